This design comes from an exercise in tuning for small area, a short achievable clock period and few clock cycles on the open sky130 flow, not from production work. Only simulation tests tie the RTL to the original design; equivalence was not proved. The runs stand in the order in which they began. Some may have run side by side, so a run need not build on the results above it, and the first need not be the original design. Not every run is shown, and edits may drop behaviour that the tests do not exercise. Power figures rest on the tool's default switching activity, not on a simulated workload.

==> flow/design.v <==
`timescale 1ns/1ps
module kitten_tile_top (
    input  logic                                clk,
    input  logic                                rst_n,
    input  logic                                psel,
    input  logic                                penable,
    input  logic                                pwrite,
    input  logic [8-1:0]      paddr,
    input  logic [32-1:0]      pwdata,
    output logic                                pready,
    output logic [32-1:0]      prdata,
    output logic                                pslverr,
    input  logic                                tick_start,
    output logic                                tick_done,
    input  logic [3-1:0]          activity_hint,
    input  logic [16-1:0]        thresh_base,
    input  logic [8-1:0]         thresh_scale,
    input  logic [4*8-1:0] layer_key,
    output logic [4-1:0]              spike_out,
    output logic                                spike_valid,
    output logic [4*8-1:0] axis_state_out,
    output logic                                axis_write_en,
    output logic [3-1:0]          max_active_idx,
    output logic                                early_exit_flag
);
    localparam int LANES = 4;
    localparam int DEPTH = 8;
    localparam int V     = 16;
    localparam int W     = 8;
    localparam int SLOTS = LANES * DEPTH;
    localparam int SUM_W = V + 3;
    localparam int PROD_W = 16 + 8;
    assign pready  = 1'b1;
    assign prdata  = '0;
    assign pslverr = 1'b0;
    logic             wr_acc_q;
    logic [4:0]       wr_slot_q;
    logic             upd_q;
    logic [1:0]       upd_lane_q;
    logic [V-1:0]     new_q;
    logic [V-1:0]     old_q;
    logic             consume;
    always_ff @(posedge clk or negedge rst_n) begin
        if (!rst_n) begin
            wr_acc_q <= 1'b0;
            upd_q    <= 1'b0;
        end else begin
            wr_acc_q <= psel & ~penable & pwrite;
            upd_q    <= wr_acc_q;
        end
    end
    always_ff @(posedge clk) begin
        wr_slot_q  <= paddr[4:0];
        upd_lane_q <= wr_slot_q[1:0];
        new_q      <= pwdata[V-1:0];
    end
    logic [V-1:0]     bank [SLOTS];
    logic [SLOTS-1:0] nz_q;
    logic [DEPTH-1:0] active;
    for (genvar s = 0; s < SLOTS; s++) begin : g_slot
        always_ff @(posedge clk) begin
            if (wr_acc_q && wr_slot_q == s)
                bank[s] <= pwdata[V-1:0];
        end
    end
    always_ff @(posedge clk or negedge rst_n) begin
        if (!rst_n)
            nz_q <= '0;
        else if (consume)
            nz_q <= '0;
        else if (wr_acc_q)
            nz_q[wr_slot_q] <= |pwdata[V-1:0];
    end
    for (genvar w = 0; w < DEPTH; w++) begin : g_act
        assign active[w] = |nz_q[w*LANES +: LANES];
    end
    always_ff @(posedge clk)
        old_q <= nz_q[wr_slot_q] ? bank[wr_slot_q] : '0;
    logic [SUM_W-1:0] sum_q [LANES];
    logic [SUM_W-1:0] sum_upd;
    assign sum_upd = sum_q[upd_lane_q] + {{(SUM_W-V){1'b0}}, new_q}
                                       - {{(SUM_W-V){1'b0}}, old_q};
    for (genvar l = 0; l < LANES; l++) begin : g_sum
        always_ff @(posedge clk or negedge rst_n) begin
            if (!rst_n)
                sum_q[l] <= '0;
            else if (consume)
                sum_q[l] <= '0;
            else if (upd_q && upd_lane_q == l)
                sum_q[l] <= sum_upd;
        end
    end
    logic st1_q, st2_q, done_q;
    always_ff @(posedge clk or negedge rst_n) begin
        if (!rst_n) begin
            st1_q  <= 1'b0;
            st2_q  <= 1'b0;
            done_q <= 1'b0;
        end else begin
            st1_q  <= tick_start;
            st2_q  <= st1_q;
            done_q <= st2_q;
        end
    end
    assign consume       = st2_q;
    assign tick_done     = done_q;
    assign spike_valid   = done_q;
    assign axis_write_en = done_q;
    logic                          seen_q;
    logic [16-1:0]  base_q;
    logic [8-1:0]   scale_q;
    logic [DEPTH-1:0]              below;
    for (genvar w = 0; w < DEPTH; w++) begin : g_below
        assign below[w] = (w < activity_hint);
    end
    always_ff @(posedge clk) begin
        seen_q  <= |(active & below);
        base_q  <= thresh_base;
        scale_q <= thresh_scale;
    end
    logic [PROD_W-1:0] prod;
    logic [V:0]        thr_q;
    logic [V:0]        n_q [LANES];
    logic [V-1:0]      mem_q [LANES];
    assign prod = base_q * scale_q;
    always_ff @(posedge clk)
        thr_q <= prod[PROD_W-1:7];
    for (genvar l = 0; l < LANES; l++) begin : g_lane
        logic [V-1:0] leak;
        logic [V-1:0] cur;
        logic         spk;
        assign leak = mem_q[l] - (mem_q[l] >> 3);
        assign cur  = !seen_q ? '0 :
                      (|sum_q[l][SUM_W-1:V]) ? '1 : sum_q[l][V-1:0];
        always_ff @(posedge clk)
            n_q[l] <= {1'b0, leak} + {1'b0, cur};
        assign spk = (n_q[l] >= thr_q);
        always_ff @(posedge clk or negedge rst_n) begin
            if (!rst_n)
                mem_q[l] <= '0;
            else if (st2_q)
                mem_q[l] <= spk ? '0 : (n_q[l][V] ? '1 : n_q[l][V-1:0]);
        end
        always_ff @(posedge clk) begin
            if (st2_q) begin
                spike_out[l] <= spk;
                axis_state_out[l*W +: W] <= spk ? 8'(layer_key[l*W +: W] * 8'd127) : '0;
            end
        end
    end
    logic [3-1:0] top_idx;
    always_comb begin
        top_idx = '0;
        for (int w = 0; w < DEPTH; w++)
            if (active[w])
                top_idx = w[3-1:0];
    end
    always_ff @(posedge clk) begin
        if (st2_q) begin
            early_exit_flag <= ~seen_q;
            max_active_idx  <= seen_q ? top_idx : '0;
        end
    end
endmodule
==> flow/run.sh <==
#!/bin/bash
# synth_recipe.tcl (not shown) runs the flow's synth.tcl, then flattens the netlist and writes it again
# the make line also repeats each setting of config.mk as NAME=value (left out here)
make -C /OpenROAD-flow-scripts/flow DESIGN_CONFIG=/design/flow/config.mk WORK_HOME=/design/flow/orfs CLKGATE_MAP_FILE= SYNTH_SCRIPT=/design/flow/synth_recipe.tcl finish
==> flow/config.mk <==
export PLATFORM = sky130hd
export DESIGN_NAME = kitten_tile_top
export DESIGN_NICKNAME = kitten_tile_top
export VERILOG_FILES = /design/flow/design.v
export SDC_FILE = /design/flow/constraint.sdc
export NUM_CORES = 4
export LEC_CHECK = 0
export CAP_MARGIN = 20
export CORE_MARGIN = 2
export CORE_UTILIZATION = 40
export SLEW_MARGIN = 20
==> flow/constraint.sdc <==
create_clock -name core_clock -period 10.0 [get_ports {clk}]
set_input_delay 2.0000 -clock core_clock [delete_from_list [all_inputs] [get_ports {clk}]]
set_output_delay 2.0000 -clock core_clock [all_outputs]
set_load 0.01 [all_outputs]
==> results.json, run 1 <==
{
  "grt_pass1_vias": 32500,
  "rows": 125,
  "hold_class": "reg2reg",
  "htreeDepth": 3,
  "crit_path_end_kind": "register",
  "cts_tree": "done",
  "yosys-top-cells-count": "edfxtp_1 (552), nor2_1 (361), inv_1 (297)",
  "slew_viol_final": 0,
  "synth_top_area_frac": 0.354,
  "die_width_microns": 346,
  "chipHeight_microns": 346,
  "start_kind": "input port",
  "synthDistinctLibCells": 97,
  "yosys.area.top_type": "edfxtp_1",
  "cts.repair.resized": 0,
  "worstPathRequired_ns": 10.39,
  "grt_max_degree": 68,
  "path_max_fanout": 4,
  "min_path_cells": 0,
  "dr.pass1.iters": 5,
  "cts_setup_buffers": 0,
  "drc_errors": 0,
  "gp_congestion": 0.902,
  "drive_gt1_frac": 0.0897,
  "finalCritPeriodShare": 0.507,
  "critical_path_depth": 11,
  "hold_viol_final": 0,
  "p_leak_nw": 21.0,
  "first_iter_violations": 3193,
  "routedWlPerCell_microns": 23.6,
  "synthArstFlopShare": 0.202,
  "clk_pin_slew_ns": 0.06,
  "syn_to_final_growth_pct": 14.1,
  "dpl_cell_area_sq_um": 50300,
  "cts_root_buf": "clkbuf_16",
  "fin_area_sq_um": 53400,
  "fin_ws_ns": 4.93,
  "powerDensity_nw_per_um2": 266,
  "fill_cells": 10500,
  "io_pins": 182,
  "via_count": 32900,
  "slowest_stage": "clkdlybuf4s50_1",
  "fin_crit_ns": 5.07,
  "portBuffers": 128,
  "die_area_sq_um": 120000,
  "finalSetupViolCount": 0,
  "overflow": 0,
  "cts_buffer_depth": 3,
  "synth-main-ff-cell": "edfxtp_1",
  "cp.arrival_ns": 5.46,
  "maxCapViolCount": 0,
  "crit_buf_inv": 3,
  "outcome": "finished clean",
  "slew-limit-headroom": 0.175,
  "wl_microns": 137000,
  "place_ws_ns": 4.23,
  "postCtsHoldBufs": 0,
  "grt_pass1_wl_microns": 205000,
  "numCtsBuffers": 95,
  "crit_chain": "clkdlybuf4s50_1, fa_1, fa_1, inv_1, fa_1, inv_1, fa_1, ha_1, a21oi_1, xnor2_1, nor2_1",
  "viasPerCell": 5.68,
  "clock_sinks": 878,
  "tightestPinTransition_ns": 1.24,
  "tns_ns": 0,
  "grt_util_all_layers": 0.226,
  "antenna_found_initial": 0,
  "synth_edf_count": 552,
  "finalClockSkew_ns": 0.0545,
  "synth_most_common_cell": "edfxtp_1",
  "ff2ff_path_depth": 13,
  "synth_seq_cells": 878,
  "seq_area_frac_synth": 0.513,
  "fin_nets": 4740,
  "initial_utilization": 0.403,
  "syn_avg_cell_area_sq_um": 11.7,
  "rsz0062_at_grt": "no",
  "peakVddDrop_uv": 161,
  "drtAntennaViolNets": 0,
  "worst_path_dominant_cell_family": "adder cells",
  "worst_path_most_repeated_cell": "fa_1",
  "coreArea_sq_um": 116000,
  "max_freq_mhz": 197,
  "netlist_area_sq_um": 46800,
  "dpl.hpwl_microns": 95500,
  "max_stage_delay_ns": 0.60,
  "ys_warn_count": 5,
  "synth.area.top_cells": "edfxtp_1 (35%), dfrtp_1 (9.5%), ha_1 (7.9%), fa_1 (6.5%), dfxtp_1 (6.4%)",
  "diodes": 0,
  "syn_inst": 4003,
  "clkLatencyLatePin_ns": 0.70,
  "path_class": "in2reg"
}
-- kinds of logic after synthesis --
| family | Yosys count | share of synthesized area |
|---|---|---|
| xor+xnor | 179 | 0.0335 |
| other cells | 2 | 0.000160 |
| buf+inv | 475 | 0.0424 |
| compound gates | 903 | 0.135 |
| flops | 878 | 0.513 |
| mux | 93 | 0.0291 |
| fa+ha+maj | 445 | 0.143 |
| simple gates | 1028 | 0.104 |
-- path summary, 6_finish.rpt --
kind                              start                 to  slack [ns]
max reg2reg                  scale_q[3]          thr_q[13]        5.14
min in group asynchronous         rst_n       mem_q[0][13]        1.36
max in group asynchronous         rst_n              st2_q        6.62
min reg2reg                       st1_q              st2_q        0.35
max                        layer_key[4]  axis_state_out[7]        4.93
min                               st1_q              st2_q        0.35
-- layout by cell type, fill, tap and decap left out, drive strengths merged, types with 18 or more instances in the layout --
cell,netlist,layout
a31oi,30,30
dfxtp,149,149
a21o,64,64
clkinv,0,43
xnor2,145,145
nand3,56,56
nand4,20,20
buf,81,107
clkdlybuf4s50,0,127
inv,298,304
nand2b,27,27
nor4,20,20
o21a,18,18
fa,151,151
dfrtp,177,177
a32oi,21,21
mux2,22,22
clkbuf,96,119
nor3,80,80
o21bai,18,18
nor2b,38,38
xor2,34,34
edfxtp,552,552
nor2,362,362
a211oi,38,38
a22o,36,36
mux2i,42,42
nand2,227,227
o22ai,52,52
mux4,29,29
conb,2,34
a21oi,195,195
and2,129,129
a221oi,31,31
ha,294,294
o21ai,132,132
a22oi,112,112
-- sequential cells by signal (all words and copies together), names as in the netlist, 5 cells and up --
| signal | cells |
|---|---|
| nz_q | 32 |
| new_q | 16 |
| thr_q | 17 |
| scale_q | 8 |
| axis_state_out | 32 |
| mem_q | 64 |
| n_q | 68 |
| sum_q | 76 |
| bank | 512 |
| wr_slot_q | 5 |
| old_q | 16 |
| base_q | 16 |
-- report_power, final --
part	switching, W	total, W	leakage (nW)	internal [W]
clock network	0.00152	0.00353	1.52	0.00201
logic	0.00338	0.00603	10.9	0.00265
registers	0.000263	0.00462	8.61	0.00436
-- metal layers --
layer	vias up	track usage	share of wire
met5	-	0	0
met4	0	0.0983	0.046
met3	303	0.0353	0.082
met2	1435	0.367	0.47
met1	16200	0.300	0.41
li1	14900	-	-
-- worst reg2reg max path: stages (launching register included) --
cell     delay [ns]
dfxtp_1        0.68
and2_1         0.25
fa_1           0.45
fa_1           0.51
fa_1           0.49
inv_1          0.05
fa_1           0.47
inv_1          0.04
ha_1           0.22
o41ai_1        0.69
a31oi_1        0.33
a41o_1         0.34
a21oi_1        0.15
xnor2_1        0.13
-- metrics by stage --
step	instances	hold slack, ns	total power (W)	utilization
3_5_place_dp	5616	0.339	0.0107	0.433
4_1_cts	5793	0.352	0.0143	0.460
6_report	5794	0.350	0.0142	0.460
5_1_grt	5794	0.368	0.0152	0.460
3_3_place_gp	5615	0.339	0.0106	0.433
2_1_floorplan	4035	0.331	0.00913	-
-- final cells by class --
type / count / area, sq um / area share
clock buffer: 118 / 2550 / 0.0478
sequential: 878 / 24000 / 0.449
timing repair buffer: 235 / 2090 / 0.0392
clock inverter: 59 / 562 / 0.0105
inverter: 298 / 1120 / 0.0209
multi-input combinational: 2682 / 21200 / 0.397
tap: 1524 / 1910 / 0.0357
Testbench counts, summed over its fixed seeds: cycles 49,384.
==> inputs of run 2 (changes only) <==
--- a/flow/design.v
+++ b/flow/design.v
@@ -78,8 +78,16 @@
         old_q <= nz_q[wr_slot_q] ? bank[wr_slot_q] : '0;
     logic [SUM_W-1:0] sum_q [LANES];
     logic [SUM_W-1:0] sum_upd;
-    assign sum_upd = sum_q[upd_lane_q] + {{(SUM_W-V){1'b0}}, new_q}
-                                       - {{(SUM_W-V){1'b0}}, old_q};
+    logic [SUM_W-1:0] u0, u1, u2, us, uc;
+    logic [SUM_W-1:0] sel_q;
+    always_ff @(posedge clk)
+        sel_q <= sum_q[wr_slot_q[1:0]];
+    assign u0 = sel_q;
+    assign u1 = {{(SUM_W-V){1'b0}}, new_q};
+    assign u2 = ~{{(SUM_W-V){1'b0}}, old_q};
+    assign us = u0 ^ u1 ^ u2;
+    assign uc = ((u0 & u1) | (u0 & u2) | (u1 & u2)) << 1;
+    assign sum_upd = us + uc + 1'b1;
     for (genvar l = 0; l < LANES; l++) begin : g_sum
         always_ff @(posedge clk or negedge rst_n) begin
             if (!rst_n)
@@ -118,33 +126,85 @@
         base_q  <= thresh_base;
         scale_q <= thresh_scale;
     end
-    logic [PROD_W-1:0] prod;
-    logic [V:0]        thr_q;
-    logic [V:0]        n_q [LANES];
-    logic [V-1:0]      mem_q [LANES];
-    assign prod = base_q * scale_q;
-    always_ff @(posedge clk)
-        thr_q <= prod[PROD_W-1:7];
+    localparam int PW = PROD_W;
+    localparam int SH = 7;
+    localparam int TW = PW - SH;
+    logic [PW-1:0] pp [8];
+    logic [PW-1:0] r1 [6];
+    logic [PW-1:0] r2 [4];
+    logic [PW-1:0] r3 [3];
+    logic [PW-1:0] ps, pc;
+    for (genvar j = 0; j < 8; j++) begin : g_pp
+        assign pp[j] = scale_q[j] ? (PW'(base_q) << j) : '0;
+    end
+    assign r1[0] = pp[0] ^ pp[1] ^ pp[2];
+    assign r1[1] = ((pp[0] & pp[1]) | (pp[0] & pp[2]) | (pp[1] & pp[2])) << 1;
+    assign r1[2] = pp[3] ^ pp[4] ^ pp[5];
+    assign r1[3] = ((pp[3] & pp[4]) | (pp[3] & pp[5]) | (pp[4] & pp[5])) << 1;
+    assign r1[4] = pp[6];
+    assign r1[5] = pp[7];
+    assign r2[0] = r1[0] ^ r1[1] ^ r1[2];
+    assign r2[1] = ((r1[0] & r1[1]) | (r1[0] & r1[2]) | (r1[1] & r1[2])) << 1;
+    assign r2[2] = r1[3] ^ r1[4] ^ r1[5];
+    assign r2[3] = ((r1[3] & r1[4]) | (r1[3] & r1[5]) | (r1[4] & r1[5])) << 1;
+    assign r3[0] = r2[0] ^ r2[1] ^ r2[2];
+    assign r3[1] = ((r2[0] & r2[1]) | (r2[0] & r2[2]) | (r2[1] & r2[2])) << 1;
+    assign r3[2] = r2[3];
+    assign ps = r3[0] ^ r3[1] ^ r3[2];
+    assign pc = ((r3[0] & r3[1]) | (r3[0] & r3[2]) | (r3[1] & r3[2])) << 1;
+    logic [SH:0]   lo_sum;
+    logic [TW-1:0] ps_q, pc_q;
+    logic          c7_q;
+    assign lo_sum = {1'b0, ps[SH-1:0]} + {1'b0, pc[SH-1:0]};
+    always_ff @(posedge clk) begin
+        ps_q <= ps[PW-1:SH];
+        pc_q <= pc[PW-1:SH];
+        c7_q <= lo_sum[SH];
+    end
+    logic [V:0]   n_q [LANES];
+    logic [V-1:0] mem_q [LANES];
     for (genvar l = 0; l < LANES; l++) begin : g_lane
-        logic [V-1:0] leak;
         logic [V-1:0] cur;
+        logic [V:0]   a0, a1, a2, ns, nc, n_next;
+        logic [V+2:0] b0, b1, b2, bs, bc, diff;
         logic         spk;
-        assign leak = mem_q[l] - (mem_q[l] >> 3);
-        assign cur  = !seen_q ? '0 :
-                      (|sum_q[l][SUM_W-1:V]) ? '1 : sum_q[l][V-1:0];
+        logic [W-1:0] key, kneg;
+        assign cur = !seen_q ? '0 :
+                     (|sum_q[l][SUM_W-1:V]) ? '1 : sum_q[l][V-1:0];
+        assign a0 = {1'b0, mem_q[l]};
+        assign a1 = ~{4'b0, mem_q[l][V-1:3]};
+        assign a2 = {1'b0, cur};
+        assign ns = a0 ^ a1 ^ a2;
+        assign nc = ((a0 & a1) | (a0 & a2) | (a1 & a2)) << 1;
+        assign n_next = ns + nc + 1'b1;
         always_ff @(posedge clk)
-            n_q[l] <= {1'b0, leak} + {1'b0, cur};
-        assign spk = (n_q[l] >= thr_q);
+            n_q[l] <= n_next;
+        assign b0 = {2'b0, n_q[l]};
+        assign b1 = ~{2'b0, ps_q};
+        assign b2 = ~{2'b0, pc_q};
+        assign bs = b0 ^ b1 ^ b2;
+        assign bc = {((b0 & b1) | (b0 & b2) | (b1 & b2)), ~c7_q};
+        assign diff = bs + bc + 1'b1;
+        assign spk = ~diff[V+2];
         always_ff @(posedge clk or negedge rst_n) begin
             if (!rst_n)
                 mem_q[l] <= '0;
             else if (st2_q)
                 mem_q[l] <= spk ? '0 : (n_q[l][V] ? '1 : n_q[l][V-1:0]);
         end
+        assign key = layer_key[l*W +: W];
+        for (genvar b = 0; b < W; b++) begin : g_neg
+            if (b == 0)
+                assign kneg[b] = key[0];
+            else if (b == W - 1)
+                assign kneg[b] = key[b] ^ (|key[b-1:0]) ^ key[0];
+            else
+                assign kneg[b] = key[b] ^ (|key[b-1:0]);
+        end
         always_ff @(posedge clk) begin
             if (st2_q) begin
                 spike_out[l] <= spk;
-                axis_state_out[l*W +: W] <= spk ? 8'(layer_key[l*W +: W] * 8'd127) : '0;
+                axis_state_out[l*W +: W] <= spk ? kneg : '0;
             end
         end
     end
==> flow/flow/run.sh (new file) <==
#!/bin/bash
set -euo pipefail
cd "$(dirname "$0")/.."
bash standard.sh SETUP_SLACK_MARGIN=7 finish > make_finish.log 2>&1 || { tail -n 40 make_finish.log; exit 1; }
tail -n 5 make_finish.log
test -f out/final.def
==> flow/standard.sh (new file) <==
#!/bin/bash
# synth_recipe.tcl (not shown) runs the flow's synth.tcl, then flattens the netlist and writes it again
# the make line also repeats each setting of config.mk as NAME=value (left out here)
make -C /OpenROAD-flow-scripts/flow DESIGN_CONFIG=/design/flow/config.mk WORK_HOME=/design/flow/orfs CLKGATE_MAP_FILE= SYNTH_SCRIPT=/design/flow/synth_recipe.tcl "${@:-finish}"
--- a/flow/config.mk
+++ b/flow/config.mk
@@ -7,5 +7,5 @@
 export LEC_CHECK = 0
 export CAP_MARGIN = 20
 export CORE_MARGIN = 2
-export CORE_UTILIZATION = 40
+export CORE_UTILIZATION = 60
 export SLEW_MARGIN = 20
removed: flow/run.sh
==> run 2 against run 1 <==
Against the previous run:
- critical path type is now reg2reg
- clock power is 5% higher
- global-route usage is 14 points higher
- sequential power is 5.4% higher
- largest cell class unchanged
- die area is 33% lower
- worst setup slack better by 1.6 ns
- clock-buffer cell count is 10 higher
- cell count is 8.4% lower
- routed wire length is 8.2% higher
- still clean
==> results.json, run 2 <==
{
  "fin_nets": 4699,
  "finalClockSkew_ns": 0.0352,
  "synthDistinctLibCells": 87,
  "synth_comb_area_leader": "adder cells",
  "crit_path_end_kind": "register",
  "yosys.area_share.adder": 0.146,
  "path_max_fanout": 8,
  "rows": 102,
  "place_ws_ns": 5.42,
  "synthMuxAreaShare": 0.0295,
  "fin_ws_ns": 6.53,
  "antenna_found_initial": 3,
  "cts_buffer_depth": 3,
  "synth_xor_area_frac": 0.0151,
  "viasPerCell": 6.37,
  "worst_path_dominant_cell_family": "simple AND/OR/NAND/NOR gates",
  "syn_avg_cell_area_sq_um": 12.0,
  "drc_errors": 0,
  "synth-main-ff-cell": "edfxtp_1",
  "dr.pass1.iters": 10,
  "reg_top3": "bank x512, sum_q x76, n_q x68",
  "tns_ns": 0,
  "powerDensity_nw_per_um2": 276,
  "routedWlPerCell_microns": 27.9,
  "final_common_cell": "edfxtp_1",
  "worst_path_most_repeated_cell": "nor2_4",
  "synth_edf_count": 552,
  "ys_warn_count": 9,
  "numCtsBuffers": 97,
  "chipHeight_microns": 282,
  "regMostFlops": "bank",
  "synthSimpleGateAreaFrac": 0.0997,
  "io_pins": 182,
  "cp.arrival_ns": 4.06,
  "slew_viol_final": 0,
  "tightestPinTransition_ns": 1.14,
  "initial_utilization": 0.603,
  "hold_viol_final": 0,
  "start_kind": "register",
  "postCtsHoldBufs": 0,
  "rsz0062_at_grt": "yes",
  "final_cell_mix": "edfxtp_1 (552), inv_1 (359), fa_1 (211), nand2_1 (208), dfrtp_1 (173)",
  "syn_inst": 3885,
  "slowest_stage": "fa_1",
  "min_from": "st1_q",
  "outcome": "finished clean",
  "slew-limit-headroom": 0.236,
  "synthArstFlopShare": 0.194,
  "die_width_microns": 282,
  "synth-compound-area-share": 0.125,
  "grt_util_all_layers": 0.370,
  "cts_root_buf": "clkbuf_16",
  "maxCapViolCount": 0,
  "synth.area.top_cells": "edfxtp_1 (36%), fa_1 (9.6%), dfrtp_1 (9.5%), dfxtp_1 (8.0%), ha_1 (5.0%)",
  "p_leak_nw": 21.9,
  "htreeDepth": 3,
  "grt_pass1_wl_microns": 216000,
  "finalSetupViolCount": 0,
  "reg2reg_setup_slack_ns": 6.53,
  "yosys.area.top_type": "edfxtp_1",
  "yosys-top-cells-count": "edfxtp_1 (552), inv_1 (398), nor2_1 (236)",
  "coreArea_sq_um": 77100,
  "fin_crit_ns": 3.47,
  "peakVddDrop_uv": 222,
  "regToRegEndpoint": "n_q[1][14]",
  "wl_microns": 148000,
  "min_path_cells": 0,
  "clk_pin_slew_ns": 0.06,
  "grt_pass1_vias": 33900,
  "seq_area_frac_synth": 0.532,
  "die_area_sq_um": 79700,
  "drive_gt1_frac": 0.205,
  "dpl.hpwl_microns": 94300,
  "first_iter_violations": 3699,
  "final-seq-area_sq_um": 24800,
  "grt_max_degree": 219,
  "fill_cells": 5295,
  "clock_sinks": 914,
  "multi_input_area_sq_um": 21400,
  "largest_register_ffs": 512,
  "clkLatencyLatePin_ns": 0.69,
  "synth_seq_cells": 914,
  "via_count": 33800,
  "overflow": 0,
  "reg2reg_from": "sum_q[1][16]",
  "hold_class": "reg2reg",
  "cts_tree": "done",
  "drtAntennaViolNets": 0,
  "portBuffers": 128,
  "ff2ff_path_depth": 12,
  "worstPathRequired_ns": 10.59,
  "syn_to_final_growth_pct": 20.7,
  "finalCritPeriodShare": 0.347,
  "hold_path_end": "st2_q",
  "max_stage_delay_ns": 0.52,
  "max_freq_mhz": 288,
  "synth_top_area_frac": 0.357,
  "path_class": "reg2reg",
  "synth_most_common_cell": "edfxtp_1",
  "gp_congestion": 0.925,
  "netlist_area_sq_um": 46500,
  "crit_buf_inv": 0,
  "crit_chain": "or3_4, nor2_4, nor2_4, fa_1, ha_4, nor2b_4, o21ai_2, a21oi_2, o41ai_4, a31oi_4, or4_1, nand4_1"
}
==> run 2: timing repair <==
item	CTS	global route
pin swaps	107	104
hold endpoints to repair	0	0
gates cloned	16	1
setup buffers	84	59
endpoints found under the setup margin	788	359
resized for setup	592	166
==> run 2: cell type report <==
cell class / instances / share of cell area
Clock inverter: 55 / 0.0105
Multi-Input combinational cell: 2403 / 0.382
Clock buffer: 128 / 0.0488
Timing Repair Buffer: 369 / 0.0661
Sequential cell: 914 / 0.442
Antenna cell: 1 / 0.0000446
Inverter: 399 / 0.0274
Tap cell: 1040 / 0.0232
==> run 2: how the worst max path moves through the flow <==
stage | startpoint | depth (start not counted) | slack [ns] | endpoint
2_1_floorplan | sum_q[1][16] | 14 | 6.66 | n_q[1][14]
3_3_place_gp | pwdata[12] | 8 | 5.55 | nz_q[29]
3_5_place_dp | pwdata[12] | 8 | 5.42 | nz_q[25]
4_1_cts | sum_q[2][17] | 12 | 6.54 | n_q[2][12]
5_1_grt | sum_q[1][16] | 12 | 6.44 | n_q[1][11]
6_report | sum_q[1][16] | 12 | 6.53 | n_q[1][14]
==> run 2: cell families after synthesis <==
logic type               Yosys count
AND/OR/NAND/NOR                  923
flip-flops                       914
AO/OA/AOI/OAI                    832
XOR/XNOR                          80
buffers and inverters            604
adder cells (fa/ha/maj)          410
multiplexers                     120
other                              2
==> run 2: per-stage QoR <==
stage	cells	util	total power [W]	hold WS [ns]	area, sq um
global route	5308	0.728	0.0164	0.366	56100
finish	5309	0.728	0.0155	0.353	56100
detailed placement	4965	0.640	0.0103	0.336	49300
CTS	5248	0.714	0.0148	0.359	55000
global placement	4965	0.639	0.0101	0.338	49300
floorplan	3917	-	0.00879	0.331	47100
==> run 2: report_power, final <==
part           internal (W)  leakage [nW]  switching, W
Combinational       0.00324          11.4       0.00366
Clock               0.00213          1.63       0.00157
Sequential          0.00448          8.93      0.000394
==> run 2: worst reg2reg max path, cell delays in order, from the launching register on <==
cell     delay, ns
dfrtp_1       0.40
or3_4         0.51
nor2_4        0.18
nor2_4        0.05
fa_1          0.52
ha_4          0.23
nor2b_4       0.13
o21ai_2       0.14
a21oi_2       0.10
o41ai_4       0.44
a31oi_4       0.17
or4_1         0.43
nand4_1       0.10
==> run 2: routing by layer <==
metal / share of wire / vias up / GRT usage
met3: 0.089 / 555 / 0.0660
met5: 0.00018 / - / 0
li1: - / 14500 / -
met2: 0.48 / 1989 / 0.617
met4: 0.081 / 4 / 0.249
met1: 0.35 / 16700 / 0.442
Testbench counts for the RTL of run 2, summed over its fixed seeds: cycles 49,384.
==> inputs of run 3 (changes only) <==
==> flow/design.v (replaced) <==
`timescale 1ns/1ps
module kitten_tile_top (
    input  logic                                clk,
    input  logic                                rst_n,
    input  logic                                psel,
    input  logic                                penable,
    input  logic                                pwrite,
    input  logic [8-1:0]      paddr,
    input  logic [32-1:0]      pwdata,
    output logic                                pready,
    output logic [32-1:0]      prdata,
    output logic                                pslverr,
    input  logic                                tick_start,
    output logic                                tick_done,
    input  logic [3-1:0]          activity_hint,
    input  logic [16-1:0]        thresh_base,
    input  logic [8-1:0]         thresh_scale,
    input  logic [4*8-1:0] layer_key,
    output logic [4-1:0]              spike_out,
    output logic                                spike_valid,
    output logic [4*8-1:0] axis_state_out,
    output logic                                axis_write_en,
    output logic [3-1:0]          max_active_idx,
    output logic                                early_exit_flag
);
    localparam int LANES = 4;
    localparam int DEPTH = 8;
    localparam int V     = 16;
    localparam int W     = 8;
    localparam int AB    = 3;
    localparam int SLOTS = LANES * DEPTH;
    localparam int SUM_W = V + AB;
    localparam int PW    = 16 + 8;
    localparam int XW    = PW + 2;
    assign pready  = 1'b1;
    assign prdata  = '0;
    assign pslverr = 1'b0;
    logic [V-1:0]     bank [SLOTS];
    logic [SLOTS-1:0] nz_q;
    logic [SUM_W-1:0] sum_q [LANES];
    logic [V-1:0]     leak_q [LANES];
    logic             consume;
    logic [DEPTH-1:0] active;
    for (genvar w = 0; w < DEPTH; w++) begin : g_act
        assign active[w] = |nz_q[w*LANES +: LANES];
    end
    logic             wr_acc_q;
    logic [4:0]       wr_slot_q;
    logic             upd_q;
    logic [1:0]       upd_lane_q;
    logic [V-1:0]     new_q;
    logic [V-1:0]     old_q;
    logic [SUM_W-1:0] sel_q;
    logic [SLOTS-1:0] hit;
    logic [V-1:0]     old_rd;
    always_ff @(posedge clk or negedge rst_n) begin
        if (!rst_n) begin
            wr_acc_q <= 1'b0;
            upd_q    <= 1'b0;
        end else begin
            wr_acc_q <= psel & ~penable & pwrite;
            upd_q    <= wr_acc_q;
        end
    end
    for (genvar s = 0; s < SLOTS; s++) begin : g_hit
        assign hit[s] = (wr_slot_q == s);
    end
    always_comb begin
        old_rd = '0;
        for (int s = 0; s < SLOTS; s++)
            old_rd = old_rd | (bank[s] & {V{hit[s] & nz_q[s]}});
    end
    always_ff @(posedge clk) begin
        wr_slot_q  <= paddr[4:0];
        upd_lane_q <= wr_slot_q[1:0];
        new_q      <= pwdata[V-1:0];
        old_q      <= old_rd;
        sel_q      <= sum_q[wr_slot_q[1:0]];
    end
    for (genvar s = 0; s < SLOTS; s++) begin : g_slot
        always_ff @(posedge clk) begin
            if (wr_acc_q && hit[s])
                bank[s] <= pwdata[V-1:0];
        end
    end
    always_ff @(posedge clk or negedge rst_n) begin
        if (!rst_n)
            nz_q <= '0;
        else if (consume)
            nz_q <= '0;
        else if (wr_acc_q)
            nz_q[wr_slot_q] <= |pwdata[V-1:0];
    end
    logic [SUM_W-1:0] sum_upd;
    assign sum_upd = sel_q + {{AB{1'b0}}, new_q} - {{AB{1'b0}}, old_q};
    for (genvar l = 0; l < LANES; l++) begin : g_sum
        always_ff @(posedge clk or negedge rst_n) begin
            if (!rst_n)
                sum_q[l] <= '0;
            else if (consume)
                sum_q[l] <= '0;
            else if (upd_q && upd_lane_q == l)
                sum_q[l] <= sum_upd;
        end
    end
    logic st1_q, st2_q, done_q;
    always_ff @(posedge clk or negedge rst_n) begin
        if (!rst_n) begin
            st1_q  <= 1'b0;
            st2_q  <= 1'b0;
            done_q <= 1'b0;
        end else begin
            st1_q  <= tick_start;
            st2_q  <= st1_q;
            done_q <= st2_q;
        end
    end
    assign consume       = st2_q;
    assign tick_done     = done_q;
    assign spike_valid   = done_q;
    assign axis_write_en = done_q;
    logic [DEPTH-1:0]             below;
    logic                         seen_q;
    logic [16-1:0] base_q;
    logic [8-1:0]  scale_q;
    for (genvar w = 0; w < DEPTH; w++) begin : g_below
        assign below[w] = (w < activity_hint);
    end
    always_ff @(posedge clk) begin
        seen_q  <= |(active & below);
        base_q  <= thresh_base;
        scale_q <= thresh_scale;
    end
    logic [PW-1:0] pp [8];
    logic [PW-1:0] r1 [6];
    logic [PW-1:0] r2 [4];
    logic [PW-1:0] r3 [3];
    logic [PW-1:0] ps, pc, ps_q, pc_q;
    for (genvar j = 0; j < 8; j++) begin : g_pp
        assign pp[j] = scale_q[j] ? (PW'(base_q) << j) : '0;
    end
    assign r1[0] = pp[0] ^ pp[1] ^ pp[2];
    assign r1[1] = ((pp[0] & pp[1]) | (pp[0] & pp[2]) | (pp[1] & pp[2])) << 1;
    assign r1[2] = pp[3] ^ pp[4] ^ pp[5];
    assign r1[3] = ((pp[3] & pp[4]) | (pp[3] & pp[5]) | (pp[4] & pp[5])) << 1;
    assign r1[4] = pp[6];
    assign r1[5] = pp[7];
    assign r2[0] = r1[0] ^ r1[1] ^ r1[2];
    assign r2[1] = ((r1[0] & r1[1]) | (r1[0] & r1[2]) | (r1[1] & r1[2])) << 1;
    assign r2[2] = r1[3] ^ r1[4] ^ r1[5];
    assign r2[3] = ((r1[3] & r1[4]) | (r1[3] & r1[5]) | (r1[4] & r1[5])) << 1;
    assign r3[0] = r2[0] ^ r2[1] ^ r2[2];
    assign r3[1] = ((r2[0] & r2[1]) | (r2[0] & r2[2]) | (r2[1] & r2[2])) << 1;
    assign r3[2] = r2[3];
    assign ps = r3[0] ^ r3[1] ^ r3[2];
    assign pc = ((r3[0] & r3[1]) | (r3[0] & r3[2]) | (r3[1] & r3[2])) << 1;
    always_ff @(posedge clk) begin
        ps_q <= ps;
        pc_q <= pc;
    end
    logic [AB-1:0] top_idx;
    always_comb begin
        top_idx = '0;
        for (int w = 0; w < DEPTH; w++)
            if (active[w])
                top_idx = w[AB-1:0];
    end
    logic [V:0] n_q [LANES];
    for (genvar l = 0; l < LANES; l++) begin : g_lane
        logic [V-1:0]  cur;
        logic [XW-1:0] a, b, c, us, uc, x;
        logic [V-1:0]  nsat, leak_next;
        logic          spk;
        logic [W-1:0]  key, kbind;
        assign cur = !seen_q ? '0 :
                     (|sum_q[l][SUM_W-1:V]) ? '1 : sum_q[l][V-1:0];
        always_ff @(posedge clk)
            n_q[l] <= {1'b0, leak_q[l]} + {1'b0, cur};
        assign a   = {2'b0, ps_q};
        assign b   = {2'b0, pc_q};
        assign c   = ~{{(XW-V-8){1'b0}}, n_q[l], 7'h7f};
        assign us  = a ^ b ^ c;
        assign uc  = ((a & b) | (a & c) | (b & c)) << 1;
        assign x   = us + uc;
        assign spk = x[XW-1];
        assign nsat      = n_q[l][V] ? '1 : n_q[l][V-1:0];
        assign leak_next = nsat - (nsat >> 3);
        always_ff @(posedge clk or negedge rst_n) begin
            if (!rst_n)
                leak_q[l] <= '0;
            else if (st2_q)
                leak_q[l] <= spk ? '0 : leak_next;
        end
        assign key = layer_key[l*W +: W];
        for (genvar b = 0; b < W; b++) begin : g_bind
            if (b == 0)
                assign kbind[b] = key[0];
            else if (b == W - 1)
                assign kbind[b] = key[b] ^ (|key[b-1:0]) ^ key[0];
            else
                assign kbind[b] = key[b] ^ (|key[b-1:0]);
        end
        always_ff @(posedge clk) begin
            if (st2_q) begin
                spike_out[l] <= spk;
                axis_state_out[l*W +: W] <= spk ? kbind : '0;
            end
        end
    end
    always_ff @(posedge clk) begin
        if (st2_q) begin
            early_exit_flag <= ~seen_q;
            max_active_idx  <= seen_q ? top_idx : '0;
        end
    end
endmodule
==> run 3 against run 2 <==
Against the previous run:
- register-to-register slack better by 0.36 ns
- sequential share of layout area increased by 0.56 points
- cell area decreased by 1.1%
- via count down 1.7%
- routed wire length fell by 7.1%
- critical path type is now reg2out
- critical endpoint is now spike_valid
==> results.json, run 3 <==
{
  "first_iter_violations": 3296,
  "synth.area.top_cells": "edfxtp_1 (36%), dfrtp_1 (9.5%), dfxtp_1 (8.1%), fa_1 (7.7%), ha_1 (6.3%)",
  "grt_pass1_vias": 31800,
  "powerDensity_nw_per_um2": 256,
  "dr.pass1.iters": 9,
  "peakVddDrop_uv": 214,
  "syn_inst": 4039,
  "drive_gt1_frac": 0.181,
  "synthMuxAreaShare": 0.00559,
  "htreeDepth": 3,
  "final_cell_mix": "edfxtp_1 (552), inv_1 (419), nor2_1 (260), nand2_1 (206), ha_1 (199)",
  "cts_buffer_depth": 3,
  "die_area_sq_um": 79800,
  "synthSimpleGateAreaFrac": 0.117,
  "netlist_area_sq_um": 46500,
  "regMostFlops": "bank",
  "min_path_cells": 0,
  "syn_avg_cell_area_sq_um": 11.5,
  "hold_viol_final": 0,
  "seq_area_frac_synth": 0.532,
  "cts_root_buf": "clkbuf_16",
  "overflow": 0,
  "crit_buf_inv": 1,
  "synth_seq_cells": 917,
  "ys_warn_count": 9,
  "p_leak_nw": 22.5,
  "worst_path_dominant_cell_family": "flip-flops",
  "reg2reg_setup_slack_ns": 6.89,
  "regToRegEndpoint": "leak_q[2][12]",
  "slowest_stage": "dfrtp_1",
  "use_met1": 0.442,
  "wl_microns": 138000,
  "fin_nets": 4838,
  "grt-busiest-layer": "met2",
  "clock_sinks": 917,
  "postCtsHoldBufs": 0,
  "hold_class": "reg2reg",
  "yosys.area.top_type": "edfxtp_1",
  "synthArstFlopShare": 0.193,
  "max_freq_mhz": 311,
  "synth_comb_area_leader": "adder cells",
  "grtUsageMet2": 0.575,
  "worstPathRequired_ns": 8.00,
  "finalCritPeriodShare": 0.322,
  "dpl_cell_area_sq_um": 48900,
  "synth_xor_area_frac": 0.0217,
  "final_core_util": 0.719,
  "tightestPinTransition_ns": 1.10,
  "maxCapViolCount": 0,
  "min_from": "st1_q",
  "synth_most_common_cell": "edfxtp_1",
  "final_common_cell": "edfxtp_1",
  "reg_top3": "bank x512, sum_q x76, n_q x68",
  "cts_tree": "done",
  "slew-limit-headroom": 0.267,
  "clkLatencyLatePin_ns": 0.69,
  "crit_chain": "buf_2",
  "io_pins": 182,
  "drtAntennaViolNets": 0,
  "chipHeight_microns": 282,
  "cp.arrival_ns": 1.22,
  "max_stage_delay_ns": 0.40,
  "rows": 102,
  "syn_to_final_growth_pct": 19.2,
  "die_width_microns": 282,
  "path_class": "reg2out",
  "grt_pass1_wl_microns": 201000,
  "fin_area_sq_um": 55500,
  "drc_errors": 0,
  "coreArea_sq_um": 77100,
  "antenna_found_initial": 1,
  "portBuffers": 128,
  "yosys-top-cells-count": "edfxtp_1 (552), inv_1 (453), nor2_1 (291)",
  "diodes": 0,
  "finalSetupViolCount": 0,
  "outcome": "finished clean",
  "synth_top_area_frac": 0.356,
  "viasPerCell": 6.11,
  "grt.met3_usage": 0.0559,
  "fin_crit_ns": 3.22,
  "crit_path_end_kind": "output port",
  "yosys.area_share.adder": 0.140,
  "gp_congestion": 0.901,
  "synthDistinctLibCells": 84,
  "slew_viol_final": 0,
  "clk_pin_slew_ns": 0.06,
  "initial_utilization": 0.604,
  "reg2reg_from": "pc_q[20]",
  "dpl.hpwl_microns": 86200,
  "largest_register_ffs": 512,
  "numCtsBuffers": 94,
  "whs_ns": 0.349,
  "via_count": 33200,
  "tns_ns": 0,
  "rsz0062_at_grt": "yes",
  "hold_path_end": "st2_q",
  "start_kind": "register",
  "path_max_fanout": 3,
  "synth-main-ff-cell": "edfxtp_1",
  "synth-compound-area-share": 0.123,
  "grt_max_degree": 76,
  "finalClockSkew_ns": 0.0644,
  "synth_edf_count": 552,
  "routedWlPerCell_microns": 25.3,
  "ff2ff_path_depth": 15,
  "grt_util_all_layers": 0.345
}
run 3: cells by family after synthesis:
group | Yosys count
adders and majority gates | 412
muxes | 26
buffers and inverters | 656
other | 2
DFF | 917
and+or+nand+nor | 1092
AOI/OAI and AO/OA | 819
xor gates and xnor gates | 115
run 3: report_power, final:
group	switching, W	total [W]	internal [W]
combinational	0.00328	0.00600	0.00272
clock	0.00152	0.00351	0.00199
sequential	0.000270	0.00466	0.00439
total	0.00507	0.0142	0.00910
run 3: metrics by stage:
stage	total power, W	setup WS [ns]	cells
floorplan	0.00796	6.90	4071
global placement	0.00916	5.39	5117
detailed placement	0.00924	5.31	5117
CTS	0.0134	6.77	5372
global route	0.0151	6.74	5443
finish	0.0142	6.78	5443
run 3: per-layer routing:
metal | wire, microns | part of all wire
met1 | 51400 | 0.37
met4 | 7740 | 0.056
met2 | 66800 | 0.49
met5 | 13 | 0.000094
met3 | 11600 | 0.084
run 3: worst max path at each step:
| stage | from | end | slack, ns | depth (start not counted) |
|---|---|---|---|---|
| after floorplan | pwdata[2] | nz_q[1] | 6.90 | 5 |
| after CTS | done_q | axis_write_en | 6.77 | 1 |
| after global placement | pwdata[0] | nz_q[25] | 5.39 | 8 |
| after global routing | done_q | tick_done | 6.74 | 1 |
| final | done_q | spike_valid | 6.78 | 1 |
| after detailed placement | pwdata[12] | nz_q[25] | 5.31 | 8 |
run 3: area by class of cell:
type | count | area [sq um]
flip-flops and latches | 917 | 24800
repair buffers | 352 | 3610
multi-input cells | 2498 | 20900
well taps | 1040 | 1300
inverters | 457 | 1770
clock inverters | 42 | 444
fillers | 5544 | 21600
clock buffers | 136 | 2650
repair inverters | 1 | 7.51
run 3: repair_timing:
action	CTS	global route
resized for setup	417	272
setup buffers	63	67
cloned	14	3
pin swaps	73	126
setup endpoints to repair	409	330
Testbench counts for the RTL of run 3, summed over its fixed seeds: cycles 49,384.
==> inputs of run 4 (changes only) <==
--- a/flow/design.v
+++ b/flow/design.v
@@ -40,7 +40,16 @@
     logic [SUM_W-1:0] sum_q [LANES];
     logic [V-1:0]     leak_q [LANES];
     logic             consume;
+    logic             clear;
     logic [DEPTH-1:0] active;
+    logic init_q;
+    always_ff @(posedge clk or negedge rst_n) begin
+        if (!rst_n)
+            init_q <= 1'b0;
+        else
+            init_q <= 1'b1;
+    end
+    assign clear = consume | ~init_q;
     for (genvar w = 0; w < DEPTH; w++) begin : g_act
         assign active[w] = |nz_q[w*LANES +: LANES];
     end
@@ -83,10 +92,8 @@
                 bank[s] <= pwdata[V-1:0];
         end
     end
-    always_ff @(posedge clk or negedge rst_n) begin
-        if (!rst_n)
-            nz_q <= '0;
-        else if (consume)
+    always_ff @(posedge clk) begin
+        if (clear)
             nz_q <= '0;
         else if (wr_acc_q)
             nz_q[wr_slot_q] <= |pwdata[V-1:0];
@@ -94,10 +101,8 @@
     logic [SUM_W-1:0] sum_upd;
     assign sum_upd = sel_q + {{AB{1'b0}}, new_q} - {{AB{1'b0}}, old_q};
     for (genvar l = 0; l < LANES; l++) begin : g_sum
-        always_ff @(posedge clk or negedge rst_n) begin
-            if (!rst_n)
-                sum_q[l] <= '0;
-            else if (consume)
+        always_ff @(posedge clk) begin
+            if (clear)
                 sum_q[l] <= '0;
             else if (upd_q && upd_lane_q == l)
                 sum_q[l] <= sum_upd;
@@ -185,8 +190,8 @@
         assign spk = x[XW-1];
         assign nsat      = n_q[l][V] ? '1 : n_q[l][V-1:0];
         assign leak_next = nsat - (nsat >> 3);
-        always_ff @(posedge clk or negedge rst_n) begin
-            if (!rst_n)
+        always_ff @(posedge clk) begin
+            if (!init_q)
                 leak_q[l] <= '0;
             else if (st2_q)
                 leak_q[l] <= spk ? '0 : leak_next;
--- a/flow/config.mk
+++ b/flow/config.mk
@@ -7,5 +7,7 @@
 export LEC_CHECK = 0
 export CAP_MARGIN = 20
 export CORE_MARGIN = 2
-export CORE_UTILIZATION = 60
+export CORE_UTILIZATION = 70
+export CTS_CLUSTER_SIZE = 30
+export PLACE_DENSITY = 0.78
 export SLEW_MARGIN = 20
==> run 4 against run 3 <==
Against the previous run:
- combinational power is 21% lower
- worst hold slack worse by 0.00083 ns
- first-iteration DRC count is 43% higher
- synthesized cell count is 0.92% lower
- clock skew hardly changed
- synthesized area is 2.4% lower
- critical path depth stayed put
- routed wire length is 0.94% higher
- register-to-register slack hardly changed
- clock power is 5% higher
- sequential share of layout area is 0.22 points higher
- cell count is 5.1% lower
- critical path type unchanged
- largest power group unchanged
==> results.json, run 4 <==
{
  "outcome": "finished clean",
  "first_iter_violations": 4725,
  "path_class": "reg2out",
  "numCtsBuffers": 92,
  "yosys.area.top_type": "edfxtp_1",
  "tns_ns": 0,
  "netlist_area_sq_um": 45400,
  "hold_viol_final": 0,
  "worstPathRequired_ns": 8.00,
  "htreeDepth": 3,
  "ff2ff_path_depth": 13,
  "clkLatencyLatePin_ns": 0.71,
  "syn_to_final_growth_pct": 17.5,
  "final-seq-area_sq_um": 24000,
  "whs_ns": 0.348,
  "fin_area_sq_um": 53300,
  "grt_max_degree": 89,
  "grt_pass1_vias": 33700,
  "crit_buf_inv": 1,
  "initial_utilization": 0.707,
  "p_total_w": 0.0129,
  "synth_most_common_cell": "edfxtp_1",
  "dpl_cell_area_sq_um": 47800,
  "synth_xor_area_frac": 0.0239,
  "synthArstFlopShare": 0.00654,
  "synth_edf_count": 552,
  "ys_warn_count": 9,
  "antenna_found_initial": 0,
  "dpl.hpwl_microns": 82500,
  "postCtsHoldBufs": 0,
  "via_count": 34000,
  "hold_class": "reg2reg",
  "synthDistinctLibCells": 80,
  "slowest_stage": "dfrtp_1",
  "synth-main-ff-cell": "edfxtp_1",
  "rows": 93,
  "slew-limit-headroom": 0.250,
  "dp.cells": 4903,
  "start_kind": "register",
  "finalSetupViolCount": 0,
  "final_common_cell": "edfxtp_1",
  "gp_congestion": 0.927,
  "syn_avg_cell_area_sq_um": 11.3,
  "fin_crit_ns": 3.21,
  "reg2reg_from": "pc_q[7]",
  "syn_inst": 4002,
  "clock_sinks": 918,
  "drive_gt1_frac": 0.166,
  "portBuffers": 128,
  "tightestPinTransition_ns": 1.12,
  "path_max_fanout": 3,
  "regMostFlops": "bank",
  "cts_tree": "done",
  "reg_top3": "bank x512, sum_q x76, n_q x68",
  "maxCapViolCount": 0,
  "wl_microns": 139000,
  "cp.arrival_ns": 1.21,
  "dr.pass1.iters": 9,
  "crit_path_end_kind": "output port",
  "overflow": 0,
  "peakVddDrop_uv": 241,
  "fill_cells": 3574,
  "synthSimpleGateAreaFrac": 0.121,
  "finalClockSkew_ns": 0.0642,
  "slew_viol_final": 0,
  "max_stage_delay_ns": 0.39,
  "final_cell_mix": "edfxtp_1 (552), inv_1 (408), dfxtp_1 (328), nor2_1 (252), nand2_1 (235)",
  "regToRegEndpoint": "leak_q[2][3]",
  "die_width_microns": 259,
  "powerDensity_nw_per_um2": 243,
  "synth_seq_cells": 918,
  "min_path_cells": 0,
  "synth-compound-area-share": 0.123,
  "chipHeight_microns": 259,
  "max_freq_mhz": 311,
  "grt_util_all_layers": 0.408,
  "drc_errors": 0,
  "rsz0062_at_grt": "yes",
  "reg2reg_setup_slack_ns": 6.90,
  "io_pins": 182,
  "finalCritPeriodShare": 0.321,
  "routedWlPerCell_microns": 26.9,
  "p_leak_nw": 21.1,
  "min_from": "st1_q",
  "seq_area_frac_synth": 0.527,
  "cts_root_buf": "clkbuf_16",
  "synthMuxAreaShare": 0.00463,
  "fin_nets": 4748,
  "synth_comb_area_leader": "adder cells",
  "yosys-top-cells-count": "edfxtp_1 (552), inv_1 (437), dfxtp_1 (360)",
  "coreArea_sq_um": 64200,
  "drtAntennaViolNets": 0,
  "viasPerCell": 6.58,
  "synth_top_area_frac": 0.365,
  "largest_register_ffs": 512,
  "synth.area.top_cells": "edfxtp_1 (37%), dfxtp_1 (16%), fa_1 (7.8%), ha_1 (6.4%), inv_1 (3.6%)",
  "cts_buffer_depth": 3,
  "yosys.area_share.adder": 0.143,
  "worst_path_dominant_cell_family": "flip-flops",
  "instances_no_fill": 5167,
  "hold_path_end": "st2_q",
  "die_area_sq_um": 66900,
  "clk_pin_slew_ns": 0.07,
  "crit_chain": "buf_2",
  "multi_input_area_sq_um": 20300,
  "grt_pass1_wl_microns": 202000
}
-- run 4: changes by cell type in the layout (fill, tap and decap cells not counted), sizes merged, moves of 17 or more --
cell     delta
a22oi      -39
dfrtp     -171
a21oi      +55
o21a       -17
clkbuf     -23
nor2b      -22
nand2      +26
dfxtp     +172
a22o       +56
o21ai      -55
buf        -47
and3       -31
o2bb2ai    -28
-- run 4: where the power goes --
part | switching (W) | internal [W]
logic | 0.00261 | 0.00211
registers | 0.000223 | 0.00432
clock network | 0.00159 | 0.00209
-- run 4: cell type report --
cell class	instances	area share
clock buffer	121	0.0466
antenna	1	0.0000469
tap	855	0.0201
timing repair buffer	296	0.0574
clock inverter	53	0.0135
inverter	438	0.0318
sequential	918	0.450
multi-input combinational	2485	0.381
-- run 4: through the flow --
stage	setup WS (ns)	utilization
finish	6.79	0.830
global route	6.77	0.830
CTS	6.77	0.814
detailed placement	5.25	0.744
global placement	5.30	0.744
floorplan	6.95	-
-- run 4: per-layer routing --
layer	GRT usage	up-vias	share of wire
met2	0.670	2388	0.47
met1	0.473	16200	0.32
met3	0.0923	737	0.11
li1	-	14700	-
met5	0	-	0
met4	0.295	0	0.088
-- run 4: logic make-up (layout without fill, tap and decap cells) --
kind of cell,count (synthesis),after routing
and+or+nand+nor,1103,1104
DFF,918,918
AOI/OAI and AO/OA,788,789
buffers and inverters,634,908
adders and majority gates,412,412
xor gates and xnor gates,124,124
muxes,21,21
other,2,36
-- run 4: repair_timing --
action / in CTS / in global routing
gates resized for setup: 408 / 208
setup endpoints to repair: 254 / 234
pin swaps: 34 / 86
gates cloned: 18 / 3
setup buffers: 34 / 34
-- run 4: how the worst max path moves through the flow --
stage	startpoint	endpoint	slack, ns	cells after the start
after floorplan	pwdata[2]	nz_q[26]	6.95	5
after global placement	pwdata[0]	nz_q[31]	5.30	8
after detailed placement	pwdata[0]	nz_q[27]	5.25	8
after CTS	done_q	axis_write_en	6.77	1
after global routing	done_q	axis_write_en	6.77	1
final	done_q	axis_write_en	6.79	1
Testbench counts for the RTL of run 4, summed over its fixed seeds: cycles 49,384.
==> inputs of run 5 (changes only) <==
--- a/flow/design.v
+++ b/flow/design.v
@@ -31,7 +31,6 @@
     localparam int SLOTS = LANES * DEPTH;
     localparam int SUM_W = V + AB;
     localparam int PW    = 16 + 8;
-    localparam int XW    = PW + 2;
     assign pready  = 1'b1;
     assign prdata  = '0;
     assign pslverr = 1'b0;
@@ -140,7 +139,7 @@
     logic [PW-1:0] r1 [6];
     logic [PW-1:0] r2 [4];
     logic [PW-1:0] r3 [3];
-    logic [PW-1:0] ps, pc, ps_q, pc_q;
+    logic [PW-1:0] ps, pc;
     for (genvar j = 0; j < 8; j++) begin : g_pp
         assign pp[j] = scale_q[j] ? (PW'(base_q) << j) : '0;
     end
@@ -159,9 +158,16 @@
     assign r3[2] = r2[3];
     assign ps = r3[0] ^ r3[1] ^ r3[2];
     assign pc = ((r3[0] & r3[1]) | (r3[0] & r3[2]) | (r3[1] & r3[2])) << 1;
-    always_ff @(posedge clk) begin
-        ps_q <= ps;
-        pc_q <= pc;
+    localparam int SH = 7;
+    localparam int TW = PW - SH;
+    logic [SH:0]   lo_sum;
+    logic [TW-1:0] ps_q, pc_q;
+    logic          c7_q;
+    assign lo_sum = {1'b0, ps[SH-1:0]} + {1'b0, pc[SH-1:0]};
+    always_ff @(posedge clk) begin
+        ps_q <= ps[PW-1:SH];
+        pc_q <= pc[PW-1:SH];
+        c7_q <= lo_sum[SH];
     end
     logic [AB-1:0] top_idx;
     always_comb begin
@@ -173,7 +179,7 @@
     logic [V:0] n_q [LANES];
     for (genvar l = 0; l < LANES; l++) begin : g_lane
         logic [V-1:0]  cur;
-        logic [XW-1:0] a, b, c, us, uc, x;
+        logic [V+1:0]  a, b, c, us, uc, x;
         logic [V-1:0]  nsat, leak_next;
         logic          spk;
         logic [W-1:0]  key, kbind;
@@ -181,13 +187,13 @@
                      (|sum_q[l][SUM_W-1:V]) ? '1 : sum_q[l][V-1:0];
         always_ff @(posedge clk)
             n_q[l] <= {1'b0, leak_q[l]} + {1'b0, cur};
-        assign a   = {2'b0, ps_q};
-        assign b   = {2'b0, pc_q};
-        assign c   = ~{{(XW-V-8){1'b0}}, n_q[l], 7'h7f};
+        assign a   = {1'b0, ps_q};
+        assign b   = {1'b0, pc_q};
+        assign c   = ~{1'b0, n_q[l]};
         assign us  = a ^ b ^ c;
-        assign uc  = ((a & b) | (a & c) | (b & c)) << 1;
-        assign x   = us + uc;
-        assign spk = x[XW-1];
+        assign uc  = ((a & b) | (a & c) | (b & c));
+        assign x   = us + {uc[V:0], c7_q};
+        assign spk = x[V+1];
         assign nsat      = n_q[l][V] ? '1 : n_q[l][V-1:0];
         assign leak_next = nsat - (nsat >> 3);
         always_ff @(posedge clk) begin
==> run 5 against run 4 <==
Against the previous run:
- still clean on timing, DRC and antenna
- sequential share of layout area up 0.20 points
- via count down 0.49%
- register-to-register slack worse by 0.07 ns
- fmax up 0.58%
- cell area down 0.60%
- clock power down 6.3%
- critical path type unchanged
- largest power group unchanged
- highest routed layer is now met5
==> results.json, run 5 <==
{
  "clkLatencyLatePin_ns": 0.70,
  "wl_microns": 136000,
  "die_width_microns": 259,
  "final_common_cell": "edfxtp_1",
  "max_freq_mhz": 313,
  "yosys-top-cells-count": "edfxtp_1 (552), inv_1 (450), dfxtp_1 (357)",
  "reg_top3": "bank x512, sum_q x76, n_q x68",
  "fin_ws_ns": 6.81,
  "powerDensity_nw_per_um2": 266,
  "path_class": "reg2out",
  "coreArea_sq_um": 64200,
  "instances_no_fill": 5180,
  "swShare": 0.362,
  "rsz0062_at_grt": "yes",
  "viasPerCell": 6.53,
  "slew_viol_final": 0,
  "dr.pass1.iters": 8,
  "power.net_switching_w": 0.00510,
  "critical_path_depth": 1,
  "synth_edf_count": 552,
  "final_cell_mix": "edfxtp_1 (552), inv_1 (418), dfxtp_1 (323), nor2_1 (237), nand2_1 (235)",
  "antenna_found_initial": 6,
  "syn_inst": 4015,
  "htreeDepth": 3,
  "numCtsBuffers": 91,
  "fill_cells": 3579,
  "netlist_area_sq_um": 45400,
  "max_stage_delay_ns": 0.37,
  "synth.area.top_cells": "edfxtp_1 (37%), dfxtp_1 (16%), fa_1 (7.7%), ha_1 (6.5%), inv_1 (3.7%)",
  "synth_seq_cells": 915,
  "p_comb_frac": 0.434,
  "cp.arrival_ns": 1.19,
  "synth_top_area_frac": 0.365,
  "finalCritPeriodShare": 0.319,
  "tns_ns": 0,
  "fin_crit_ns": 3.19,
  "first_iter_violations": 4250,
  "rows": 93,
  "clk_pin_slew_ns": 0.06,
  "grt_pass1_vias": 33700,
  "place_ws_ns": 4.62,
  "cts_tree": "done",
  "slowest_stage": "edfxtp_1",
  "via_count": 33800,
  "ys_warn_count": 9,
  "maxCapViolCount": 0,
  "dpl.hpwl_microns": 81700,
  "drive_gt1_frac": 0.163,
  "synth-main-ff-cell": "edfxtp_1",
  "seq_area_frac_synth": 0.526,
  "die_area_sq_um": 66900,
  "reg2reg_setup_slack_ns": 6.83,
  "clock_sinks": 915,
  "peakVddDrop_uv": 227,
  "fin_nets": 4760,
  "slew-limit-headroom": 0.251,
  "synth_most_common_cell": "edfxtp_1",
  "portBuffers": 128,
  "clkPwrFrac": 0.244,
  "synthArstFlopShare": 0.00656,
  "regToRegEndpoint": "axis_state_out[17]",
  "cts_root_buf": "clkbuf_16",
  "drtAntennaViolNets": 0,
  "ff2ff_path_depth": 15,
  "hold_class": "reg2reg",
  "grt_util_all_layers": 0.407,
  "initial_utilization": 0.706,
  "outcome": "finished clean",
  "cts_buffer_depth": 3,
  "routedWlPerCell_microns": 26.3,
  "crit_path_end_kind": "output port",
  "gp_congestion": 0.934,
  "overflow": 0,
  "crit_path_end": "axis_state_out[13]",
  "tightestPinTransition_ns": 1.12,
  "path_max_fanout": 1,
  "synthDistinctLibCells": 87,
  "largest_register_ffs": 512,
  "worstPathRequired_ns": 8.00,
  "final_core_util": 0.825,
  "reg2reg_from": "ps_q[10]",
  "finalSetupViolCount": 0,
  "worst_path_dominant_cell_family": "flip-flops",
  "finalClockSkew_ns": 0.0570,
  "drc_errors": 0,
  "hold_viol_final": 0,
  "p_seq_frac": 0.322,
  "io_pins": 182,
  "grt_pass1_wl_microns": 202000,
  "syn_avg_cell_area_sq_um": 11.3,
  "crit_buf_inv": 1,
  "grt_max_degree": 94,
  "p_leak_nw": 20.9,
  "start_kind": "register",
  "startpoint": "axis_state_out[13]",
  "dp.cells": 4919,
  "regMostFlops": "bank",
  "syn_to_final_growth_pct": 16.9,
  "chipHeight_microns": 259,
  "crit_chain": "buf_2",
  "yosys.area.top_type": "edfxtp_1",
  "p_int_w": 0.00898
}
run 5: routing by layer:
metal | vias to the layer above | wire length, microns | GRT usage
li1 | 14700 | - | -
met1 | 16200 | 44800 | 0.472
met2 | 2255 | 64500 | 0.669
met3 | 676 | 14700 | 0.0937
met4 | 8 | 12000 | 0.294
met5 | - | 50 | 0
run 5: cells by family (layout without fill, tap and decap cells):
kind of cell	count (synthesis)	in the layout	synth area share
other cells	2	37	0.000166
mux	24	24	0.00530
simple gates	1052	1054	0.115
buf+inv	643	916	0.0585
flops	915	915	0.526
xor+xnor	123	123	0.0239
fa+ha+maj	408	408	0.141
compound gates	848	848	0.130
run 5: power by group through the flow:
stage	Combinational, W	Clock [W]	Sequential [W]
6_report	0.00611	0.00344	0.00453
5_1_grt	0.00677	0.00358	0.00455
4_1_cts	0.00582	0.00342	0.00452
3_5_place_dp	0.00501	0	0.00459
3_3_place_gp	0.00488	0	0.00459
2_1_floorplan	0.00379	0	0.00454
run 5: worst min path at each step:
stage / start / end / slack [ns] / cells after the start
floorplan: st1_q / st2_q / 0.33 / 0
global route: st1_q / st2_q / 0.37 / 0
CTS: st1_q / st2_q / 0.36 / 0
global placement: st1_q / st2_q / 0.33 / 0
detailed placement: st1_q / st2_q / 0.34 / 0
finish: st1_q / st2_q / 0.35 / 0
run 5: layout make-up:
class | count | area, sq um | area share
Antenna cell | 2 | 5.00 | 0.0000944
Clock buffer | 133 | 2580 | 0.0486
Clock inverter | 36 | 425 | 0.00803
Inverter | 453 | 1740 | 0.0329
Multi-Input combinational cell | 2492 | 20300 | 0.383
Sequential cell | 915 | 23900 | 0.452
Tap cell | 855 | 1070 | 0.0202
Timing Repair Buffer | 294 | 2950 | 0.0556
run 5: stage by stage:
step           power [W]  hold slack (ns)  cell area, sq um
4_1_cts           0.0138            0.357             52300
3_3_place_gp     0.00947            0.332             47700
3_5_place_dp     0.00961            0.344             47700
5_1_grt           0.0149            0.369             53000
6_report          0.0141            0.354             53000
2_1_floorplan    0.00832            0.331             45700
run 5: worst reg2reg max path: stages (launching register included):
cell        delay [ns]
dfxtp_2           0.34
clkinvlp_4        0.16
buf_6             0.17
buf_6             0.11
fa_1              0.52
inv_2             0.05
ha_4              0.21
o21a_1            0.10
o21ai_1           0.14
a211oi_1          0.09
a221o_1           0.39
xor2_2            0.17
buf_6             0.16
buf_6             0.13
inv_8             0.05
and2_1            0.15
run 5: timing repair:
action,in CTS,in global routing
setup endpoints to repair,276,255
hold buffers,0,0
cloned,15,0
pin swaps,95,79
setup buffers,51,24
gates resized for setup,465,145
Testbench counts for the RTL of run 5, summed over its fixed seeds: cycles 49,384.
==> inputs of run 6 (changes only) <==
--- a/flow/design.v
+++ b/flow/design.v
@@ -31,6 +31,7 @@
     localparam int SLOTS = LANES * DEPTH;
     localparam int SUM_W = V + AB;
     localparam int PW    = 16 + 8;
+    localparam int XW    = PW + 2;
     assign pready  = 1'b1;
     assign prdata  = '0;
     assign pslverr = 1'b0;
@@ -139,7 +140,7 @@
     logic [PW-1:0] r1 [6];
     logic [PW-1:0] r2 [4];
     logic [PW-1:0] r3 [3];
-    logic [PW-1:0] ps, pc;
+    logic [PW-1:0] ps, pc, ps_q, pc_q;
     for (genvar j = 0; j < 8; j++) begin : g_pp
         assign pp[j] = scale_q[j] ? (PW'(base_q) << j) : '0;
     end
@@ -158,16 +159,9 @@
     assign r3[2] = r2[3];
     assign ps = r3[0] ^ r3[1] ^ r3[2];
     assign pc = ((r3[0] & r3[1]) | (r3[0] & r3[2]) | (r3[1] & r3[2])) << 1;
-    localparam int SH = 7;
-    localparam int TW = PW - SH;
-    logic [SH:0]   lo_sum;
-    logic [TW-1:0] ps_q, pc_q;
-    logic          c7_q;
-    assign lo_sum = {1'b0, ps[SH-1:0]} + {1'b0, pc[SH-1:0]};
-    always_ff @(posedge clk) begin
-        ps_q <= ps[PW-1:SH];
-        pc_q <= pc[PW-1:SH];
-        c7_q <= lo_sum[SH];
+    always_ff @(posedge clk) begin
+        ps_q <= ps;
+        pc_q <= pc;
     end
     logic [AB-1:0] top_idx;
     always_comb begin
@@ -179,7 +173,7 @@
     logic [V:0] n_q [LANES];
     for (genvar l = 0; l < LANES; l++) begin : g_lane
         logic [V-1:0]  cur;
-        logic [V+1:0]  a, b, c, us, uc, x;
+        logic [XW-1:0] a, b, c, us, uc, x;
         logic [V-1:0]  nsat, leak_next;
         logic          spk;
         logic [W-1:0]  key, kbind;
@@ -187,13 +181,13 @@
                      (|sum_q[l][SUM_W-1:V]) ? '1 : sum_q[l][V-1:0];
         always_ff @(posedge clk)
             n_q[l] <= {1'b0, leak_q[l]} + {1'b0, cur};
-        assign a   = {1'b0, ps_q};
-        assign b   = {1'b0, pc_q};
-        assign c   = ~{1'b0, n_q[l]};
+        assign a   = {2'b0, ps_q};
+        assign b   = {2'b0, pc_q};
+        assign c   = ~{{(XW-V-8){1'b0}}, n_q[l], 7'h7f};
         assign us  = a ^ b ^ c;
-        assign uc  = ((a & b) | (a & c) | (b & c));
-        assign x   = us + {uc[V:0], c7_q};
-        assign spk = x[V+1];
+        assign uc  = ((a & b) | (a & c) | (b & c)) << 1;
+        assign x   = us + uc;
+        assign spk = x[XW-1];
         assign nsat      = n_q[l][V] ? '1 : n_q[l][V-1:0];
         assign leak_next = nsat - (nsat >> 3);
         always_ff @(posedge clk) begin
--- a/flow/config.mk
+++ b/flow/config.mk
@@ -11,3 +11,4 @@
 export CTS_CLUSTER_SIZE = 30
 export PLACE_DENSITY = 0.78
 export SLEW_MARGIN = 20
+export TNS_END_PERCENT = 30
==> run 6 against run 5 <==
Against the previous run:
- global-route usage is 2.7 points lower
- worst hold slack better by 0.00080 ns
- synthesized cell count is 0.32% lower
- largest power group is now sequential cells
==> results.json, run 6 <==
{
  "syn_avg_cell_area_sq_um": 11.3,
  "hold_viol_final": 0,
  "whs_ns": 0.355,
  "cp.arrival_ns": 1.19,
  "synthArstFlopShare": 0.00654,
  "synthDistinctLibCells": 80,
  "fin_nets": 4728,
  "ys_warn_count": 9,
  "ff2ff_path_depth": 14,
  "die_width_microns": 259,
  "outcome": "finished clean",
  "finalClockSkew_ns": 0.0473,
  "syn_inst": 4002,
  "crit_buf_inv": 1,
  "postCtsHoldBufs": 0,
  "synth-compound-area-share": 0.123,
  "gp_congestion": 0.930,
  "worst_path_dominant_cell_family": "flip-flops",
  "grt_pass1_wl_microns": 189000,
  "p_comb_frac": 0.362,
  "yosys-top-cells-count": "edfxtp_1 (552), inv_1 (437), dfxtp_1 (360)",
  "p_leak_nw": 20.6,
  "grt_util_all_layers": 0.380,
  "p_int_w": 0.00821,
  "synth_xor_area_frac": 0.0239,
  "final_common_cell": "edfxtp_1",
  "cts_tree": "done",
  "synth.area.top_cells": "edfxtp_1 (37%), dfxtp_1 (16%), fa_1 (7.8%), ha_1 (6.4%), inv_1 (3.6%)",
  "finalCritPeriodShare": 0.319,
  "numCtsBuffers": 91,
  "finalSetupViolCount": 0,
  "grt_pass1_vias": 31600,
  "tightestPinTransition_ns": 1.11,
  "drtAntennaViolNets": 0,
  "p_seq_frac": 0.363,
  "powerDensity_nw_per_um2": 239,
  "yosys.area.top_type": "edfxtp_1",
  "coreArea_sq_um": 64200,
  "regToRegEndpoint": "leak_q[3][15]",
  "rsz0062_at_grt": "yes",
  "synth_top_area_frac": 0.365,
  "peakVddDrop_uv": 168,
  "overflow": 0,
  "yosys.area_share.adder": 0.143,
  "min_path_cells": 0,
  "worstPathRequired_ns": 8.00,
  "via_count": 33300,
  "min_from": "st1_q",
  "clkLatencyLatePin_ns": 0.70,
  "routedWlPerCell_microns": 26.0,
  "swShare": 0.342,
  "max_stage_delay_ns": 0.37,
  "tns_ns": 0,
  "synth_most_common_cell": "edfxtp_1",
  "start_kind": "register",
  "clkPwrFrac": 0.275,
  "regMostFlops": "bank",
  "initial_utilization": 0.707,
  "largest_register_ffs": 512,
  "rows": 93,
  "hold_path_end": "st2_q",
  "crit_chain": "buf_2",
  "synth_edf_count": 552,
  "path_max_fanout": 1,
  "seq_area_frac_synth": 0.527,
  "grt_max_degree": 89,
  "hold_class": "reg2reg",
  "reg2reg_setup_slack_ns": 6.96,
  "slowest_stage": "edfxtp_1",
  "chipHeight_microns": 259,
  "instances_no_fill": 5139,
  "htreeDepth": 3,
  "reg2reg_from": "ps_q[7]",
  "maxCapViolCount": 0,
  "cts_root_buf": "clkbuf_16",
  "viasPerCell": 6.48,
  "dp.cells": 4895,
  "drive_gt1_frac": 0.144,
  "slew_viol_final": 0,
  "clk_pin_slew_ns": 0.06,
  "antenna_found_initial": 2,
  "max_freq_mhz": 313,
  "portBuffers": 128,
  "clock_sinks": 918,
  "dr.pass1.iters": 8,
  "reg_top3": "bank x512, sum_q x76, n_q x68",
  "io_pins": 182,
  "synth-main-ff-cell": "edfxtp_1",
  "drc_errors": 0,
  "syn_to_final_growth_pct": 15.2,
  "wl_microns": 133000,
  "fin_crit_ns": 3.19,
  "dpl.hpwl_microns": 82300,
  "first_iter_violations": 4243,
  "synthMuxAreaShare": 0.00463,
  "slew-limit-headroom": 0.258,
  "synth_comb_area_leader": "adder cells",
  "path_class": "reg2out",
  "synthSimpleGateAreaFrac": 0.121,
  "crit_path_end_kind": "output port",
  "synth_seq_cells": 918,
  "die_area_sq_um": 66900,
  "netlist_area_sq_um": 45400,
  "cts_buffer_depth": 3,
  "final_cell_mix": "edfxtp_1 (552), inv_1 (413), dfxtp_1 (333), nor2_1 (253), nand2_1 (238)",
  "power.net_switching_w": 0.00428
}
-- run 6: layout make-up --
cell class	instances	area (sq um)
Timing Repair Buffer	276	2670
Clock inverter	31	390
Clock buffer	134	2600
Multi-Input combinational cell	2486	19900
Inverter	438	1690
Fill cell	3785	11900
Tap cell	855	1070
Antenna cell	1	2.50
Sequential cell	918	24000
-- run 6: worst max path at each step --
stage                             from                 end  slack [ns]  cells after the start
floorplan                    pwdata[2]            nz_q[31]        6.94                      6
global placement            pwdata[10]            nz_q[31]        5.21                      8
detailed placement           pwdata[0]            nz_q[31]        5.15                      8
CTS                 axis_state_out[24]  axis_state_out[24]        6.79                      1
global route        axis_state_out[19]  axis_state_out[19]        6.76                      1
finish              axis_state_out[19]  axis_state_out[19]        6.81                      1
-- run 6: power by group through the flow --
stage	combinational, W	clock, W	sequential, W
final	0.00452	0.00344	0.00453
after global routing	0.00508	0.00357	0.00455
after CTS	0.00422	0.00340	0.00452
after detailed placement	0.00404	0	0.00460
after global placement	0.00390	0	0.00459
after floorplan	0.00303	0	0.00452
-- run 6: kinds of logic (layout without fill, tap and decap cells) --
logic type / after synthesis / count (layout)
other: 2 / 36
buffers and inverters: 634 / 879
AND/OR/NAND/NOR: 1103 / 1106
flip-flops: 918 / 918
adder cells (fa/ha/maj): 412 / 412
XOR/XNOR: 124 / 124
AO/OA/AOI/OAI: 788 / 788
multiplexers: 21 / 21
-- run 6: worst reg2reg max path, delay by kind of cell, from the launching register on --
kind | cells | cell delay (ns)
AO/OA/AOI/OAI | 6 | 1.12
adder cells (fa/ha/maj) | 2 | 0.80
flip-flops | 1 | 0.34
buffers and inverters | 5 | 0.55
AND/OR/NAND/NOR | 1 | 0.13
-- run 6: timing repair --
item / 4_1_cts / 5_1_grt
gates resized for setup: 284 / 181
setup buffers: 12 / 47
endpoints found under the setup margin: 248 / 273
pin swaps: 11 / 55
cloned: 0 / 18
-- run 6: through the flow --
| stage | worst slack [ns] | power (W) | instance area [sq um] | utilization |
|---|---|---|---|---|
| floorplan | 6.94 | 0.00755 | 45600 | - |
| global placement | 5.21 | 0.00849 | 47700 | 0.743 |
| detailed placement | 5.15 | 0.00864 | 47700 | 0.743 |
| CTS | 6.79 | 0.0121 | 51000 | 0.795 |
| global route | 6.76 | 0.0132 | 52300 | 0.814 |
| finish | 6.81 | 0.0125 | 52300 | 0.814 |
-- run 6: layer usage --
layer  global-route usage  share of wire  vias up
met5                    0              0        -
met2                0.638           0.48     2158
met1                0.462           0.33    15900
li1                     -              -    14600
met4                0.221          0.076        0
met3               0.0700           0.11      583
Testbench counts for the RTL of run 6, summed over its fixed seeds: cycles 49,384.
==> inputs of run 7 (changes only) <==
--- a/flow/config.mk
+++ b/flow/config.mk
@@ -11,4 +11,4 @@
 export CTS_CLUSTER_SIZE = 30
 export PLACE_DENSITY = 0.78
 export SLEW_MARGIN = 20
-export TNS_END_PERCENT = 30
+export TNS_END_PERCENT = 10
==> run 7 against run 6 <==
Against the previous run:
- still clean on timing, DRC and antenna
- worst setup slack worse by 0.0012 ns
- sequential share of layout area down 0.15 points
- fmax about the same
- sequential cell count unchanged
- worst hold slack better by 0.015 ns
- highest routed layer is now met5
==> results.json, run 7 <==
{
  "outcome": "finished clean",
  "seq_area_frac_synth": 0.527,
  "cts_buffer_depth": 3,
  "synth-main-ff-cell": "edfxtp_1",
  "synthDistinctLibCells": 80,
  "clkLatencyLatePin_ns": 0.66,
  "grt_pass1_vias": 32200,
  "drtAntennaViolNets": 0,
  "initial_utilization": 0.707,
  "fill_cells": 3737,
  "antenna_found_initial": 1,
  "dr.pass1.iters": 7,
  "start_kind": "register",
  "die_width_microns": 259,
  "syn_to_final_growth_pct": 15.5,
  "crit_chain": "buf_2",
  "final_cell_mix": "edfxtp_1 (552), inv_1 (417), dfxtp_1 (345), nor2_1 (256), nand2_1 (237)",
  "synthArstFlopShare": 0.00654,
  "synth_edf_count": 552,
  "finalCritPeriodShare": 0.320,
  "finalSetupViolCount": 0,
  "reg_top3": "bank x512, sum_q x76, n_q x68",
  "clk_pin_slew_ns": 0.06,
  "postCtsHoldBufs": 0,
  "crit_path_end_kind": "output port",
  "largest_register_ffs": 512,
  "startpoint": "axis_state_out[25]",
  "cts_root_buf": "clkbuf_16",
  "clkPwrFrac": 0.281,
  "p_comb_frac": 0.358,
  "syn_inst": 4002,
  "synth_top_area_frac": 0.365,
  "synth_seq_cells": 918,
  "hold_viol_final": 0,
  "slew_viol_final": 0,
  "path_max_fanout": 1,
  "rows": 93,
  "p_leak_nw": 20.7,
  "max_freq_mhz": 313,
  "netlist_area_sq_um": 45400,
  "worstPathRequired_ns": 8.00,
  "clock_sinks": 918,
  "grt_util_all_layers": 0.395,
  "viasPerCell": 6.53,
  "instances_no_fill": 5132,
  "grt_max_degree": 90,
  "hold_class": "reg2reg",
  "peakVddDrop_uv": 179,
  "gp_congestion": 0.947,
  "fin_nets": 4715,
  "rsz0062_at_grt": "yes",
  "path_class": "reg2out",
  "slew-limit-headroom": 0.154,
  "drc_errors": 0,
  "worst_path_dominant_cell_family": "flip-flops",
  "crit_buf_inv": 1,
  "powerDensity_nw_per_um2": 239,
  "dpl.hpwl_microns": 81000,
  "die_area_sq_um": 66900,
  "dp.cells": 4893,
  "dpl_cell_area_sq_um": 47700,
  "tns_ns": 0,
  "min_from": "st1_q",
  "overflow": 0,
  "cp.arrival_ns": 1.20,
  "slowest_stage": "edfxtp_1",
  "cts_tree": "done",
  "fin_crit_ns": 3.20,
  "first_iter_violations": 4055,
  "maxCapViolCount": 0,
  "max_stage_delay_ns": 0.38,
  "tightestPinTransition_ns": 1.27,
  "io_pins": 182,
  "synth.area.top_cells": "edfxtp_1 (37%), dfxtp_1 (16%), fa_1 (7.8%), ha_1 (6.4%), inv_1 (3.6%)",
  "portBuffers": 128,
  "regMostFlops": "bank",
  "power.net_switching_w": 0.00424,
  "fin_area_sq_um": 52400,
  "reg2reg_from": "ps_q[7]",
  "syn_avg_cell_area_sq_um": 11.3,
  "yosys-top-cells-count": "edfxtp_1 (552), inv_1 (437), dfxtp_1 (360)",
  "synth_most_common_cell": "edfxtp_1",
  "htreeDepth": 3,
  "p_total_w": 0.0125,
  "routedWlPerCell_microns": 26.0,
  "yosys.area.top_type": "edfxtp_1",
  "drive_gt1_frac": 0.140,
  "via_count": 33500,
  "numCtsBuffers": 92,
  "chipHeight_microns": 259,
  "coreArea_sq_um": 64200,
  "final_common_cell": "edfxtp_1",
  "swShare": 0.339,
  "final_core_util": 0.816,
  "ys_warn_count": 9,
  "grt_pass1_wl_microns": 196000,
  "finalClockSkew_ns": 0.0503,
  "p_seq_frac": 0.362,
  "wl_microns": 134000,
  "p_int_w": 0.00828
}
run 7: cell counts after synthesis:
Identical to the previous run, type by type.
run 7: stage by stage:
step / hold slack, ns / setup WS, ns
final: 0.369 / 6.80
after detailed placement: 0.360 / 5.10
after global placement: 0.360 / 5.20
after floorplan: 0.331 / 6.94
after CTS: 0.370 / 6.79
after global routing: 0.372 / 6.76
run 7: area by class of cell:
class / count / area (sq um) / share of cell area
antenna: 1 / 2.50 / 0.0000477
clock buffer: 130 / 2590 / 0.0494
multi-input combinational: 2486 / 20100 / 0.383
timing repair buffer: 262 / 2600 / 0.0496
clock inverter: 42 / 468 / 0.00893
tap: 855 / 1070 / 0.0204
sequential: 918 / 24000 / 0.457
inverter: 438 / 1670 / 0.0319
run 7: cells by family (layout without fill, tap and decap cells):
logic type	count (synthesis)	count (layout)	share of synthesized area
DFF	918	918	0.527
buffers and inverters	634	872	0.0572
and+or+nand+nor	1103	1105	0.121
adders and majority gates	412	412	0.143
xor gates and xnor gates	124	124	0.0239
AOI/OAI and AO/OA	788	789	0.123
muxes	21	21	0.00463
other	2	36	0.000165
run 7: power by group through the flow:
stage	combinational [W]	sequential, W	clock [W]
5_1_grt	0.00506	0.00455	0.00364
6_report	0.00448	0.00453	0.00352
2_1_floorplan	0.00303	0.00452	0
3_5_place_dp	0.00402	0.00459	0
4_1_cts	0.00421	0.00452	0.00350
3_3_place_gp	0.00392	0.00459	0
run 7: path summary, 6_finish.rpt:
path / end / slack, ns / cells after the start
min in group asynchronous: upd_q / 1.59 / 1
worst max register to register: leak_q[1][15] / 6.83 / 12
worst min-delay path: st2_q / 0.37 / 0
worst max-delay path: axis_state_out[25] / 6.80 / 1
worst min register to register: st2_q / 0.37 / 0
max in group asynchronous: st2_q / 8.16 / 1
run 7: timing repair:
item	CTS	global route
hold endpoints to repair	0	0
resized for setup	324	163
pin swaps	10	50
setup buffers	15	35
gates cloned	13	3
setup endpoints to repair	301	280
run 7: routing by layer:
layer  part of all wire  wire (microns)  track usage  vias up
li1                   -               -            -    14600
met1               0.34           45200        0.475    16000
met2               0.48           63700        0.655     2280
met3               0.11           14900       0.0860      590
met4              0.073            9800        0.242        2
met5           0.000082              11            0        -

## separate check: timing with driven ports
The flow's constraints put no driver on any port. The routed layouts listed below were extracted and timed again, unchanged, in two steps. Step 1 assumes that a clkbuf_16 drives the clock port and a buf_2 every other input. Step 2 times the ports against the registers' clock, not the clock port: input delays grow and output delays shrink by t, the midpoint of the rising clock arrivals with the driver on. Three values: ideal, step 1, step 2; two values: the first two.
run | t (ns) | setup WS [ns] | worst setup path at the end | clock arrival spread, ns | worst slew at a driven data input, ns
run 1 | 0.744 | 4.928 / 4.954 / 4.210 | input to register | 0.063 / 0.063 | 0.06
run 2 | 0.742 | 6.534 / 6.534 / 6.330 | input to register | 0.048 / 0.047 | 0.06
run 3 | 0.724 | 6.785 / 6.714 / 6.310 | input to register | 0.066 / 0.065 | 0.09
run 4 | 0.742 | 6.789 / 6.718 / 6.272 | input to register | 0.078 / 0.079 | 0.06
run 5 | 0.741 | 6.808 / 6.739 / 6.314 | input to register | 0.064 / 0.064 | 0.13
run 6 | 0.744 | 6.806 / 6.738 / 6.320 | input to register | 0.055 / 0.055 | 0.08
run 7 | 0.699 | 6.805 / 6.740 / 6.199 | input to register | 0.057 / 0.057 | 0.07
After both steps every run listed still meets setup and hold. The setup slack of run 1, which loses most, moves by +0.026 ns with the drivers and by -0.718 ns with both steps.
